What follows belongs to an exercise in optimizing a design on an open flow for small area, a short achievable clock period and few clock cycles per item; a production flow would make more cautious choices. In this exercise RTL edits were held to simulation tests only and were not proved equivalent to the original. Runs are listed by start time; runs that overlapped did not see each other's results, and the first one shown may already differ from the original design. The series may have gaps, and a smaller design here may also do less where the tests do not look. Power is estimated from default activity; no workload was simulated.

`config.mk`:
```
export PLATFORM = sky130hd
export DESIGN_NAME = mips_core
export DESIGN_NICKNAME = mips_core
export VERILOG_FILES = /design/flow/design.v
export SDC_FILE = /design/flow/constraint.sdc
export NUM_CORES = 4
export LEC_CHECK = 0
export CAP_MARGIN = 20
export CORE_MARGIN = 2
export CORE_UTILIZATION = 40
export SLEW_MARGIN = 20
```
`constraint.sdc`:
```
create_clock -name core_clock -period 5.0 [get_ports {clk}]
set_input_delay 1.0000 -clock core_clock [delete_from_list [all_inputs] [get_ports {clk}]]
set_output_delay 1.0000 -clock core_clock [all_outputs]
set_load 0.01 [all_outputs]
```
`design.v`:
```
package core_pkg;
    typedef logic [32-1:0]              word_t;
    typedef logic [30-1:0]            iaddr_t;
    typedef logic [$clog2(32)-1:0] reg_idx_t;
    typedef logic [5:0]  opcode_t;
    typedef logic [5:0]  funct_t;
    typedef logic [4:0]  shamt_t;
    typedef logic [15:0] imm_t;
    typedef enum logic [3:0] {
        ALU_ADD,
        ALU_SUB,
        ALU_AND,
        ALU_OR,
        ALU_XOR,
        ALU_NOR,
        ALU_SLT,
        ALU_SLL,
        ALU_SRL,
        ALU_LUI
    } alu_op_t;
endpackage
module fetch_unit (
    input  logic   clk,
    input  logic   rst_n,
    input  logic   imem_stall,
    input  core_pkg::word_t  imem_rdata,
    output core_pkg::iaddr_t imem_addr,
    output core_pkg::word_t  instr,
    output logic   instr_valid
);
    core_pkg::word_t pc;
    always_ff @(posedge clk) begin
        if (!rst_n) begin
            pc          <= 32'h0000_0000;
            instr_valid <= 1'b0;
        end else if (!imem_stall) begin
            pc          <= pc + core_pkg::word_t'(4);
            instr_valid <= 1'b1;
        end
    end
    always_ff @(posedge clk) begin
        if (!imem_stall) begin
            instr <= imem_rdata;
        end
    end
    assign imem_addr = pc[32-1:2];
endmodule
module decode_control (
    input  logic     clk,
    input  logic     rst_n,
    input  logic     imem_stall,
    input  core_pkg::word_t    instr,
    input  logic     instr_valid,
    output core_pkg::reg_idx_t rs_idx,
    output core_pkg::reg_idx_t rt_idx,
    input  core_pkg::word_t    rs_data,
    input  core_pkg::word_t    rt_data,
    output logic     id_ex_valid,
    output core_pkg::alu_op_t  id_ex_alu_op,
    output logic     id_ex_use_imm,
    output core_pkg::reg_idx_t id_ex_rs,
    output core_pkg::reg_idx_t id_ex_rt,
    output core_pkg::reg_idx_t id_ex_dest,
    output core_pkg::word_t    id_ex_rs_data,
    output core_pkg::word_t    id_ex_rt_data,
    output core_pkg::word_t    id_ex_operand_imm,
    output core_pkg::shamt_t   id_ex_shamt
);
    core_pkg::opcode_t  opcode;
    core_pkg::funct_t   funct;
    core_pkg::shamt_t   shamt;
    core_pkg::imm_t     imm;
    core_pkg::reg_idx_t rd_idx;
    core_pkg::alu_op_t  dec_op;
    logic     dec_use_imm;
    logic     dec_zero_ext;
    logic     dec_known;
    core_pkg::reg_idx_t dec_dest;
    core_pkg::word_t    imm_ext;
    assign opcode = instr[31:26];
    assign rs_idx = instr[25:21];
    assign rt_idx = instr[20:16];
    assign rd_idx = instr[15:11];
    assign shamt  = instr[10:6];
    assign funct  = instr[5:0];
    assign imm    = instr[15:0];
    always_comb begin
        dec_op       = core_pkg::ALU_ADD;
        dec_use_imm  = 1'b1;
        dec_zero_ext = 1'b0;
        dec_known    = 1'b1;
        dec_dest     = rt_idx;
        case (opcode)
            6'h00: begin
                dec_use_imm = 1'b0;
                dec_dest    = rd_idx;
                case (funct)
                    6'h20: dec_op = core_pkg::ALU_ADD;
                    6'h22: dec_op = core_pkg::ALU_SUB;
                    6'h24: dec_op = core_pkg::ALU_AND;
                    6'h25:  dec_op = core_pkg::ALU_OR;
                    6'h26: dec_op = core_pkg::ALU_XOR;
                    6'h27: dec_op = core_pkg::ALU_NOR;
                    6'h2a: dec_op = core_pkg::ALU_SLT;
                    6'h00: dec_op = core_pkg::ALU_SLL;
                    6'h02: dec_op = core_pkg::ALU_SRL;
                    default:      dec_known = 1'b0;
                endcase
            end
            6'h08: dec_op = core_pkg::ALU_ADD;
            6'h0a: dec_op = core_pkg::ALU_SLT;
            6'h0c: begin
                dec_op       = core_pkg::ALU_AND;
                dec_zero_ext = 1'b1;
            end
            6'h0d: begin
                dec_op       = core_pkg::ALU_OR;
                dec_zero_ext = 1'b1;
            end
            6'h0f:  dec_op = core_pkg::ALU_LUI;
            default:       dec_known = 1'b0;
        endcase
    end
    assign imm_ext = dec_zero_ext ? {{(32-16){1'b0}}, imm}
                                  : {{(32-16){imm[15]}}, imm};
    always_ff @(posedge clk) begin
        if (!rst_n) begin
            id_ex_valid <= 1'b0;
        end else if (!imem_stall) begin
            id_ex_valid <= instr_valid && dec_known && (dec_dest != '0);
        end
    end
    always_ff @(posedge clk) begin
        if (!imem_stall) begin
            id_ex_alu_op      <= dec_op;
            id_ex_use_imm     <= dec_use_imm;
            id_ex_rs          <= rs_idx;
            id_ex_rt          <= rt_idx;
            id_ex_dest        <= dec_dest;
            id_ex_rs_data     <= rs_data;
            id_ex_rt_data     <= rt_data;
            id_ex_operand_imm <= imm_ext;
            id_ex_shamt       <= shamt;
        end
    end
endmodule
module reg_file (
    input  logic     clk,
    input  logic     rst_n,
    input  core_pkg::reg_idx_t rs_idx,
    input  core_pkg::reg_idx_t rt_idx,
    output core_pkg::word_t    rs_data,
    output core_pkg::word_t    rt_data,
    input  logic     wb_valid,
    input  core_pkg::reg_idx_t wb_reg,
    input  core_pkg::word_t    wb_data
);
    core_pkg::word_t regs [32];
    always_ff @(posedge clk) begin
        if (!rst_n) begin
            for (int i = 0; i < 32; i++) begin
                regs[i] <= '0;
            end
        end else if (wb_valid && (wb_reg != '0)) begin
            regs[wb_reg] <= wb_data;
        end
    end
    assign rs_data = (rs_idx == '0) ? '0
                   : (wb_valid && (wb_reg == rs_idx)) ? wb_data
                   : regs[rs_idx];
    assign rt_data = (rt_idx == '0) ? '0
                   : (wb_valid && (wb_reg == rt_idx)) ? wb_data
                   : regs[rt_idx];
endmodule
module alu_unit (
    input  core_pkg::alu_op_t op,
    input  core_pkg::word_t   a,
    input  core_pkg::word_t   b,
    input  core_pkg::shamt_t  shamt,
    output core_pkg::word_t   result
);
    always_comb begin
        case (op)
            core_pkg::ALU_ADD: result = a + b;
            core_pkg::ALU_SUB: result = a - b;
            core_pkg::ALU_AND: result = a & b;
            core_pkg::ALU_OR:  result = a | b;
            core_pkg::ALU_XOR: result = a ^ b;
            core_pkg::ALU_NOR: result = ~(a | b);
            core_pkg::ALU_SLT: result = core_pkg::word_t'($signed(a) < $signed(b));
            core_pkg::ALU_SLL: result = b << shamt;
            core_pkg::ALU_SRL: result = b >> shamt;
            core_pkg::ALU_LUI: result = {b[15:0], 16'h0000};
            default: result = '0;
        endcase
    end
endmodule
module execute_stage (
    input  logic     clk,
    input  logic     rst_n,
    input  logic     imem_stall,
    input  logic     id_ex_valid,
    input  core_pkg::alu_op_t  id_ex_alu_op,
    input  logic     id_ex_use_imm,
    input  core_pkg::reg_idx_t id_ex_rs,
    input  core_pkg::reg_idx_t id_ex_rt,
    input  core_pkg::reg_idx_t id_ex_dest,
    input  core_pkg::word_t    id_ex_rs_data,
    input  core_pkg::word_t    id_ex_rt_data,
    input  core_pkg::word_t    id_ex_operand_imm,
    input  core_pkg::shamt_t   id_ex_shamt,
    output logic     wb_valid,
    output core_pkg::reg_idx_t wb_reg,
    output core_pkg::word_t    wb_data
);
    core_pkg::word_t fwd_rs;
    core_pkg::word_t fwd_rt;
    core_pkg::word_t operand_b;
    core_pkg::word_t alu_result;
    assign fwd_rs = (wb_valid && (wb_reg == id_ex_rs)) ? wb_data : id_ex_rs_data;
    assign fwd_rt = (wb_valid && (wb_reg == id_ex_rt)) ? wb_data : id_ex_rt_data;
    assign operand_b = id_ex_use_imm ? id_ex_operand_imm : fwd_rt;
    alu_unit i_alu (
        .op     (id_ex_alu_op),
        .a      (fwd_rs),
        .b      (operand_b),
        .shamt  (id_ex_shamt),
        .result (alu_result)
    );
    always_ff @(posedge clk) begin
        if (!rst_n) begin
            wb_valid <= 1'b0;
        end else if (!imem_stall) begin
            wb_valid <= id_ex_valid;
        end
    end
    always_ff @(posedge clk) begin
        if (!imem_stall) begin
            wb_reg  <= id_ex_dest;
            wb_data <= alu_result;
        end
    end
endmodule
module mips_core (
    input  logic     clk,
    input  logic     rst_n,
    output core_pkg::iaddr_t   imem_addr,
    input  core_pkg::word_t    imem_rdata,
    input  logic     imem_stall,
    output logic     wb_valid,
    output core_pkg::reg_idx_t wb_reg,
    output core_pkg::word_t    wb_data
);
    core_pkg::word_t    instr;
    logic     instr_valid;
    core_pkg::reg_idx_t rs_idx;
    core_pkg::reg_idx_t rt_idx;
    core_pkg::word_t    rs_data;
    core_pkg::word_t    rt_data;
    logic     id_ex_valid;
    core_pkg::alu_op_t  id_ex_alu_op;
    logic     id_ex_use_imm;
    core_pkg::reg_idx_t id_ex_rs;
    core_pkg::reg_idx_t id_ex_rt;
    core_pkg::reg_idx_t id_ex_dest;
    core_pkg::word_t    id_ex_rs_data;
    core_pkg::word_t    id_ex_rt_data;
    core_pkg::word_t    id_ex_operand_imm;
    core_pkg::shamt_t   id_ex_shamt;
    fetch_unit i_fetch (
        .clk         (clk),
        .rst_n       (rst_n),
        .imem_stall  (imem_stall),
        .imem_rdata  (imem_rdata),
        .imem_addr   (imem_addr),
        .instr       (instr),
        .instr_valid (instr_valid)
    );
    decode_control i_decode (
        .clk         (clk),
        .rst_n       (rst_n),
        .imem_stall  (imem_stall),
        .instr       (instr),
        .instr_valid (instr_valid),
        .rs_idx      (rs_idx),
        .rt_idx      (rt_idx),
        .rs_data     (rs_data),
        .rt_data     (rt_data),
        .id_ex_valid       (id_ex_valid),
        .id_ex_alu_op      (id_ex_alu_op),
        .id_ex_use_imm     (id_ex_use_imm),
        .id_ex_rs          (id_ex_rs),
        .id_ex_rt          (id_ex_rt),
        .id_ex_dest        (id_ex_dest),
        .id_ex_rs_data     (id_ex_rs_data),
        .id_ex_rt_data     (id_ex_rt_data),
        .id_ex_operand_imm (id_ex_operand_imm),
        .id_ex_shamt       (id_ex_shamt)
    );
    reg_file i_regs (
        .clk      (clk),
        .rst_n    (rst_n),
        .rs_idx   (rs_idx),
        .rt_idx   (rt_idx),
        .rs_data  (rs_data),
        .rt_data  (rt_data),
        .wb_valid (wb_valid),
        .wb_reg   (wb_reg),
        .wb_data  (wb_data)
    );
    execute_stage i_execute (
        .clk        (clk),
        .rst_n      (rst_n),
        .imem_stall (imem_stall),
        .id_ex_valid       (id_ex_valid),
        .id_ex_alu_op      (id_ex_alu_op),
        .id_ex_use_imm     (id_ex_use_imm),
        .id_ex_rs          (id_ex_rs),
        .id_ex_rt          (id_ex_rt),
        .id_ex_dest        (id_ex_dest),
        .id_ex_rs_data     (id_ex_rs_data),
        .id_ex_rt_data     (id_ex_rt_data),
        .id_ex_operand_imm (id_ex_operand_imm),
        .id_ex_shamt       (id_ex_shamt),
        .wb_valid   (wb_valid),
        .wb_reg     (wb_reg),
        .wb_data    (wb_data)
    );
endmodule
```
`run.sh`:
```
#!/bin/bash
# synth_recipe.tcl (not shown) runs the flow's synth.tcl, then flattens the netlist and writes it again
# the make line also repeats each setting of config.mk as NAME=value (left out here)
make -C /OpenROAD-flow-scripts/flow DESIGN_CONFIG=/design/flow/config.mk WORK_HOME=/design/flow/orfs CLKGATE_MAP_FILE= SYNTH_SCRIPT=/design/flow/synth_recipe.tcl finish
```
==> out/results.tsv, run 1 <==
stage	metric	value	unit
hold_path	type of the most critical hold path	register to register	
power_and_ir_drop	Int Power	20.6	mW
grt	antenna violations before repair	17	
setup_path	Critical Path AT	5.37	ns
route	drt first pass iters	7	
grt	global routing's busiest layer	met2	
grt	M3 GR Usage	0.0575	
route	Vias/cell	6.27	
setup_path	Crit. path cell count	19	
finish	max reg flops	1024	
route	drt first-iter violations	6423	
place	gpl congestion	0.992	
cts	# H-tree levels	4	
route	DRC viols	0	
die	Initial Util	0.403	
power_and_ir_drop	Static Leak	30.0	nW
sta	clock skew	0.0316	ns
sta	final setup vio count	0	
cts	CTS tree	built	
grt	largest net degree at the start of global routing	103	
setup_path	Worst setup SP type	register	
grt	routing usage on met1	0.382	
logic_synthesis	Yosys cell types	90	
route	WL/cell	34.1	microns
logic_synthesis	synth top area cells	edfxtp_1 (50%), mux4_2 (20%), and2_1 (8.7%)	
die	Die X	429	microns
sta	Final Critical Period	4.84	ns
logic_synthesis	xor and xnor fraction of the mapped netlist area	0.00581	
logic_synthesis	Syn Std Cell Area	72100	sq um
logic_synthesis	Yosys top cell by area	edfxtp_1	
run_status	status	complete, no violations	
grt	number of global-route vias before repair	49826	
finish	Final nets	5637	
sta	worst slew pin tran	1.19	ns
logic_synthesis	Post-synth EDFFs	1194	
logic_synthesis	main combinational cell family by area after synthesis	multiplexers	
sta	RSZ-0062 raised after global routing	true	
setup_path	Critical path buffers and inverters	5	
setup_path	Worst setup EP type	register	
setup_path	Reg-to-Reg Start	i_execute.wb_reg[1]	
setup_path	slowest cell delay on critical path	0.55	ns
sta	final slew viol count	0	
route	remaining antenna violation count	0	
logic_synthesis	main flop type after synthesis	edfxtp_1	
logic_synthesis	share of the synthesized area in the top cell type	0.497	
finish	Layout Cells excl Fill	7976	
logic_synthesis	post-synthesis compound-gate area fraction	0.0694	
die	die area	184000	sq um
power_and_ir_drop	Net Sw Power	9.04	mW
die	num rows	155	
setup_path	most used cell, CP	buf_4	
place	placed insts	7702	
finish	share of cells above drive strength 1	0.261	
cts	Skew-Pair Late Insertion Delay	0.81	ns
cts	clock net sink count	1237	
setup_path	critical path class	register to register	
die	core area	179000	sq um
logic_synthesis	adder-cell share of the synthesized area	0.0179	
setup_path	Critical Path Start	i_execute.wb_reg[1]	
route	final WL	272000	microns
logic_synthesis	Simple-Gate Fraction of Synth Area	0.133	
setup_path	Slowest-stage cell, CP	or4_4	
cts	Hold Buf Count CTS	0	
finish	Most flops, register	i_regs.regs	
power_and_ir_drop	Worst VDD drop	361	uV
sta	FMAX	207	MHz
setup_path	Crit path max-delay family	simple AND/OR/NAND/NOR gates	
logic_synthesis	yosys warns	5	
logic_synthesis	number of synthesized register bits	1237	
setup_path	crit-path max FO	11	
job	max_cap viols	0	
power_and_ir_drop	Clk pwr share	0.355	
cts	clock tree buffer depth	3	
setup_path	Req. time, crit path	5.53	ns
power_and_ir_drop	Comb power frac	0.227	
grt	grt ovf	0	
power_and_ir_drop	PD cells	355	nW/um^2
logic_synthesis	multiplexer area fraction after synthesis	0.232	
sta	Hold Slack	0.418	ns
cts	clk root buf	clkbuf_16	
cts	CTS clk-pin slew, worst paths	0.06	ns
sta	fin crit share	0.968	
power_and_ir_drop	Switching Share	0.305	
setup_path	Reg2Reg Depth	19	
grt	first-pass GRT wire length	383000	microns
logic_synthesis	Cells after Synth	5313	
finish	area grow syn2layout	15.5	%
setup_path	r2r setup slk	0.16	ns
logic_synthesis	async set-reset flop share out of synthesis	0	
route	DR vias	50049	
logic_synthesis	post-synthesis average cell area	13.6	sq um
setup_path	crit path cell chain	xor2_1 > nor4_4 > buf_12 > buf_4 > buf_4 > nor2_1 > a311o_2 > ha_4 > nand4_1 > or4_4 > or4_4 > o211ai_1 > buf_4 > nand2_1 > buf_4 > o211ai_1 > nand4b_1 > a41oi_2 > nand3_1	
grt	GRT Total Usage	0.293	
sta	Slew headroom	0.203	
finish	commonest non-fill, non-tap cell in the layout	edfxtp_1	
finish	commonest non-fill, non-tap cells in the layout	edfxtp_1 (1,194), and2_1 (1,002), mux4_2 (653), buf_4 (392), nor2_1 (254)	
place	DPL Wire Length	182000	microns
grt	met2 usage	0.468	
die	I/O pin total	103	
die	Die Y-Extent	429	microns
setup_path	CP endpoint	i_execute.wb_data[28]	
power_and_ir_drop	Seq pwr share	0.419	
setup_path	worst reg2reg path endpoint	i_execute.wb_data[28]	
sta	Hold Vio Cnt, Final	0	
logic_synthesis	sequential-to-total area share from yosys stat	0.509	
cts	total CTS buffers	142	
place	Port-buffer cells	102	
[worst min-delay path by stage]
stage                            from                        endpoint  slack (ns)  depth (start not counted)
2_1_floorplan       i_fetch.instr[10]  i_decode.id_ex_operand_imm[10]        0.40                          0
3_3_place_gp   i_decode.id_ex_dest[0]             i_execute.wb_reg[0]        0.40                          0
3_5_place_dp   i_decode.id_ex_dest[2]             i_execute.wb_reg[2]        0.41                          0
4_1_cts             i_fetch.instr[10]  i_decode.id_ex_operand_imm[10]        0.42                          0
5_1_grt             i_fetch.instr[10]  i_decode.id_ex_operand_imm[10]        0.43                          0
6_report            i_fetch.instr[10]  i_decode.id_ex_operand_imm[10]        0.42                          0
[power by group through the flow]
stage	clock (mW)	sequential [mW]	combinational, mW
finish	10.5	12.4	6.71
global route	11.0	12.4	6.96
global placement	0	12.6	6.54
CTS	10.6	12.4	6.56
floorplan	0	12.3	3.69
detailed placement	0	12.6	6.53
[timing repair]
item / CTS / global route
gates cloned: 0 / 1
endpoints found under the setup margin: 10 / 17
pin swaps: 1 / 6
endpoints found under the hold margin: 0 / 0
gates resized for setup: 6 / 24
setup buffers: 1 / 5
[logic make-up (layout without fill, tap and decap cells)]
logic type,Yosys count,in the layout
AND/OR/NAND/NOR,1738,1738
flip-flops,1237,1237
multiplexers,845,845
AO/OA/AOI/OAI,725,725
buffers and inverters,618,888
adder cells (fa/ha/maj),102,102
XOR/XNOR,47,47
other,1,39
[synthesized netlist by cell type, types with 12 or more instances]
library cell / n
a211oi_1: 100
a21boi_0: 13
a21o_1: 25
a21oi_1: 126
a221o_1: 12
a221oi_1: 38
a22oi_1: 28
a31oi_1: 20
and2_1: 1003
and3_1: 26
buf_1: 67
clkbuf_1: 432
dfxtp_1: 43
edfxtp_1: 1194
ha_1: 100
inv_1: 99
mux2_2: 56
mux2i_1: 136
mux4_2: 653
nand2_1: 190
nand2b_1: 15
nand3_1: 56
nand4_1: 20
nor2_1: 287
nor2b_1: 15
nor3_1: 59
nor4_1: 13
o211ai_1: 40
o21ai_0: 147
o221ai_1: 22
o22ai_1: 24
o31ai_1: 18
or3_1: 12
xnor2_1: 15
xor2_1: 31
[per-stage QoR]
| step | util | TNS (ns) | setup WS, ns | instance area [sq um] | power, mW |
|---|---|---|---|---|---|
| after floorplan | - | 0 | 0.0920 | 72200 | 16.0 |
| after global placement | 0.438 | -0.378 | -0.159 | 78300 | 19.1 |
| after detailed placement | 0.438 | -1.02 | -0.258 | 78400 | 19.1 |
| final | 0.466 | 0 | 0.160 | 83300 | 29.6 |
| after CTS | 0.464 | 0 | 0.0282 | 83000 | 29.5 |
| after global routing | 0.466 | -0.132 | -0.0508 | 83300 | 30.4 |
[area by class of cell]
| class | instances | area, sq um |
|---|---|---|
| multi-input combinational | 3489 | 33900 |
| sequential | 1237 | 36700 |
| clock inverter | 79 | 782 |
| tap | 2355 | 2950 |
| clock buffer | 179 | 3800 |
| inverter | 103 | 392 |
| antenna | 7 | 17.5 |
| fill | 15657 | 95500 |
| timing repair buffer | 527 | 4650 |
[per-layer routing]
| layer | vias to the layer above | routed length [microns] |
|---|---|---|
| met2 | 2894 | 127000 |
| met1 | 25692 | 103000 |
| li1 | 20882 | - |
| met3 | 579 | 25500 |
| met5 | - | 8 |
| met4 | 2 | 16300 |
Testbench counts, summed over its fixed seeds: cycles 13,304, results 9,487.
==> inputs of run 2 (changes only) <==
==> design.v (replaced) <==
package core_pkg;
    typedef logic [32-1:0]              word_t;
    typedef logic [30-1:0]            iaddr_t;
    typedef logic [$clog2(32)-1:0] reg_idx_t;
    typedef logic [5:0]  opcode_t;
    typedef logic [5:0]  funct_t;
    typedef logic [4:0]  shamt_t;
    typedef logic [15:0] imm_t;
endpackage
module fetch_unit (
    input  logic   clk,
    input  logic   rst_n,
    input  logic   imem_stall,
    input  core_pkg::word_t  imem_rdata,
    output core_pkg::iaddr_t imem_addr,
    output core_pkg::word_t  instr,
    output logic   instr_valid
);
    core_pkg::iaddr_t pc;
    always_ff @(posedge clk) begin
        if (!rst_n) begin
            pc          <= '0;
            instr_valid <= 1'b0;
        end else if (!imem_stall) begin
            pc          <= pc + 1'b1;
            instr_valid <= 1'b1;
        end
    end
    always_ff @(posedge clk) begin
        if (!imem_stall) begin
            instr <= imem_rdata;
        end
    end
    assign imem_addr = pc;
endmodule
module decode_control (
    input  logic     clk,
    input  logic     rst_n,
    input  logic     imem_stall,
    input  core_pkg::word_t    instr,
    input  logic     instr_valid,
    output core_pkg::reg_idx_t rs_idx,
    output core_pkg::reg_idx_t rt_idx,
    input  core_pkg::word_t    rs_data,
    input  core_pkg::word_t    rt_data,
    output logic     ex_valid,
    output core_pkg::reg_idx_t ex_dest,
    output core_pkg::word_t    ex_a,
    output core_pkg::word_t    ex_b,
    output logic     ex_fwd_a,
    output logic     ex_fwd_b,
    output core_pkg::shamt_t   ex_shamt,
    output logic     ex_sub,
    output logic     ex_sel_add,
    output logic     ex_sel_slt,
    output logic     ex_sel_log,
    output logic     ex_sel_sll,
    output logic     ex_sel_srl,
    output logic [3:0] ex_tt
);
    localparam logic [3:0] TT_AND  = 4'b1000;
    localparam logic [3:0] TT_OR   = 4'b1110;
    localparam logic [3:0] TT_XOR  = 4'b0110;
    localparam logic [3:0] TT_NOR  = 4'b0001;
    localparam logic [3:0] TT_PASS = 4'b1010;
    core_pkg::opcode_t  opcode;
    core_pkg::funct_t   funct;
    core_pkg::imm_t     imm;
    core_pkg::reg_idx_t rd_idx;
    logic     d_known;
    logic     d_rtype;
    logic     d_sub;
    logic     d_add;
    logic     d_slt;
    logic     d_log;
    logic     d_sll;
    logic     d_srl;
    logic     d_lui;
    logic     d_zext;
    logic [3:0] d_tt;
    core_pkg::reg_idx_t d_dest;
    core_pkg::word_t    d_imm;
    assign opcode = instr[31:26];
    assign rs_idx = instr[25:21];
    assign rt_idx = instr[20:16];
    assign rd_idx = instr[15:11];
    assign funct  = instr[5:0];
    assign imm    = instr[15:0];
    assign d_rtype = (opcode == 6'h00);
    always_comb begin
        d_known = 1'b1;
        d_sub   = 1'b0;
        d_add   = 1'b0;
        d_slt   = 1'b0;
        d_log   = 1'b0;
        d_sll   = 1'b0;
        d_srl   = 1'b0;
        d_lui   = 1'b0;
        d_zext  = 1'b0;
        d_tt    = TT_PASS;
        case (opcode)
            6'h00: begin
                case (funct)
                    6'h20: d_add = 1'b1;
                    6'h22: begin d_add = 1'b1; d_sub = 1'b1; end
                    6'h24: begin d_log = 1'b1; d_tt = TT_AND; end
                    6'h25:  begin d_log = 1'b1; d_tt = TT_OR;  end
                    6'h26: begin d_log = 1'b1; d_tt = TT_XOR; end
                    6'h27: begin d_log = 1'b1; d_tt = TT_NOR; end
                    6'h2a: begin d_slt = 1'b1; d_sub = 1'b1; end
                    6'h00: d_sll = 1'b1;
                    6'h02: d_srl = 1'b1;
                    default:      d_known = 1'b0;
                endcase
            end
            6'h08: d_add = 1'b1;
            6'h0a: begin d_slt = 1'b1; d_sub = 1'b1; end
            6'h0c: begin d_log = 1'b1; d_tt = TT_AND; d_zext = 1'b1; end
            6'h0d:  begin d_log = 1'b1; d_tt = TT_OR;  d_zext = 1'b1; end
            6'h0f:  begin d_log = 1'b1; d_lui = 1'b1; end
            default:       d_known = 1'b0;
        endcase
    end
    assign d_dest = d_rtype ? rd_idx : rt_idx;
    assign d_imm = d_lui  ? {imm, 16'h0000}
                 : d_zext ? {16'h0000, imm}
                 : {{16{imm[15]}}, imm};
    always_ff @(posedge clk) begin
        if (!rst_n) begin
            ex_valid <= 1'b0;
        end else if (!imem_stall) begin
            ex_valid <= instr_valid && d_known && (d_dest != '0);
        end
    end
    always_ff @(posedge clk) begin
        if (!imem_stall) begin
            ex_dest    <= d_dest;
            ex_a       <= rs_data;
            ex_b       <= d_rtype ? rt_data : d_imm;
            ex_fwd_a   <= ex_valid && (ex_dest == rs_idx);
            ex_fwd_b   <= ex_valid && (ex_dest == rt_idx) && d_rtype;
            ex_shamt   <= instr[10:6];
            ex_sub     <= d_sub;
            ex_sel_add <= d_add;
            ex_sel_slt <= d_slt;
            ex_sel_log <= d_log;
            ex_sel_sll <= d_sll && d_rtype;
            ex_sel_srl <= d_srl && d_rtype;
            ex_tt      <= d_tt;
        end
    end
endmodule
module reg_file (
    input  logic     clk,
    input  logic     rst_n,
    input  core_pkg::reg_idx_t rs_idx,
    input  core_pkg::reg_idx_t rt_idx,
    output core_pkg::word_t    rs_data,
    output core_pkg::word_t    rt_data,
    input  logic     we,
    input  core_pkg::reg_idx_t waddr,
    input  core_pkg::word_t    wdata
);
    core_pkg::word_t regs [1:32-1];
    logic [32-1:1] written;
    always_ff @(posedge clk) begin
        for (int i = 1; i < 32; i++) begin
            if (we && (waddr == i)) regs[i] <= wdata;
        end
    end
    always_ff @(posedge clk) begin
        if (!rst_n) begin
            written <= '0;
        end else begin
            for (int i = 1; i < 32; i++) begin
                if (we && (waddr == i)) written[i] <= 1'b1;
            end
        end
    end
    logic rs_byp;
    logic rt_byp;
    assign rs_byp = we && (waddr == rs_idx);
    assign rt_byp = we && (waddr == rt_idx);
    core_pkg::word_t rs_arr;
    core_pkg::word_t rt_arr;
    always_comb begin
        rs_arr = '0;
        rt_arr = '0;
        for (int i = 1; i < 32; i++) begin
            rs_arr = rs_arr | ({32{written[i] && (rs_idx == i)}} & regs[i]);
            rt_arr = rt_arr | ({32{written[i] && (rt_idx == i)}} & regs[i]);
        end
    end
    assign rs_data = rs_byp ? wdata : rs_arr;
    assign rt_data = rt_byp ? wdata : rt_arr;
endmodule
module alu_unit (
    input  core_pkg::word_t   a,
    input  core_pkg::word_t   b,
    input  core_pkg::shamt_t  shamt,
    input  logic              sub,
    input  logic              sel_add,
    input  logic              sel_slt,
    input  logic              sel_log,
    input  logic              sel_sll,
    input  logic              sel_srl,
    input  logic [3:0]        tt,
    output core_pkg::word_t   result
);
    core_pkg::word_t sum;
    core_pkg::word_t logic_r;
    logic            lt;
    assign sum = a + (b ^ {32{sub}}) + {31'b0, sub};
    assign lt = (a[31] ^ b[31]) ? a[31] : sum[31];
    always_comb begin
        for (int i = 0; i < 32; i++) logic_r[i] = tt[{a[i], b[i]}];
    end
    assign result = ({32{sel_add}} & sum)
                  | ({32{sel_log}} & logic_r)
                  | ({32{sel_sll}} & (b << shamt))
                  | ({32{sel_srl}} & (b >> shamt))
                  | {31'b0, sel_slt & lt};
endmodule
module execute_stage (
    input  logic     clk,
    input  logic     rst_n,
    input  logic     imem_stall,
    input  logic     ex_valid,
    input  core_pkg::reg_idx_t ex_dest,
    input  core_pkg::word_t    ex_a,
    input  core_pkg::word_t    ex_b,
    input  logic     ex_fwd_a,
    input  logic     ex_fwd_b,
    input  core_pkg::shamt_t   ex_shamt,
    input  logic     ex_sub,
    input  logic     ex_sel_add,
    input  logic     ex_sel_slt,
    input  logic     ex_sel_log,
    input  logic     ex_sel_sll,
    input  logic     ex_sel_srl,
    input  logic [3:0] ex_tt,
    output core_pkg::word_t    alu_result,
    output logic     wb_valid,
    output core_pkg::reg_idx_t wb_reg,
    output core_pkg::word_t    wb_data
);
    core_pkg::word_t op_a;
    core_pkg::word_t op_b;
    assign op_a = ex_fwd_a ? wb_data : ex_a;
    assign op_b = ex_fwd_b ? wb_data : ex_b;
    alu_unit i_alu (
        .a       (op_a),
        .b       (op_b),
        .shamt   (ex_shamt),
        .sub     (ex_sub),
        .sel_add (ex_sel_add),
        .sel_slt (ex_sel_slt),
        .sel_log (ex_sel_log),
        .sel_sll (ex_sel_sll),
        .sel_srl (ex_sel_srl),
        .tt      (ex_tt),
        .result  (alu_result)
    );
    always_ff @(posedge clk) begin
        if (!rst_n) begin
            wb_valid <= 1'b0;
        end else if (!imem_stall) begin
            wb_valid <= ex_valid;
        end
    end
    always_ff @(posedge clk) begin
        if (!imem_stall) begin
            wb_reg  <= ex_dest;
            wb_data <= alu_result;
        end
    end
endmodule
module mips_core (
    input  logic     clk,
    input  logic     rst_n,
    output core_pkg::iaddr_t   imem_addr,
    input  core_pkg::word_t    imem_rdata,
    input  logic     imem_stall,
    output logic     wb_valid,
    output core_pkg::reg_idx_t wb_reg,
    output core_pkg::word_t    wb_data
);
    core_pkg::word_t    instr;
    logic     instr_valid;
    core_pkg::reg_idx_t rs_idx;
    core_pkg::reg_idx_t rt_idx;
    core_pkg::word_t    rs_data;
    core_pkg::word_t    rt_data;
    logic     ex_valid;
    core_pkg::reg_idx_t ex_dest;
    core_pkg::word_t    ex_a;
    core_pkg::word_t    ex_b;
    logic     ex_fwd_a;
    logic     ex_fwd_b;
    core_pkg::shamt_t   ex_shamt;
    logic     ex_sub;
    logic     ex_sel_add;
    logic     ex_sel_slt;
    logic     ex_sel_log;
    logic     ex_sel_sll;
    logic     ex_sel_srl;
    logic [3:0] ex_tt;
    core_pkg::word_t    alu_result;
    fetch_unit i_fetch (
        .clk         (clk),
        .rst_n       (rst_n),
        .imem_stall  (imem_stall),
        .imem_rdata  (imem_rdata),
        .imem_addr   (imem_addr),
        .instr       (instr),
        .instr_valid (instr_valid)
    );
    decode_control i_decode (
        .clk         (clk),
        .rst_n       (rst_n),
        .imem_stall  (imem_stall),
        .instr       (instr),
        .instr_valid (instr_valid),
        .rs_idx      (rs_idx),
        .rt_idx      (rt_idx),
        .rs_data     (rs_data),
        .rt_data     (rt_data),
        .ex_valid    (ex_valid),
        .ex_dest     (ex_dest),
        .ex_a        (ex_a),
        .ex_b        (ex_b),
        .ex_fwd_a    (ex_fwd_a),
        .ex_fwd_b    (ex_fwd_b),
        .ex_shamt    (ex_shamt),
        .ex_sub      (ex_sub),
        .ex_sel_add  (ex_sel_add),
        .ex_sel_slt  (ex_sel_slt),
        .ex_sel_log  (ex_sel_log),
        .ex_sel_sll  (ex_sel_sll),
        .ex_sel_srl  (ex_sel_srl),
        .ex_tt       (ex_tt)
    );
    reg_file i_regs (
        .clk      (clk),
        .rst_n    (rst_n),
        .rs_idx   (rs_idx),
        .rt_idx   (rt_idx),
        .rs_data  (rs_data),
        .rt_data  (rt_data),
        .we       (wb_valid),
        .waddr    (wb_reg),
        .wdata    (wb_data)
    );
    execute_stage i_execute (
        .clk         (clk),
        .rst_n       (rst_n),
        .imem_stall  (imem_stall),
        .ex_valid    (ex_valid),
        .ex_dest     (ex_dest),
        .ex_a        (ex_a),
        .ex_b        (ex_b),
        .ex_fwd_a    (ex_fwd_a),
        .ex_fwd_b    (ex_fwd_b),
        .ex_shamt    (ex_shamt),
        .ex_sub      (ex_sub),
        .ex_sel_add  (ex_sel_add),
        .ex_sel_slt  (ex_sel_slt),
        .ex_sel_log  (ex_sel_log),
        .ex_sel_sll  (ex_sel_sll),
        .ex_sel_srl  (ex_sel_srl),
        .ex_tt       (ex_tt),
        .alu_result  (alu_result),
        .wb_valid    (wb_valid),
        .wb_reg      (wb_reg),
        .wb_data     (wb_data)
    );
endmodule
--- a/config.mk
+++ b/config.mk
@@ -10,2 +10,3 @@
 export CORE_UTILIZATION = 40
+export SETUP_SLACK_MARGIN = 1.7
 export SLEW_MARGIN = 20
==> run 2 against run 1 <==
Against the previous run: core utilization up 1.5 points; power down 20%; clock skew up 0.0012 ns; non-clock buffer count down 31; cell count down 19%; area after synthesis down 21%; synthesized cell count down 21%; combinational power down 61%; maximum frequency up 40%; design area down 19%; critical path depth down 8; largest power group unchanged.
==> out/results.tsv, run 2 <==
stage	metric	value	unit	change
grt	number of global-route vias before repair	45315		-9.1%
sta	final slew viol count	0		unchanged
power_and_ir_drop	Worst VDD drop	390	uV	+8.3%
sta	Slew headroom	0.131		-0.0726
grt	GRT Total Usage	0.374		+0.0805
logic_synthesis	number of synthesized register bits	1211		-2.1%
setup_path	critical path class	register to register		
logic_synthesis	xor and xnor fraction of the mapped netlist area	0.0151		+0.00926
route	drt first pass iters	20		+13
setup_path	Critical Path AT	4.01	ns	-1.36 ns
route	DRC viols	0		unchanged
cts	Skew-Pair Late Insertion Delay	0.81	ns	about the same
sta	final setup TNS	0	ns	unchanged
setup_path	Slowest-stage cell, CP	o21ai_0		
hold_path	hold path endpoint	i_fetch.instr_valid		
finish	Final Util	0.480		+0.0146
finish	commonest non-fill, non-tap cell in the layout	edfxtp_1		
hold_path	hold depth	2		+2
finish	share of cells above drive strength 1	0.209		-0.0514
cts	total CTS buffers	131		-7.7%
setup_path	crit path cell chain	buf_6 > buf_12 > mux2_4 > buf_4 > o21ai_0 > mux2i_1 > mux2i_1 > nor2_1 > a21oi_1 > o21ai_1 > a311o_1		
setup_path	Crit path max-delay family	compound AO/OA/AOI/OAI gates		
sta	clock skew	0.0327	ns	+0.00119 ns
setup_path	r2r setup slk	1.53	ns	+1.37 ns
cts	clock net sink count	1211		-2.1%
logic_synthesis	Cells after Synth	4190		-21%
run_status	status	complete, no violations		
logic_synthesis	synth top area cells	edfxtp_1 (61%), a22oi_1 (4.8%), a221oi_1 (4.3%)		
logic_synthesis	post-synthesis average cell area	13.5	sq um	-0.30%
grt	first-pass GRT wire length	377000	microns	-1.6%
hold_path	type of the most critical hold path	register to register		
setup_path	worst reg2reg path endpoint	i_execute.wb_data[26]		
hold_path	Hold Startpoint	i_fetch.instr_valid		
setup_path	Worst setup EP type	register		
finish	max reg flops	992		-3.1%
die	Initial Util	0.402		-0.00137
grt	grt ovf	0		unchanged
cts	clock tree buffer depth	3		unchanged
sta	Worst Slack Setup Final	1.53	ns	+1.37 ns
sta	final setup vio count	0		unchanged
place	gpl congestion	0.998		+0.67%
logic_synthesis	async set-reset flop share out of synthesis	0		unchanged
job	max_cap viols	0		unchanged
die	I/O pin total	103		unchanged
finish	Most flops, register	i_regs.regs		
logic_synthesis	main combinational cell family by area after synthesis	compound AO/OA/AOI/OAI gates		
sta	worst slew pin tran	1.30	ns	+0.109 ns
sta	FMAX	288	MHz	+40%
finish	area grow syn2layout	19.5	%	
cts	Hold Buf Count CTS	0		unchanged
cts	CTS clk-pin slew, worst paths	0.06	ns	about the same
sta	Hold Slack	0.478	ns	+0.0601 ns
route	remaining antenna violation count	0		unchanged
route	DR vias	48925		-2.2%
die	Die X	381	microns	-11%
logic_synthesis	synth cell count leaders	edfxtp_1 (1,147), a22oi_1 (360), clkbuf_1 (297), a221oi_1 (278), a22o_1 (277)		
grt	antenna violations before repair	18		+1
sta	Hold Vio Cnt, Final	0		unchanged
finish	Layout Cells excl Fill	6446		-19%
logic_synthesis	top-count cell post-synth	edfxtp_1		
route	drt first-iter violations	11561		+80%
grt	largest net degree at the start of global routing	77		-25%
logic_synthesis	Simple-Gate Fraction of Synth Area	0.0725		-0.0608
logic_synthesis	adder-cell share of the synthesized area	0.00719		-0.0107
setup_path	Req. time, crit path	5.54	ns	about the same
setup_path	most used cell, CP	mux2i_1		
finish	commonest non-fill, non-tap cells in the layout	edfxtp_1 (1,147), a22oi_1 (359), buf_4 (336), a22o_1 (277), a221oi_1 (276)		
place	dpl ws	0.799	ns	+1.06 ns
place	placed insts	6079		-21%
cts	CTS tree	built		
power_and_ir_drop	Static Leak	22.5	nW	-25%
route	WL/cell	43.7	microns	+28%
die	Die Y-Extent	381	microns	-11%
die	num rows	138		-11%
place	Port-buffer cells	102		unchanged
setup_path	Critical path buffers and inverters	3		-2
logic_synthesis	Post-synth EDFFs	1147		-3.9%
die	core area	141000	sq um	-21%
sta	RSZ-0062 raised after global routing	true		
setup_path	Reg-to-Reg Start	i_decode.ex_fwd_b		
setup_path	crit-path max FO	11		unchanged
logic_synthesis	Yosys cell types	81		-10%
logic_synthesis	share of the synthesized area in the top cell type	0.607		+0.110
power_and_ir_drop	PD cells	351	nW/um^2	-1.3%
logic_synthesis	post-synthesis compound-gate area fraction	0.190		+0.121
logic_synthesis	Yosys top cell by area	edfxtp_1		
setup_path	Worst setup SP type	register		
logic_synthesis	yosys warns	6		+1
route	Vias/cell	7.59		+21%
cts	clk root buf	clkbuf_16		
sta	Final Critical Period	3.47	ns	-1.37 ns
logic_synthesis	Syn Std Cell Area	56700	sq um	-21%
place	DPL Wire Length	170000	microns	-7.0%
logic_synthesis	main flop type after synthesis	edfxtp_1		
die	die area	145000	sq um	-21%
cts	# H-tree levels	4		unchanged
finish	Final nets	4512		-20%
setup_path	Reg2Reg Depth	11		-8
setup_path	slowest cell delay on critical path	0.43	ns	-0.12 ns
sta	fin crit share	0.694		-0.274
logic_synthesis	multiplexer area fraction after synthesis	0.0566		-0.175
logic_synthesis	sequential-to-total area share from yosys stat	0.630		+0.121
route	final WL	281000	microns	+3.4%
run 2: worst max-delay path by stage:
stage,from,to,slack [ns],cells after the start
floorplan,imem_stall,i_decode.ex_a[0],1.17,2
global placement,i_decode.ex_fwd_b,i_execute.wb_data[26],0.84,13
detailed placement,i_decode.ex_fwd_b,i_execute.wb_data[26],0.80,13
CTS,i_decode.ex_fwd_b,i_execute.wb_data[31],1.47,14
global route,i_decode.ex_fwd_b,i_execute.wb_data[31],1.43,15
finish,i_decode.ex_fwd_b,i_execute.wb_data[26],1.53,11
run 2: area by class of cell:
cell class | instances | area [sq um]
Tap cell | 1890 | 2360
Inverter | 30 | 119
Timing Repair Buffer | 496 | 4480
Sequential cell | 1211 | 35700
Fill cell | 12096 | 73300
Clock inverter | 72 | 598
Multi-Input combinational cell | 2575 | 21000
Antenna cell | 10 | 25.0
Clock buffer | 162 | 3480
run 2: where the power goes:
group          switching, mW  leakage, nW  internal, mW  total (mW)
Clock                   4.26         1.99          5.29        9.55
Combinational           1.66         9.51         0.966        2.63
Sequential             0.153         11.0          11.4        11.6
run 2: routing by layer:
metal	share of wire	global-route usage	routed length, microns
met5	0.00092	0	260
met4	0.090	0.245	25300
met3	0.17	0.166	49000
met2	0.41	0.541	116000
met1	0.32	0.450	90800
run 2: repair_timing:
action	in CTS	in global routing
endpoints found under the setup margin	96	92
pin swaps	27	38
cloned	1	2
gates resized for setup	141	157
setup buffers	57	62
run 2: logic make-up (layout without fill, tap and decap cells):
family	count (synthesis)	in the layout
flip-flops	1211	1211
buffers and inverters	405	760
XOR/XNOR	96	96
AO/OA/AOI/OAI	1387	1387
AND/OR/NAND/NOR	817	818
multiplexers	242	242
other	0	10
adder cells (fa/ha/maj)	32	32
run 2: worst reg2reg max path, cell delays in order, from the launching register on:
cell      delay (ns)
edfxtp_1        0.38
buf_6           0.16
buf_12          0.16
mux2_4          0.34
buf_4           0.17
o21ai_0         0.43
mux2i_1         0.24
mux2i_1         0.32
nor2_1          0.07
a21oi_1         0.42
o21ai_1         0.20
a311o_1         0.35
run 2: metrics by stage:
step	instance area, sq um	power [mW]
detailed placement	61300	14.0
floorplan	56800	13.1
CTS	66500	23.4
global route	67700	24.2
global placement	61300	14.0
finish	67800	23.8
Testbench counts for the RTL of run 2, summed over its fixed seeds: cycles 13,304, results 9,487.
==> inputs of run 3 (changes only) <==
--- a/design.v
+++ b/design.v
@@ -16,3 +16,9 @@
     output core_pkg::word_t  instr,
-    output logic   instr_valid
+    output logic   instr_valid,
+    output logic [32-1:1] rs_sel,
+    output logic [32-1:1] rt_sel,
+    input  logic   ex_valid,
+    input  core_pkg::reg_idx_t ex_dest,
+    output logic   rs_byp,
+    output logic   rt_byp
 );
@@ -31,2 +37,15 @@
             instr <= imem_rdata;
+            for (int i = 1; i < 32; i++) begin
+                rs_sel[i] <= (imem_rdata[25:21] == i);
+                rt_sel[i] <= (imem_rdata[20:16] == i);
+            end
+        end
+    end
+    always_ff @(posedge clk) begin
+        if (!rst_n) begin
+            rs_byp <= 1'b0;
+            rt_byp <= 1'b0;
+        end else if (!imem_stall) begin
+            rs_byp <= ex_valid && (ex_dest == imem_rdata[25:21]);
+            rt_byp <= ex_valid && (ex_dest == imem_rdata[20:16]);
         end
@@ -47,7 +66,8 @@
     output core_pkg::reg_idx_t ex_dest,
-    output core_pkg::word_t    ex_a,
-    output core_pkg::word_t    ex_b,
-    output logic     ex_fwd_a,
-    output logic     ex_fwd_b,
-    output core_pkg::shamt_t   ex_shamt,
+    output core_pkg::word_t    d_a,
+    output core_pkg::word_t    d_b,
+    output logic     d_fwd_a,
+    output logic     d_fwd_b,
+    output logic     d_fwd_bn,
+    output logic [9:0] ex_shd,
     output logic     ex_sub,
@@ -127,2 +147,7 @@
                  : {{16{imm[15]}}, imm};
+    assign d_a       = rs_data;
+    assign d_b       = (d_rtype ? rt_data : d_imm) ^ {32{d_sub}};
+    assign d_fwd_a   = ex_valid && (ex_dest == rs_idx);
+    assign d_fwd_b   = ex_valid && (ex_dest == rt_idx) && d_rtype && !d_sub;
+    assign d_fwd_bn  = ex_valid && (ex_dest == rt_idx) && d_rtype && d_sub;
     always_ff @(posedge clk) begin
@@ -137,7 +162,8 @@
             ex_dest    <= d_dest;
-            ex_a       <= rs_data;
-            ex_b       <= d_rtype ? rt_data : d_imm;
-            ex_fwd_a   <= ex_valid && (ex_dest == rs_idx);
-            ex_fwd_b   <= ex_valid && (ex_dest == rt_idx) && d_rtype;
-            ex_shamt   <= instr[10:6];
+            for (int i = 0; i < 4; i++) begin
+                ex_shd[i]     <= (instr[7:6] == i);
+                ex_shd[4 + i] <= (instr[9:8] == i);
+            end
+            ex_shd[8]  <= !instr[10];
+            ex_shd[9]  <= instr[10];
             ex_sub     <= d_sub;
@@ -157,2 +183,6 @@
     input  core_pkg::reg_idx_t rt_idx,
+    input  logic [32-1:1] rs_sel,
+    input  logic [32-1:1] rt_sel,
+    input  logic     rs_byp,
+    input  logic     rt_byp,
     output core_pkg::word_t    rs_data,
@@ -179,6 +209,4 @@
     end
-    logic rs_byp;
-    logic rt_byp;
-    assign rs_byp = we && (waddr == rs_idx);
-    assign rt_byp = we && (waddr == rt_idx);
+    logic rs_ok;
+    logic rt_ok;
     core_pkg::word_t rs_arr;
@@ -188,9 +216,13 @@
         rt_arr = '0;
+        rs_ok  = 1'b0;
+        rt_ok  = 1'b0;
         for (int i = 1; i < 32; i++) begin
-            rs_arr = rs_arr | ({32{written[i] && (rs_idx == i)}} & regs[i]);
-            rt_arr = rt_arr | ({32{written[i] && (rt_idx == i)}} & regs[i]);
+            rs_arr = rs_arr | ({32{rs_sel[i]}} & regs[i]);
+            rt_arr = rt_arr | ({32{rt_sel[i]}} & regs[i]);
+            rs_ok  = rs_ok | (rs_sel[i] && written[i]);
+            rt_ok  = rt_ok | (rt_sel[i] && written[i]);
         end
     end
-    assign rs_data = rs_byp ? wdata : rs_arr;
-    assign rt_data = rt_byp ? wdata : rt_arr;
+    assign rs_data = rs_byp ? wdata : (rs_arr & {32{rs_ok}});
+    assign rt_data = rt_byp ? wdata : (rt_arr & {32{rt_ok}});
 endmodule
@@ -199,17 +231,33 @@
     input  core_pkg::word_t   b,
-    input  core_pkg::shamt_t  shamt,
+    input  logic [9:0]        shd,
     input  logic              sub,
-    input  logic              sel_add,
-    input  logic              sel_slt,
-    input  logic              sel_log,
-    input  logic              sel_sll,
-    input  logic              sel_srl,
     input  logic [3:0]        tt,
-    output core_pkg::word_t   result
+    output core_pkg::word_t   sum,
+    output core_pkg::word_t   logic_r,
+    output core_pkg::word_t   shl,
+    output core_pkg::word_t   shr,
+    output logic              lt
 );
-    core_pkg::word_t sum;
-    core_pkg::word_t logic_r;
-    logic            lt;
-    assign sum = a + (b ^ {32{sub}}) + {31'b0, sub};
-    assign lt = (a[31] ^ b[31]) ? a[31] : sum[31];
+    core_pkg::word_t p0;
+    core_pkg::word_t gk [6];
+    core_pkg::word_t pk [6];
+    assign p0 = a ^ b;
+    always_comb begin
+        gk[0] = a & b;
+        pk[0] = p0;
+        gk[0][0] = (a[0] & b[0]) | (p0[0] & sub);
+        for (int l = 0; l < 5; l++) begin
+            for (int i = 0; i < 32; i++) begin
+                if (i >= (1 << l)) begin
+                    gk[l+1][i] = gk[l][i] | (pk[l][i] & gk[l][i - (1 << l)]);
+                    pk[l+1][i] = pk[l][i] & pk[l][i - (1 << l)];
+                end else begin
+                    gk[l+1][i] = gk[l][i];
+                    pk[l+1][i] = pk[l][i];
+                end
+            end
+        end
+    end
+    assign sum = p0 ^ {gk[5][30:0], sub};
+    assign lt = (a[31] ^ ~b[31]) ? a[31] : sum[31];
     always_comb begin
@@ -217,7 +265,22 @@
     end
-    assign result = ({32{sel_add}} & sum)
-                  | ({32{sel_log}} & logic_r)
-                  | ({32{sel_sll}} & (b << shamt))
-                  | ({32{sel_srl}} & (b >> shamt))
-                  | {31'b0, sel_slt & lt};
+    core_pkg::word_t shl1;
+    core_pkg::word_t shl2;
+    core_pkg::word_t shr1;
+    core_pkg::word_t shr2;
+    always_comb begin
+        shl1 = '0;
+        shr1 = '0;
+        shl2 = '0;
+        shr2 = '0;
+        for (int i = 0; i < 4; i++) begin
+            shl1 = shl1 | ({32{shd[i]}} & (b << i));
+            shr1 = shr1 | ({32{shd[i]}} & (b >> i));
+        end
+        for (int i = 0; i < 4; i++) begin
+            shl2 = shl2 | ({32{shd[4 + i]}} & (shl1 << (4 * i)));
+            shr2 = shr2 | ({32{shd[4 + i]}} & (shr1 >> (4 * i)));
+        end
+        shl = ({32{shd[8]}} & shl2) | ({32{shd[9]}} & (shl2 << 16));
+        shr = ({32{shd[8]}} & shr2) | ({32{shd[9]}} & (shr2 >> 16));
+    end
 endmodule
@@ -227,9 +290,10 @@
     input  logic     imem_stall,
+    input  core_pkg::word_t    d_a,
+    input  core_pkg::word_t    d_b,
+    input  logic     d_fwd_a,
+    input  logic     d_fwd_b,
+    input  logic     d_fwd_bn,
     input  logic     ex_valid,
     input  core_pkg::reg_idx_t ex_dest,
-    input  core_pkg::word_t    ex_a,
-    input  core_pkg::word_t    ex_b,
-    input  logic     ex_fwd_a,
-    input  logic     ex_fwd_b,
-    input  core_pkg::shamt_t   ex_shamt,
+    input  logic [9:0] ex_shd,
     input  logic     ex_sub,
@@ -241,3 +305,2 @@
     input  logic [3:0] ex_tt,
-    output core_pkg::word_t    alu_result,
     output logic     wb_valid,
@@ -246,19 +309,59 @@
 );
-    core_pkg::word_t op_a;
-    core_pkg::word_t op_b;
-    assign op_a = ex_fwd_a ? wb_data : ex_a;
-    assign op_b = ex_fwd_b ? wb_data : ex_b;
+    core_pkg::word_t ex_a;
+    core_pkg::word_t ex_b;
+    core_pkg::word_t sum;
+    core_pkg::word_t logic_r;
+    core_pkg::word_t shl;
+    core_pkg::word_t shr;
+    logic            lt;
     alu_unit i_alu (
-        .a       (op_a),
-        .b       (op_b),
-        .shamt   (ex_shamt),
+        .a       (ex_a),
+        .b       (ex_b),
+        .shd     (ex_shd),
         .sub     (ex_sub),
-        .sel_add (ex_sel_add),
-        .sel_slt (ex_sel_slt),
-        .sel_log (ex_sel_log),
-        .sel_sll (ex_sel_sll),
-        .sel_srl (ex_sel_srl),
         .tt      (ex_tt),
-        .result  (alu_result)
+        .sum     (sum),
+        .logic_r (logic_r),
+        .shl     (shl),
+        .shr     (shr),
+        .lt      (lt)
     );
+    logic go;
+    assign go = !imem_stall;
+    logic [4:0] sel;
+    logic [4:0] sel_w;
+    logic [4:0] sel_a;
+    logic [4:0] sel_b;
+    assign sel   = {ex_sel_add, ex_sel_log, ex_sel_sll, ex_sel_srl, ex_sel_slt};
+    assign sel_w = sel & {5{go}};
+    assign sel_a = sel & {5{go && d_fwd_a}};
+    assign sel_b = sel & {5{go && d_fwd_b}};
+    core_pkg::word_t res_all;
+    core_pkg::word_t res_w;
+    core_pkg::word_t res_a;
+    core_pkg::word_t res_b;
+    assign res_all = ({32{sel[4]}} & sum) | ({32{sel[3]}} & logic_r)
+                   | ({32{sel[2]}} & shl) | ({32{sel[1]}} & shr)
+                   | {31'b0, sel[0] & lt};
+    assign res_w   = ({32{sel_w[4]}} & sum) | ({32{sel_w[3]}} & logic_r)
+                   | ({32{sel_w[2]}} & shl) | ({32{sel_w[1]}} & shr)
+                   | {31'b0, sel_w[0] & lt};
+    assign res_a   = ({32{sel_a[4]}} & sum) | ({32{sel_a[3]}} & logic_r)
+                   | ({32{sel_a[2]}} & shl) | ({32{sel_a[1]}} & shr)
+                   | {31'b0, sel_a[0] & lt};
+    assign res_b   = ({32{sel_b[4]}} & sum) | ({32{sel_b[3]}} & logic_r)
+                   | ({32{sel_b[2]}} & shl) | ({32{sel_b[1]}} & shr)
+                   | {31'b0, sel_b[0] & lt};
+    always_ff @(posedge clk) begin
+        wb_data <= res_w | ({32{imem_stall}} & wb_data);
+    end
+    always_ff @(posedge clk) begin
+        ex_a <= res_a
+              | ({32{go && !d_fwd_a}} & d_a)
+              | ({32{imem_stall}} & ex_a);
+        ex_b <= res_b
+              | ({32{go && d_fwd_bn}} & ~res_all)
+              | ({32{go && !d_fwd_b && !d_fwd_bn}} & d_b)
+              | ({32{imem_stall}} & ex_b);
+    end
     always_ff @(posedge clk) begin
@@ -272,4 +375,3 @@
         if (!imem_stall) begin
-            wb_reg  <= ex_dest;
-            wb_data <= alu_result;
+            wb_reg <= ex_dest;
         end
@@ -291,11 +393,16 @@
     core_pkg::reg_idx_t rt_idx;
+    logic [32-1:1] rs_sel;
+    logic [32-1:1] rt_sel;
+    logic     rs_byp;
+    logic     rt_byp;
     core_pkg::word_t    rs_data;
     core_pkg::word_t    rt_data;
+    core_pkg::word_t    d_a;
+    core_pkg::word_t    d_b;
+    logic     d_fwd_a;
+    logic     d_fwd_b;
+    logic     d_fwd_bn;
     logic     ex_valid;
     core_pkg::reg_idx_t ex_dest;
-    core_pkg::word_t    ex_a;
-    core_pkg::word_t    ex_b;
-    logic     ex_fwd_a;
-    logic     ex_fwd_b;
-    core_pkg::shamt_t   ex_shamt;
+    logic [9:0] ex_shd;
     logic     ex_sub;
@@ -307,3 +414,2 @@
     logic [3:0] ex_tt;
-    core_pkg::word_t    alu_result;
     fetch_unit i_fetch (
@@ -315,3 +421,9 @@
         .instr       (instr),
-        .instr_valid (instr_valid)
+        .instr_valid (instr_valid),
+        .rs_sel      (rs_sel),
+        .rt_sel      (rt_sel),
+        .ex_valid    (ex_valid),
+        .ex_dest     (ex_dest),
+        .rs_byp      (rs_byp),
+        .rt_byp      (rt_byp)
     );
@@ -329,7 +441,8 @@
         .ex_dest     (ex_dest),
-        .ex_a        (ex_a),
-        .ex_b        (ex_b),
-        .ex_fwd_a    (ex_fwd_a),
-        .ex_fwd_b    (ex_fwd_b),
-        .ex_shamt    (ex_shamt),
+        .d_a         (d_a),
+        .d_b         (d_b),
+        .d_fwd_a     (d_fwd_a),
+        .d_fwd_b     (d_fwd_b),
+        .d_fwd_bn    (d_fwd_bn),
+        .ex_shd      (ex_shd),
         .ex_sub      (ex_sub),
@@ -347,2 +460,6 @@
         .rt_idx   (rt_idx),
+        .rs_sel   (rs_sel),
+        .rt_sel   (rt_sel),
+        .rs_byp   (rs_byp),
+        .rt_byp   (rt_byp),
         .rs_data  (rs_data),
@@ -357,9 +474,10 @@
         .imem_stall  (imem_stall),
+        .d_a         (d_a),
+        .d_b         (d_b),
+        .d_fwd_a     (d_fwd_a),
+        .d_fwd_b     (d_fwd_b),
+        .d_fwd_bn    (d_fwd_bn),
         .ex_valid    (ex_valid),
         .ex_dest     (ex_dest),
-        .ex_a        (ex_a),
-        .ex_b        (ex_b),
-        .ex_fwd_a    (ex_fwd_a),
-        .ex_fwd_b    (ex_fwd_b),
-        .ex_shamt    (ex_shamt),
+        .ex_shd      (ex_shd),
         .ex_sub      (ex_sub),
@@ -371,3 +489,2 @@
         .ex_tt       (ex_tt),
-        .alu_result  (alu_result),
         .wb_valid    (wb_valid),
==> flow/run.sh (new file) <==
#!/bin/bash
# The standard layout (standard.sh, its own synthesis script and
# registers), with three changes to how it is made:
#  - Yosys's full/half-adder extraction is off (ADDER_MAP_FILE empty), so ABC
#    maps the adder's carry logic itself;
#  - clock tree sinks are clustered 20 to a leaf buffer within 80 um, and
#    no dummy loads are added to balance the tree.
# Each tool's full log is under orfs/logs/; make's output is in standard.log.
set -euo pipefail
bash standard.sh \
    ADDER_MAP_FILE= \
    'CTS_ARGS=-sink_clustering_enable -repair_clock_nets -sink_clustering_size 20 -sink_clustering_max_diameter 80 -dont_use_dummy_load' \
    finish > standard.log 2>&1
==> standard.sh (new file) <==
#!/bin/bash
# synth_recipe.tcl (not shown) runs the flow's synth.tcl, then flattens the netlist and writes it again
# the make line also repeats each setting of config.mk as NAME=value (left out here)
make -C /OpenROAD-flow-scripts/flow DESIGN_CONFIG=/design/flow/config.mk WORK_HOME=/design/flow/orfs CLKGATE_MAP_FILE= SYNTH_SCRIPT=/design/flow/synth_recipe.tcl "${@:-finish}"
--- a/config.mk
+++ b/config.mk
@@ -7,2 +7,3 @@
 export LEC_CHECK = 0
+export ABC_AREA = 1
 export CAP_MARGIN = 20
@@ -10,3 +11,3 @@
 export CORE_UTILIZATION = 40
-export SETUP_SLACK_MARGIN = 1.7
+export SETUP_SLACK_MARGIN = 2.3
 export SLEW_MARGIN = 20
removed: run.sh
==> run 3 against run 2 <==
Against the previous run: setup slack gained 0.69 ns; global-route usage is 2.0 points higher; combinational power up 62%; routed wire length increased by 21%; core utilization decreased by 2.6 points; first-iteration DRC count decreased by 3.8%; area after synthesis rose by 16%; critical endpoint is now i_execute.ex_b[12]; largest cell class unchanged.
==> out/results.tsv, run 3 <==
stage	metric	value	unit	change
place	Port-buffer cells	102		unchanged
power_and_ir_drop	Static Leak	30.7	nW	+36%
logic_synthesis	Yosys top cell by area	edfxtp_1		
sta	final setup vio count	0		unchanged
grt	antenna violations before repair	16		-2
setup_path	Critical Path AT	3.32	ns	-0.69 ns
sta	RSZ-0062 raised after global routing	true		
setup_path	Critical Path Start	i_fetch.instr[28]		
route	drt first pass iters	9		-55%
setup_path	critical path class	register to register		
setup_path	Slowest-stage cell, CP	o21ai_0		
run_status	status	complete, no violations		
setup_path	crit-path max FO	19		+8
cts	clock tree buffer depth	3		unchanged
setup_path	Worst setup EP type	register		
power_and_ir_drop	Clk pwr share	0.292		-0.110
finish	commonest non-fill, non-tap cell in the layout	nand2_1		
route	DR vias	64414		+32%
finish	Final nets	8245		+83%
logic_synthesis	Post-synth EDFFs	1116		-2.7%
power_and_ir_drop	Comb power frac	0.180		+0.069
route	WL/cell	32.8	microns	-25%
logic_synthesis	synth cell count leaders	nand2_1 (3,690), edfxtp_1 (1,116), nor2_1 (817), inv_1 (405), nand3_1 (340)		
route	drt first-iter violations	11116		-3.8%
setup_path	Reg-to-Reg Start	i_fetch.instr[28]		
cts	clock net sink count	1278		+5.5%
logic_synthesis	async set-reset flop share out of synthesis	0		unchanged
logic_synthesis	number of synthesized register bits	1278		+5.5%
finish	commonest non-fill, non-tap cells in the layout	nand2_1 (3,673), edfxtp_1 (1,116), nor2_1 (761), inv_1 (396), nand3_1 (338)		
setup_path	Req. time, crit path	5.53	ns	about the same
die	core area	163000	sq um	+16%
finish	share of cells above drive strength 1	0.0774		-0.132
sta	FMAX	360	MHz	+25%
cts	CTS clk-pin slew, worst paths	0.08	ns	+0.02 ns
finish	Most flops, register	i_regs.regs		
logic_synthesis	Syn Std Cell Area	65700	sq um	+16%
sta	final slew viol count	0		unchanged
cts	Skew-Pair Late Insertion Delay	0.78	ns	-0.03 ns
power_and_ir_drop	Worst VDD drop	258	uV	-34%
hold_path	type of the most critical hold path	register to register		
grt	grt ovf	0		unchanged
setup_path	slowest cell delay on critical path	0.86	ns	+0.43 ns
finish	area grow syn2layout	12.7	%	
power_and_ir_drop	Switching Share	0.310		+0.0547
sta	Slew headroom	0.197		+0.0666
place	gpl congestion	1.05		+5.3%
hold_path	Hold Startpoint	i_fetch.instr_valid		
logic_synthesis	Yosys cell types	56		-31%
cts	CTS tree	built		
power_and_ir_drop	Seq pwr share	0.528		+0.040
finish	max reg flops	992		unchanged
die	Initial Util	0.403		+0.00126
power_and_ir_drop	PD cells	318	nW/um^2	-9.2%
power_and_ir_drop	Int Power	16.3	mW	-8.1%
job	max_cap viols	0		unchanged
sta	Final Critical Period	2.78	ns	-0.687 ns
sta	Hold Vio Cnt, Final	0		unchanged
finish	Final Util	0.455		-0.0257
sta	clock skew	0.146	ns	+0.113 ns
die	Die X	409	microns	+7.6%
grt	first-pass GRT wire length	462000	microns	+23%
logic_synthesis	main flop type after synthesis	edfxtp_1		
logic_synthesis	post-synthesis average cell area	8.12	sq um	-40%
cts	# H-tree levels	3		-1
finish	area of the multi-input gates	26200	sq um	+25%
logic_synthesis	sequential-to-total area share from yosys stat	0.559		-0.0706
route	remaining antenna violation count	0		unchanged
route	DRC viols	0		unchanged
place	DPL Wire Length	215000	microns	+27%
cts	total CTS buffers	89		-32%
setup_path	crit path cell chain	nand2_1 > inv_1 > nand4_1 > buf_4 > clkinvlp_4 > o21ai_0 > nand3_1 > nand3_1 > nand4_1		
setup_path	Worst setup SP type	register		
finish	fillers	16041		+33%
logic_synthesis	Cells after Synth	8094		+93%
finish	Reg area	36900	sq um	+3.2%
power_and_ir_drop	Net Sw Power	7.32	mW	+20%
grt	GRT Total Usage	0.394		+0.0198
logic_synthesis	share of the synthesized area in the top cell type	0.510		-0.0974
die	num rows	148		+7.2%
logic_synthesis	top-count cell post-synth	nand2_1		
sta	worst slew pin tran	1.20	ns	-0.0996 ns
logic_synthesis	yosys warns	8		+2
die	Die Y-Extent	409	microns	+7.6%
die	die area	168000	sq um	+16%
logic_synthesis	synth top area cells	edfxtp_1 (51%), nand2_1 (21%), dfxtp_1 (4.9%)		
sta	fin crit share	0.556		-0.137
sta	final setup TNS	0	ns	unchanged
grt	number of global-route vias before repair	58691		+30%
cts	clk root buf	clkbuf_16		
die	I/O pin total	103		unchanged
route	Vias/cell	6.20		-18%
route	final WL	341000	microns	+21%
grt	largest net degree at the start of global routing	90		+17%
-- run 3: logic make-up (layout without fill, tap and decap cells) --
group	count (synthesis)	count (layout)	share of synthesized area
flops	1278	1278	0.559
other cells	0	11	0
compound gates	719	719	0.0686
xor+xnor	15	15	0.00200
simple gates	5235	5238	0.320
buf+inv	847	958	0.0504
-- run 3: power groups by stage --
stage | clock network (mW) | registers, mW | logic, mW
2_1_floorplan | 0 | 12.6 | 1.78
3_3_place_gp | 0 | 12.7 | 3.72
3_5_place_dp | 0 | 12.7 | 3.74
4_1_cts | 6.82 | 12.4 | 3.94
5_1_grt | 7.16 | 12.5 | 4.33
6_report | 6.88 | 12.5 | 4.25
-- run 3: through the flow --
step | setup WS [ns] | instances | total power, mW | area (sq um) | hold WS (ns)
after floorplan | 2.32 | 8094 | 14.4 | 65700 | 0.421
after global placement | 1.43 | 10167 | 16.4 | 69900 | 0.454
after detailed placement | 1.44 | 10174 | 16.4 | 70000 | 0.465
after CTS | 2.28 | 10333 | 23.2 | 73300 | 0.478
after global routing | 2.22 | 10386 | 23.9 | 74100 | 0.517
final | 2.22 | 10394 | 23.6 | 74100 | 0.471
-- run 3: per-layer routing --
metal | share of wire | track usage | vias to the layer above | wire (microns)
li1 | - | - | 26979 | -
met1 | 0.34 | 0.476 | 30415 | 116000
met2 | 0.42 | 0.594 | 5511 | 144000
met3 | 0.15 | 0.130 | 1499 | 50200
met4 | 0.090 | 0.272 | 10 | 30500
met5 | 0.00017 | 0.00115 | - | 58
-- run 3: area by class of cell --
| type | count | share of cell area |
|---|---|---|
| Antenna cell | 11 | 0.000372 |
| Clock buffer | 89 | 0.0301 |
| Inverter | 425 | 0.0222 |
| Multi-Input combinational cell | 5972 | 0.353 |
| Sequential cell | 1278 | 0.498 |
| Tap cell | 2175 | 0.0367 |
| Timing Repair Buffer | 442 | 0.0592 |
| Timing Repair inverter | 2 | 0.000169 |
-- run 3: path summary, 6_finish.rpt --
check | cells past startpoint | end | slack, ns
setup / recovery | 9 | i_execute.ex_b[12] | 2.22
hold / removal | 2 | i_fetch.instr_valid | 0.47
setup reg to reg | 9 | i_execute.ex_b[12] | 2.22
hold reg to reg | 2 | i_fetch.instr_valid | 0.47
-- run 3: what timing repair did --
action	4_1_cts	5_1_grt
cloned	9	1
setup buffers	61	49
setup endpoints to repair	263	153
pin swaps	13	14
gates resized for setup	213	116
hold buffers	0	0
-- run 3: critical path, delay by kind of cell (launching register included) --
kind	cells	cell delay, ns
compound gates	1	0.86
buf+inv	3	0.71
flops	1	0.43
simple gates	5	0.54
Testbench counts for the RTL of run 3, summed over its fixed seeds: cycles 13,304, results 9,487.
==> inputs of run 4 (changes only) <==
--- a/design.v
+++ b/design.v
@@ -19,2 +19,6 @@
     output logic [32-1:1] rt_sel,
+    output logic   op_rtype,
+    output logic   op_sub,
+    output logic   op_lui,
+    output logic   op_zext,
     input  logic   ex_valid,
@@ -37,8 +41,22 @@
             instr <= imem_rdata;
-            for (int i = 1; i < 32; i++) begin
-                rs_sel[i] <= (imem_rdata[25:21] == i);
-                rt_sel[i] <= (imem_rdata[20:16] == i);
-            end
         end
     end
+    core_pkg::word_t    fw;
+    core_pkg::opcode_t  fw_op;
+    core_pkg::funct_t   fw_fn;
+    assign fw    = imem_stall ? instr : imem_rdata;
+    assign fw_op = fw[31:26];
+    assign fw_fn = fw[5:0];
+    always_ff @(posedge clk) begin
+        for (int i = 1; i < 32; i++) begin
+            rs_sel[i] <= (fw[25:21] == i);
+            rt_sel[i] <= (fw[20:16] == i);
+        end
+        op_rtype <= (fw_op == 6'h00);
+        op_sub   <= ((fw_op == 6'h00)
+                     && ((fw_fn == 6'h22) || (fw_fn == 6'h2a)))
+                 || (fw_op == 6'h0a);
+        op_lui   <= (fw_op == 6'h0f);
+        op_zext  <= (fw_op == 6'h0c) || (fw_op == 6'h0d);
+    end
     always_ff @(posedge clk) begin
@@ -60,2 +78,6 @@
     input  logic     instr_valid,
+    input  logic     op_rtype,
+    input  logic     op_sub,
+    input  logic     op_lui,
+    input  logic     op_zext,
     output core_pkg::reg_idx_t rs_idx,
@@ -144,10 +166,10 @@
     assign d_dest = d_rtype ? rd_idx : rt_idx;
-    assign d_imm = d_lui  ? {imm, 16'h0000}
-                 : d_zext ? {16'h0000, imm}
+    assign d_imm = op_lui  ? {imm, 16'h0000}
+                 : op_zext ? {16'h0000, imm}
                  : {{16{imm[15]}}, imm};
     assign d_a       = rs_data;
-    assign d_b       = (d_rtype ? rt_data : d_imm) ^ {32{d_sub}};
+    assign d_b       = (op_rtype ? rt_data : d_imm) ^ {32{op_sub}};
     assign d_fwd_a   = ex_valid && (ex_dest == rs_idx);
-    assign d_fwd_b   = ex_valid && (ex_dest == rt_idx) && d_rtype && !d_sub;
-    assign d_fwd_bn  = ex_valid && (ex_dest == rt_idx) && d_rtype && d_sub;
+    assign d_fwd_b   = ex_valid && (ex_dest == rt_idx) && op_rtype && !op_sub;
+    assign d_fwd_bn  = ex_valid && (ex_dest == rt_idx) && op_rtype && op_sub;
     always_ff @(posedge clk) begin
@@ -189,4 +211,3 @@
     output core_pkg::word_t    rt_data,
-    input  logic     we,
-    input  core_pkg::reg_idx_t waddr,
+    input  logic [32-1:1] we,
     input  core_pkg::word_t    wdata
@@ -197,3 +218,3 @@
         for (int i = 1; i < 32; i++) begin
-            if (we && (waddr == i)) regs[i] <= wdata;
+            if (we[i]) regs[i] <= wdata;
         end
@@ -205,3 +226,3 @@
             for (int i = 1; i < 32; i++) begin
-                if (we && (waddr == i)) written[i] <= 1'b1;
+                if (we[i]) written[i] <= 1'b1;
             end
@@ -307,2 +328,3 @@
     output core_pkg::reg_idx_t wb_reg,
+    output logic [32-1:1] wb_we,
     output core_pkg::word_t    wb_data
@@ -369,4 +391,8 @@
             wb_valid <= 1'b0;
+            wb_we    <= '0;
         end else if (!imem_stall) begin
             wb_valid <= ex_valid;
+            for (int i = 1; i < 32; i++) begin
+                wb_we[i] <= ex_valid && (ex_dest == i);
+            end
         end
@@ -391,2 +417,6 @@
     logic     instr_valid;
+    logic     op_rtype;
+    logic     op_sub;
+    logic     op_lui;
+    logic     op_zext;
     core_pkg::reg_idx_t rs_idx;
@@ -396,2 +426,3 @@
     logic     rs_byp;
+    logic [32-1:1] wb_we;
     logic     rt_byp;
@@ -424,2 +455,6 @@
         .rt_sel      (rt_sel),
+        .op_rtype    (op_rtype),
+        .op_sub      (op_sub),
+        .op_lui      (op_lui),
+        .op_zext     (op_zext),
         .ex_valid    (ex_valid),
@@ -435,2 +470,6 @@
         .instr_valid (instr_valid),
+        .op_rtype    (op_rtype),
+        .op_sub      (op_sub),
+        .op_lui      (op_lui),
+        .op_zext     (op_zext),
         .rs_idx      (rs_idx),
@@ -466,4 +505,3 @@
         .rt_data  (rt_data),
-        .we       (wb_valid),
-        .waddr    (wb_reg),
+        .we       (wb_we),
         .wdata    (wb_data)
@@ -491,2 +529,3 @@
         .wb_reg      (wb_reg),
+        .wb_we       (wb_we),
         .wb_data     (wb_data)
--- a/flow/run.sh
+++ b/flow/run.sh
@@ -2,5 +2,8 @@
 # The standard layout (standard.sh, its own synthesis script and
-# registers), with three changes to how it is made:
+# registers), with these changes to how it is made:
 #  - Yosys's full/half-adder extraction is off (ADDER_MAP_FILE empty), so ABC
 #    maps the adder's carry logic itself;
+#  - every input and output port is still buffered, with buf_4 instead of
+#    the default delay buffer;
+#  - timing repair may resize cells across footprints;
 #  - clock tree sinks are clustered 20 to a leaf buffer within 80 um, and
@@ -11,2 +14,4 @@
     ADDER_MAP_FILE= \
+    'BUFFER_PORTS_ARGS=-buffer_cell sky130_fd_sc_hd__buf_4' \
+    MATCH_CELL_FOOTPRINT=0 \
     'CTS_ARGS=-sink_clustering_enable -repair_clock_nets -sink_clustering_size 20 -sink_clustering_max_diameter 80 -dont_use_dummy_load' \
--- a/config.mk
+++ b/config.mk
@@ -10,4 +10,4 @@
 export CORE_MARGIN = 2
-export CORE_UTILIZATION = 40
-export SETUP_SLACK_MARGIN = 2.3
+export CORE_UTILIZATION = 45
+export SETUP_SLACK_MARGIN = 2.5
 export SLEW_MARGIN = 20
==> run 4 against run 3 <==
Against the previous run: largest power group unchanged; still clean on timing, DRC and antenna; clock-buffer cell count shrank 1; sequential share of layout area is essentially flat; design area grew 0.27%; combinational power shrank 2%; hold slack lost 0.0093 ns.
==> out/results.tsv, run 4 <==
stage	metric	value	unit	change
run_status	status	complete, no violations		
sta	Final Critical Period	2.54	ns	-0.242 ns
cts	clock tree buffer depth	3		unchanged
grt	met2 usage	0.662		+0.0676
grt	M3 GR Usage	0.159		+0.0294
finish	area of the multi-input gates	26700	sq um	+1.9%
logic_synthesis	synth top area cells	edfxtp_1 (47%), nand2_1 (20%), dfxtp_1 (8.5%)		
job	max_cap viols	0		unchanged
route	drt first-iter violations	11695		+5.2%
power_and_ir_drop	Clk pwr share	0.291		about the same
setup_path	crit-path max FO	20		+1
logic_synthesis	Yosys top cell by area	edfxtp_1		
logic_synthesis	sequential-to-total area share from yosys stat	0.554		-0.00491
logic_synthesis	share of the synthesized area in the top cell type	0.469		-0.0407
sta	Hold Slack	0.461	ns	-0.00935 ns
logic_synthesis	main flop type after synthesis	edfxtp_1		
place	Port-buffer cells	102		unchanged
setup_path	Worst setup SP type	register		
cts	Skew-Pair Late Insertion Delay	0.78	ns	about the same
power_and_ir_drop	Comb power frac	0.176		-0.004
logic_synthesis	number of synthesized register bits	1313		+2.7%
power_and_ir_drop	Worst VDD drop	242	uV	-5.9%
route	final WL	353000	microns	+3.7%
power_and_ir_drop	PD cells	319	nW/um^2	+0.16%
die	I/O pin total	103		unchanged
logic_synthesis	Syn Std Cell Area	66000	sq um	+0.50%
cts	# H-tree levels	3		unchanged
power_and_ir_drop	Int Power	16.4	mW	+0.95%
finish	commonest non-fill, non-tap cells in the layout	nand2_1 (3,443), edfxtp_1 (1,032), nor2_1 (737), buf_4 (363), inv_1 (317)		
sta	Slew headroom	0.175		-0.0226
route	remaining antenna violation count	0		unchanged
cts	clock net sink count	1313		+2.7%
sta	final slew viol count	0		unchanged
grt	routing usage on met1	0.564		+0.0878
grt	GRT Total Usage	0.456		+0.0625
power_and_ir_drop	Static Leak	30.1	nW	-1.7%
cts	total CTS buffers	88		-1.1%
place	DPL Wire Length	218000	microns	+1.5%
sta	final setup TNS	0	ns	unchanged
logic_synthesis	Yosys cell types	57		+1.8%
sta	RSZ-0062 raised after global routing	true		
die	Die Y-Extent	387	microns	-5.4%
power_and_ir_drop	Switching Share	0.307		-0.00361
setup_path	critical path class	register to register		
grt	largest net degree at the start of global routing	70		-22%
die	num rows	140		-5.4%
grt	global routing's busiest layer	met2		
die	die area	150000	sq um	-11%
route	DRC viols	0		unchanged
sta	Worst Slack Setup Final	2.46	ns	+0.242 ns
setup_path	Critical Path AT	3.16	ns	-0.16 ns
cts	Hold Buf Count CTS	0		unchanged
finish	area grow syn2layout	12.5	%	
place	gpl congestion	1.11		+5.1%
sta	Hold Vio Cnt, Final	0		unchanged
finish	Reg area	37000	sq um	+0.22%
setup_path	Worst setup EP type	register		
logic_synthesis	Cells after Synth	8002		-1.1%
die	core area	146000	sq um	-11%
route	Vias/cell	6.46		+4.2%
finish	max reg flops	992		unchanged
power_and_ir_drop	Net Sw Power	7.26	mW	-0.74%
route	drt first pass iters	7		-2
grt	antenna violations before repair	13		-3
logic_synthesis	synth cell count leaders	nand2_1 (3,486), edfxtp_1 (1,032), nor2_1 (760), inv_1 (327), nand3_1 (307)		
die	Die X	387	microns	-5.4%
sta	fin crit share	0.508		-0.0484
logic_synthesis	async set-reset flop share out of synthesis	0		unchanged
cts	CTS clk-pin slew, worst paths	0.09	ns	about the same
hold_path	type of the most critical hold path	primary input to register		
sta	clock skew	0.126	ns	-0.0199 ns
cts	clk root buf	clkbuf_16		
die	Initial Util	0.453		+0.0499
sta	FMAX	394	MHz	+9.5%
setup_path	Req. time, crit path	5.63	ns	+0.10 ns
place	dpl ws	1.59	ns	+0.146 ns
finish	Final nets	8175		-0.85%
sta	worst slew pin tran	1.23	ns	+0.0238 ns
cts	CTS tree	built		
logic_synthesis	Post-synth EDFFs	1032		-7.5%
grt	grt ovf	0		unchanged
sta	final setup vio count	0		unchanged
finish	share of cells above drive strength 1	0.116		+0.0381
grt	first-pass GRT wire length	475000	microns	+2.6%
route	WL/cell	35.1	microns	+7.1%
logic_synthesis	yosys warns	8		unchanged
power_and_ir_drop	Seq pwr share	0.533		+0.005
finish	Most flops, register	i_regs.regs		
route	DR vias	64980		+0.88%
finish	commonest non-fill, non-tap cell in the layout	nand2_1		
grt	number of global-route vias before repair	59091		+0.68%
logic_synthesis	post-synthesis average cell area	8.25	sq um	+1.7%
logic_synthesis	top-count cell post-synth	nand2_1		
finish	fillers	13766		-14%
==> run 4: cell type report <==
cell class | count | share of cell area
Timing Repair Buffer | 475 | 0.0618
Tap cell | 1917 | 0.0323
Inverter | 365 | 0.0191
Clock buffer | 88 | 0.0296
Antenna cell | 6 | 0.000202
Sequential cell | 1313 | 0.498
Multi-Input combinational cell | 5896 | 0.359
Timing Repair inverter | 1 | 0.0000674
==> run 4: final timing paths <==
| check | from | endpoint | slack [ns] | depth (start not counted) |
|---|---|---|---|---|
| worst max register to register | i_fetch.rs_sel[5] | i_execute.ex_a[25] | 2.46 | 9 |
| worst max-delay path | i_fetch.rs_sel[5] | i_execute.ex_a[25] | 2.46 | 9 |
| worst min-delay path | imem_rdata[11] | i_fetch.instr[11] | 0.46 | 1 |
| worst min register to register | i_fetch.instr_valid | i_fetch.instr_valid | 0.47 | 2 |
==> run 4: power by group through the flow <==
| stage | clock network [mW] | logic [mW] | registers [mW] |
|---|---|---|---|
| final | 6.90 | 4.17 | 12.6 |
| after global routing | 7.20 | 4.27 | 12.6 |
| after CTS | 6.85 | 3.70 | 12.6 |
| after detailed placement | 0 | 3.51 | 12.9 |
| after global placement | 0 | 3.51 | 12.9 |
| after floorplan | 0 | 1.68 | 12.9 |
==> run 4: through the flow <==
step / std cells / cell area (sq um) / util / total power, mW
4_1_cts: 9971 / 72800 / 0.499 / 23.2
3_5_place_dp: 9814 / 69200 / 0.475 / 16.4
6_report: 10061 / 74300 / 0.510 / 23.7
2_1_floorplan: 8002 / 66000 / - / 14.5
3_3_place_gp: 9814 / 69200 / 0.475 / 16.4
5_1_grt: 10055 / 74300 / 0.510 / 24.1
==> run 4: metal layers <==
layer,vias up,part of all wire
li1,27030,-
met1,30761,0.34
met2,5742,0.41
met3,1437,0.15
met4,10,0.094
met5,-,0.00042
==> run 4: cells by family after synthesis <==
group,synth area share
AOI/OAI and AO/OA,0.0886
xor gates and xnor gates,0.00299
buffers and inverters,0.0501
DFF,0.554
muxes,0.000606
and+or+nand+nor,0.303
==> run 4: worst max-delay path, cell delays in order, from the launching register on <==
cell     delay, ns
dfxtp_4       0.70
buf_6         0.44
a22o_1        0.23
nor2_1        0.05
nand2_1       0.07
nor2_1        0.05
nand2_1       0.23
a21oi_1       0.13
or2_2         0.32
nand4_1       0.08
==> run 4: timing repair <==
action                                  CTS  global route
resized for setup                       216           204
setup buffers                            64            80
cloned                                    5             2
endpoints found under the setup margin  117           100
pin swaps                                12            25
Testbench counts for the RTL of run 4, summed over its fixed seeds: cycles 13,304, results 9,487.
==> inputs of run 5 (changes only) <==
--- a/config.mk
+++ b/config.mk
@@ -11,3 +11,3 @@
 export CORE_UTILIZATION = 45
-export SETUP_SLACK_MARGIN = 2.5
+export SETUP_SLACK_MARGIN = 2.8
 export SLEW_MARGIN = 20
==> run 5 against run 4 <==
Against the previous run: first-iteration DRC count rose by 10%; synthesized cell count unchanged; sequential share of layout area decreased by 4.6 points; non-clock buffer count up 360; sequential cell count stayed put; clock-buffer cell count grew 3; area after synthesis unchanged; hold slack got worse by 0.045 ns.
==> out/results.tsv, run 5 <==
stage	metric	value	unit	change
route	DRC viols	0		unchanged
route	remaining antenna violation count	0		unchanged
place	DPL Wire Length	223000	microns	+2.2%
sta	RSZ-0062 raised after global routing	true		
die	die area	150000	sq um	unchanged
grt	antenna violations before repair	21		+8
die	I/O pin total	103		unchanged
logic_synthesis	Post-synth EDFFs	1032		unchanged
setup_path	most used cell, CP	nand2_1		
logic_synthesis	main flop type after synthesis	edfxtp_1		
sta	Hold Vio Cnt, Final	0		unchanged
finish	Final nets	8538		+4.4%
die	num rows	140		unchanged
logic_synthesis	share of the synthesized area in the top cell type	0.469		unchanged
grt	largest net degree at the start of global routing	54		-23%
setup_path	Critical Path AT	3.00	ns	-0.16 ns
cts	Hold Buf Count CTS	0		unchanged
sta	Worst Slack Setup Final	2.60	ns	+0.142 ns
sta	fin crit share	0.480		-0.0283
setup_path	Slowest-stage cell, CP	nand4_1		
sta	Slew headroom	0.114		-0.0610
die	Die Y-Extent	387	microns	unchanged
run_status	status	complete, no violations		
cts	clock tree buffer depth	3		unchanged
sta	final slew viol count	0		unchanged
cts	CTS tree	built		
cts	CTS clk-pin slew, worst paths	0.08	ns	about the same
cts	total CTS buffers	91		+3.4%
power_and_ir_drop	Static Leak	33.4	nW	+11%
setup_path	Critical path buffers and inverters	1		unchanged
cts	clock net sink count	1313		unchanged
setup_path	Worst setup EP type	register		
finish	share of cells above drive strength 1	0.228		+0.113
cts	clk root buf	clkbuf_16		
setup_path	slowest cell delay on critical path	0.49	ns	-0.21 ns
sta	worst slew pin tran	1.33	ns	+0.104 ns
finish	commonest non-fill, non-tap cell in the layout	nand2_1		
sta	Hold Slack	0.416	ns	-0.0454 ns
logic_synthesis	post-synthesis average cell area	8.25	sq um	unchanged
setup_path	critical path class	register to register		
sta	FMAX	417	MHz	+5.9%
sta	final setup vio count	0		unchanged
logic_synthesis	Cells after Synth	8002		unchanged
finish	commonest non-fill, non-tap cells in the layout	nand2_1 (3,234), edfxtp_1 (1,032), nor2_1 (625), buf_4 (469), inv_1 (289)		
logic_synthesis	Yosys top cell by area	edfxtp_1		
sta	final setup TNS	0	ns	unchanged
logic_synthesis	Yosys cell types	57		unchanged
grt	number of global-route vias before repair	61814		+4.6%
logic_synthesis	async set-reset flop share out of synthesis	0		unchanged
logic_synthesis	Syn Std Cell Area	66000	sq um	unchanged
job	max_cap viols	0		unchanged
sta	Final Critical Period	2.40	ns	-0.142 ns
logic_synthesis	synth top area cells	edfxtp_1 (47%), nand2_1 (20%), dfxtp_1 (8.5%)		
finish	Most flops, register	i_regs.regs		
cts	# H-tree levels	3		unchanged
place	Port-buffer cells	102		unchanged
die	Die X	387	microns	unchanged
logic_synthesis	synth cell count leaders	nand2_1 (3,486), edfxtp_1 (1,032), nor2_1 (760), inv_1 (327), nand3_1 (307)		
place	gpl congestion	1.08		-2.0%
route	WL/cell	37.1	microns	+5.6%
cts	Skew-Pair Late Insertion Delay	0.78	ns	about the same
setup_path	Worst setup SP type	register		
grt	GRT Total Usage	0.490		+0.0333
logic_synthesis	top-count cell post-synth	nand2_1		
grt	grt ovf	0		unchanged
setup_path	Req. time, crit path	5.60	ns	-0.03 ns
finish	area grow syn2layout	25.0	%	
route	drt first-iter violations	12897		+10%
power_and_ir_drop	PD cells	304	nW/um^2	-4.5%
logic_synthesis	number of synthesized register bits	1313		unchanged
place	dpl ws	1.61	ns	+0.0235 ns
setup_path	Crit path max-delay family	simple AND/OR/NAND/NOR gates		
power_and_ir_drop	Worst VDD drop	290	uV	+19%
finish	max reg flops	992		unchanged
hold_path	type of the most critical hold path	primary input to register		
route	drt first pass iters	10		+3
route	final WL	387000	microns	+9.5%
setup_path	crit-path max FO	32		+60%
setup_path	crit path cell chain	buf_12 > nand2_1 > nand2_1 > a221oi_2 > nor3b_2 > nand4_1 > nand2_1 > nand2_2 > nand2_2 > nand3_2		
sta	clock skew	0.118	ns	-0.00832 ns
route	Vias/cell	6.60		+2.2%
grt	first-pass GRT wire length	506000	microns	+6.6%
route	DR vias	68865		+6.0%
logic_synthesis	yosys warns	8		unchanged
die	Initial Util	0.453		unchanged
logic_synthesis	sequential-to-total area share from yosys stat	0.554		unchanged
die	core area	146000	sq um	unchanged
==> run 5: cell counts after synthesis <==
Identical to the previous run, type by type.
==> run 5: timing repair <==
action / 4_1_cts / 5_1_grt
pin swaps: 73 / 250
gates resized for setup: 928 / 759
gates cloned: 28 / 18
setup buffers: 319 / 155
setup endpoints to repair: 203 / 214
==> run 5: metrics by stage <==
stage / total power, mW / utilization / cell area [sq um] / instances
after detailed placement: 16.5 / 0.474 / 69100 / 9806
after global placement: 16.5 / 0.474 / 69100 / 9806
after global routing: 25.4 / 0.566 / 82500 / 10421
after floorplan: 14.5 / - / 66100 / 8002
after CTS: 24.2 / 0.535 / 77900 / 10244
final: 25.1 / 0.566 / 82500 / 10432
==> run 5: area by class of cell <==
cell class	instances	area [sq um]
repair inverters	1	6.26
inverters	365	1510
multi-input cells	5896	29500
repair buffers	835	9560
fillers	13195	63200
clock buffers	91	2280
well taps	1917	2400
diodes	14	35.0
flip-flops and latches	1313	37200
==> run 5: path summary, 6_finish.rpt <==
| kind | from | cells after the start | endpoint | slack, ns |
|---|---|---|---|---|
| min reg2reg | i_fetch.instr_valid | 2 | i_fetch.instr_valid | 0.46 |
| max reg2reg | i_fetch.rs_sel[7] | 10 | i_execute.ex_a[12] | 2.60 |
| max | i_fetch.rs_sel[7] | 10 | i_execute.ex_a[12] | 2.60 |
| min | imem_rdata[11] | 1 | i_fetch.instr[11] | 0.42 |
==> run 5: cell families (layout without fill, tap and decap cells) <==
group / Yosys count / count (layout) / synth area share
xor gates and xnor gates: 20 / 20 / 0.00299
muxes: 4 / 4 / 0.000606
and+or+nand+nor: 4953 / 4955 / 0.303
other: 0 / 14 / 0
DFF: 1313 / 1313 / 0.554
AOI/OAI and AO/OA: 917 / 917 / 0.0886
buffers and inverters: 795 / 1292 / 0.0501
==> run 5: power by group <==
part           internal [mW]  switching (mW)
Clock                   3.21            3.88
Combinational           1.68            3.78
Sequential              12.3           0.318
==> run 5: routing by layer <==
metal	track usage	vias to the layer above	share of wire
li1	-	27810	-
met2	0.691	6594	0.39
met3	0.190	1977	0.16
met5	0	-	0.00058
met4	0.396	14	0.11
met1	0.593	32470	0.33
==> inputs of run 6 (changes only) <==
--- a/config.mk
+++ b/config.mk
@@ -11,3 +11,3 @@
 export CORE_UTILIZATION = 45
-export SETUP_SLACK_MARGIN = 2.8
+export SETUP_SLACK_MARGIN = 2.65
 export SLEW_MARGIN = 20
==> run 6 against run 5 <==
Against the previous run: still clean; global-route usage decreased by 1.5 points; synthesized cell count unchanged; register-to-register slack got worse by 0.09 ns; routed wire length decreased by 4.0%; cell count decreased by 2.2%; sequential power about the same; clock skew increased by 0.018 ns; critical path type unchanged.
==> out/results.tsv, run 6 <==
stage	metric	value	unit	change
route	DR vias	67346		-2.2%
cts	total CTS buffers	92		+1.1%
grt	routing usage on met1	0.579		-0.0137
finish	fillers	13609		+3.1%
run_status	status	complete, no violations		
logic_synthesis	post-synthesis average cell area	8.25	sq um	unchanged
place	DPL Wire Length	221000	microns	-0.54%
hold_path	type of the most critical hold path	primary input to register		
finish	Reg area	37100	sq um	-0.35%
hold_path	hold depth	1		unchanged
logic_synthesis	main flop type after synthesis	edfxtp_1		
sta	FMAX	402	MHz	-3.7%
sta	clock skew	0.136	ns	+0.0182 ns
setup_path	Critical path buffers and inverters	1		unchanged
setup_path	crit path cell chain	buf_12 > a22o_1 > nor3_1 > nand3_4 > nand2_1 > nand2_1 > nand2_2 > nand4_1		
power_and_ir_drop	Static Leak	31.4	nW	-6.1%
logic_synthesis	Cells after Synth	8002		unchanged
power_and_ir_drop	Worst VDD drop	294	uV	+1.4%
finish	commonest non-fill, non-tap cells in the layout	nand2_1 (3,407), edfxtp_1 (1,032), nor2_1 (692), buf_4 (410), inv_1 (313)		
setup_path	crit-path max FO	21		-34%
setup_path	Worst setup SP type	register		
finish	commonest non-fill, non-tap cell in the layout	nand2_1		
cts	# H-tree levels	3		unchanged
sta	final setup vio count	0		unchanged
grt	antenna violations before repair	14		-33%
logic_synthesis	synth cell count leaders	nand2_1 (3,486), edfxtp_1 (1,032), nor2_1 (760), inv_1 (327), nand3_1 (307)		
cts	clk root buf	clkbuf_16		
grt	grt ovf	0		unchanged
setup_path	Req. time, crit path	5.45	ns	-0.15 ns
die	Die X	387	microns	unchanged
cts	CTS tree	built		
sta	RSZ-0062 raised after global routing	true		
route	WL/cell	36.4	microns	-1.9%
setup_path	Crit. path cell count	8		-2
finish	area grow syn2layout	17.2	%	
die	die area	150000	sq um	unchanged
grt	GRT Total Usage	0.475		-0.0151
logic_synthesis	async set-reset flop share out of synthesis	0		unchanged
die	core area	146000	sq um	unchanged
grt	met2 usage	0.682		-0.00898
logic_synthesis	top-count cell post-synth	nand2_1		
cts	Skew-Pair Late Insertion Delay	0.79	ns	about the same
job	max_cap viols	0		unchanged
route	final WL	371000	microns	-4.0%
setup_path	Worst setup EP type	register		
logic_synthesis	Post-synth EDFFs	1032		unchanged
logic_synthesis	yosys warns	8		unchanged
finish	max reg flops	992		unchanged
finish	Final nets	8313		-2.6%
route	Vias/cell	6.60		about the same
finish	Most flops, register	i_regs.regs		
setup_path	Reg2Reg Depth	8		-2
cts	clock tree buffer depth	3		unchanged
die	Initial Util	0.453		unchanged
cts	CTS clk-pin slew, worst paths	0.09	ns	about the same
grt	number of global-route vias before repair	61075		-1.2%
logic_synthesis	Syn Std Cell Area	66000	sq um	unchanged
sta	Hold Vio Cnt, Final	0		unchanged
setup_path	Critical Path AT	2.94	ns	-0.06 ns
logic_synthesis	Yosys top cell by area	edfxtp_1		
place	DP Area	69100	sq um	about the same
grt	M3 GR Usage	0.171		-0.0184
grt	global routing's busiest layer	met2		
cts	Hold Buf Count CTS	0		unchanged
logic_synthesis	number of synthesized register bits	1313		unchanged
die	I/O pin total	103		unchanged
route	drt first pass iters	10		unchanged
place	gpl congestion	1.13		+3.8%
finish	area of the multi-input gates	27500	sq um	-6.8%
route	remaining antenna violation count	0		unchanged
finish	final instance area	77400	sq um	-6.2%
setup_path	slowest cell delay on critical path	0.50	ns	about the same
cts	clock net sink count	1313		unchanged
logic_synthesis	sequential-to-total area share from yosys stat	0.554		unchanged
route	drt first-iter violations	12293		-4.7%
logic_synthesis	Yosys cell types	57		unchanged
finish	share of cells above drive strength 1	0.155		-0.0727
die	num rows	140		unchanged
power_and_ir_drop	PD cells	318	nW/um^2	+4.3%
sta	Final Critical Period	2.49	ns	+0.0925 ns
setup_path	critical path class	register to register		
grt	largest net degree at the start of global routing	50		-7.4%
setup_path	Slowest-stage cell, CP	dfxtp_4		
grt	first-pass GRT wire length	493000	microns	-2.5%
setup_path	most used cell, CP	nand2_1		
sta	final slew viol count	0		unchanged
place	Port-buffer cells	102		unchanged
sta	fin crit share	0.498		+0.0185
route	DRC viols	0		unchanged
finish	Final Util	0.531		-0.0349
sta	worst slew pin tran	1.29	ns	-0.0415 ns
logic_synthesis	share of the synthesized area in the top cell type	0.469		unchanged
die	Die Y-Extent	387	microns	unchanged
sta	Slew headroom	0.132		+0.0186
setup_path	Crit path max-delay family	simple AND/OR/NAND/NOR gates		
logic_synthesis	synth top area cells	edfxtp_1 (47%), nand2_1 (20%), dfxtp_1 (8.5%)		
sta	final setup TNS	0	ns	unchanged
[run 6: cell types whose count changed in the layout (fill, tap and decap cells not counted), moves of 33 or more]
cell | previous run | this run
dfxtp_4 | 144 | 102
nand3_1 | 226 | 279
nand2_2 | 205 | 82
buf_4 | 469 | 410
nand2_1 | 3234 | 3407
nor2_2 | 100 | 67
buf_12 | 131 | 83
nor2_1 | 625 | 692
buf_6 | 158 | 58
nand3_2 | 67 | 29
nor2_4 | 68 | 34
nand2_4 | 62 | 16
[run 6: layout make-up]
type | count | area share
sequential | 1313 | 0.479
inverter | 365 | 0.0186
antenna | 14 | 0.000452
timing repair buffer | 609 | 0.0858
tap | 1917 | 0.0310
clock buffer | 92 | 0.0297
timing repair inverter | 2 | 0.000194
multi-input combinational | 5895 | 0.355
[run 6: per-layer routing]
| layer | vias up | share of wire |
|---|---|---|
| met3 | 1964 | 0.16 |
| met5 | - | 0.00017 |
| met4 | 10 | 0.10 |
| met2 | 6334 | 0.40 |
| met1 | 31737 | 0.33 |
| li1 | 27301 | - |
[run 6: logic make-up (layout without fill, tap and decap cells)]
group / after synthesis / after routing / share of synthesized area
AND/OR/NAND/NOR: 4953 / 4954 / 0.303
other: 0 / 14 / 0
multiplexers: 4 / 4 / 0.000606
AO/OA/AOI/OAI: 917 / 917 / 0.0886
flip-flops: 1313 / 1313 / 0.554
XOR/XNOR: 20 / 20 / 0.00299
buffers and inverters: 795 / 1068 / 0.0501
[run 6: worst register-to-register path: cells and delay by family (launching register included)]
family / cells / cell delay [ns]
AND/OR/NAND/NOR: 6 / 1.10
flip-flops: 1 / 0.50
buffers and inverters: 1 / 0.26
AO/OA/AOI/OAI: 1 / 0.31
[run 6: final timing paths]
path	endpoint	startpoint	slack, ns
max	i_execute.ex_a[8]	i_fetch.rs_sel[5]	2.51
min	i_fetch.instr[12]	imem_rdata[12]	0.41
max reg2reg	i_execute.ex_a[8]	i_fetch.rs_sel[5]	2.51
min reg2reg	i_fetch.instr_valid	i_fetch.instr_valid	0.46
[run 6: where the power goes]
part | internal (mW) | switching, mW | leakage (nW)
Combinational | 1.38 | 3.45 | 18.5
Clock | 3.24 | 3.91 | 1.13
Sequential | 12.3 | 0.341 | 11.8
Total | 16.9 | 7.70 | 31.4
[run 6: repair_timing]
action | in CTS | in global routing
gates cloned | 23 | 8
pin swaps | 26 | 55
setup buffers | 184 | 76
setup endpoints to repair | 209 | 156
resized for setup | 513 | 359
[run 6: metrics by stage]
step	instances	hold WS [ns]	power (mW)	setup slack, ns
2_1_floorplan	8002	0.421	14.5	2.66
3_3_place_gp	9810	0.451	16.4	1.43
3_5_place_dp	9810	0.454	16.4	1.48
4_1_cts	10109	0.402	23.9	2.54
5_1_grt	10195	0.385	24.9	2.48
6_report	10207	0.409	24.6	2.51

what the ideal ports hide:
In the flow no input, the clock included, has a driving cell. The finished layouts below were timed again as built, in two steps.
Step 1 (the two cells are an assumption about what drives the block):
set clk [get_ports {clk}]
set_driving_cell -lib_cell sky130_fd_sc_hd__clkbuf_16 $clk
set_driving_cell -lib_cell sky130_fd_sc_hd__buf_2 [delete_from_list [all_inputs] $clk]
Step 2 times the ports against the registers' clock, not the clock port: input delays grow and output delays shrink by t, the midpoint of the rising clock arrivals with the driver on.
a / b / c = no drivers / after step 1 / after step 2; a / b = the first two.
run | t (ns) | slack for setup (ns) | worst hold slack (ns) | worst slew at a driven data input, ns | cell pins on the clock port's net
run 1 | 0.893 | 0.160 / 0.160 / 0.160 | 0.418 / 0.418 / 0.418 | 0.07 | 1
run 2 | 0.869 | 1.532 / 1.532 / 1.240 | 0.478 / 0.478 / 0.478 | 0.05 | 1
run 3 | 0.787 | 2.219 / 2.219 / 1.522 | 0.471 / 0.471 / 0.471 | 0.13 | 1
run 4 | 0.800 | 2.461 / 2.423 / 1.871 | 0.461 / 0.420 / 0.465 | 0.08 | 1
run 5 | 0.810 | 2.602 / 2.534 / 2.063 | 0.416 / 0.365 / 0.462 | 0.10 | 1
run 6 | 0.815 | 2.510 / 2.510 / 1.916 | 0.409 / 0.357 / 0.465 | 0.10 | 1
After both steps setup and hold are still met in every run listed. The setup slack of run 3, which loses most, moves by 0.000 ns with the drivers and by -0.697 ns with both steps.
